Background: an optimization exercise with open tools, aiming at small area and a short achievable clock period. Do not read the settings as production practice. The RTL was checked by simulation tests, not by an equivalence proof against the original design. Runs are listed by start time; runs that overlapped did not see each other's results, and the first one shown may already differ from the original design. Not every run is shown, and edits may drop behaviour that the tests do not exercise.

--- flow/design.v ---
package stream_fifo_pkg;
	typedef logic [15:0] sample_t;
	typedef struct packed {
		sample_t hi;
		sample_t lo;
	} sample_pair_t;
	typedef logic [31:0] word_count_t;
	typedef enum logic [1:0] {
		XFER_IDLE,
		XFER_WRITE,
		XFER_READ
	} xfer_state_t;
	localparam int IN_DEPTH_LOG2_DEF    = 4;     
	localparam int STORE_DEPTH_LOG2_DEF = 6;     
	localparam int OUT_DEPTH_LOG2_DEF   = 3;     
	localparam int OUT_BLOCK_DEF        = 4;     
endpackage
module word_pack_fifo #(
	parameter int IN_DEPTH_LOG2 = stream_fifo_pkg::IN_DEPTH_LOG2_DEF
) (
	input  logic                         ti_clk,
	input  logic                         reset,
	input  logic                         sample_wr,
	input  stream_fifo_pkg::sample_t     sample_in,
	input  logic                         pair_pop,
	output logic                         pair_avail,
	output stream_fifo_pkg::sample_pair_t pair_head,
	output stream_fifo_pkg::word_count_t in_count
);
	localparam int DEPTH = 1 << IN_DEPTH_LOG2;
	typedef logic [IN_DEPTH_LOG2:0]   in_ptr_t;
	typedef logic [IN_DEPTH_LOG2-1:0] in_addr_t;
	stream_fifo_pkg::sample_t  mem [DEPTH];
	in_ptr_t  wr_ptr;
	in_ptr_t  rd_ptr;
	in_ptr_t  fill;
	in_addr_t rd_addr_lo;
	in_addr_t rd_addr_hi;
	logic     full;
	logic     do_write;
	assign fill     = wr_ptr - rd_ptr;
	assign full     = (fill == in_ptr_t'(DEPTH));
	assign do_write = sample_wr && !full;
	always_ff @(posedge ti_clk) begin
		if (do_write) begin
			mem[wr_ptr[IN_DEPTH_LOG2-1:0]] <= sample_in;
		end
	end
	always_ff @(posedge ti_clk) begin
		if (reset) begin
			wr_ptr <= '0;
			rd_ptr <= '0;
		end else begin
			if (do_write) begin
				wr_ptr <= wr_ptr + in_ptr_t'(1);
			end
			if (pair_pop) begin
				rd_ptr <= rd_ptr + in_ptr_t'(2);
			end
		end
	end
	assign rd_addr_lo = rd_ptr[IN_DEPTH_LOG2-1:0];
	assign rd_addr_hi = rd_addr_lo | in_addr_t'(1);
	assign pair_head.lo = mem[rd_addr_lo];
	assign pair_head.hi = mem[rd_addr_hi];
	assign pair_avail = (fill >= in_ptr_t'(2));
	assign in_count   = stream_fifo_pkg::word_count_t'(fill);
endmodule
module bulk_store #(
	parameter int STORE_DEPTH_LOG2 = stream_fifo_pkg::STORE_DEPTH_LOG2_DEF
) (
	input  logic                          ti_clk,
	input  logic                          reset,
	input  logic                          pair_avail,
	input  stream_fifo_pkg::sample_pair_t pair_head,
	input  logic                          out_room,
	output logic                          pair_pop,
	output logic                          out_push,
	output stream_fifo_pkg::sample_pair_t out_pair,
	output stream_fifo_pkg::word_count_t  store_count
);
	localparam int DEPTH = 1 << STORE_DEPTH_LOG2;
	typedef logic [STORE_DEPTH_LOG2:0]   store_ptr_t;
	typedef logic [STORE_DEPTH_LOG2-1:0] store_addr_t;
	logic [31:0] mem [DEPTH];
	store_ptr_t   wr_ptr;
	store_ptr_t   rd_ptr;
	store_ptr_t   fill;
	store_addr_t  wr_addr;
	store_addr_t  rd_addr;
	stream_fifo_pkg::xfer_state_t  state;
	stream_fifo_pkg::xfer_state_t  state_next;
	logic         store_empty;
	logic         store_full;
	logic         write_ok;
	logic         read_ok;
	assign fill        = wr_ptr - rd_ptr;
	assign store_empty = (wr_ptr == rd_ptr);
	assign store_full  = (fill == store_ptr_t'(DEPTH));
	assign wr_addr     = wr_ptr[STORE_DEPTH_LOG2-1:0];
	assign rd_addr     = rd_ptr[STORE_DEPTH_LOG2-1:0];
	assign store_count = stream_fifo_pkg::word_count_t'(fill);
	assign write_ok = pair_avail && !store_full;
	assign read_ok  = !store_empty && out_room && (state != stream_fifo_pkg::XFER_READ);
	always_comb begin
		state_next = stream_fifo_pkg::XFER_IDLE;
		if (write_ok && read_ok) begin
			if (state == stream_fifo_pkg::XFER_WRITE) begin
				state_next = stream_fifo_pkg::XFER_READ;
			end else begin
				state_next = stream_fifo_pkg::XFER_WRITE;
			end
		end else if (write_ok) begin
			state_next = stream_fifo_pkg::XFER_WRITE;
		end else if (read_ok) begin
			state_next = stream_fifo_pkg::XFER_READ;
		end
	end
	assign pair_pop = (state_next == stream_fifo_pkg::XFER_WRITE);
	always_ff @(posedge ti_clk) begin
		if (reset) begin
			state <= stream_fifo_pkg::XFER_IDLE;
		end else begin
			state <= state_next;
		end
	end
	always_ff @(posedge ti_clk) begin
		if (state_next == stream_fifo_pkg::XFER_WRITE) begin
			mem[wr_addr] <= pair_head;
		end
	end
	always_ff @(posedge ti_clk) begin
		if (state_next == stream_fifo_pkg::XFER_READ) begin
			out_pair <= mem[rd_addr];
		end
	end
	always_ff @(posedge ti_clk) begin
		if (reset) begin
			wr_ptr   <= '0;
			rd_ptr   <= '0;
			out_push <= 1'b0;
		end else begin
			out_push <= (state_next == stream_fifo_pkg::XFER_READ);
			if (state_next == stream_fifo_pkg::XFER_WRITE) begin
				wr_ptr <= wr_ptr + store_ptr_t'(1);
			end
			if (state_next == stream_fifo_pkg::XFER_READ) begin
				rd_ptr <= rd_ptr + store_ptr_t'(1);
			end
		end
	end
endmodule
module out_word_fifo #(
	parameter int OUT_DEPTH_LOG2 = stream_fifo_pkg::OUT_DEPTH_LOG2_DEF,
	parameter int OUT_BLOCK      = stream_fifo_pkg::OUT_BLOCK_DEF
) (
	input  logic                          ti_clk,
	input  logic                          reset,
	input  logic                          out_push,
	input  stream_fifo_pkg::sample_pair_t out_pair,
	input  logic                          word_rd,
	output logic                          out_room,
	output stream_fifo_pkg::sample_pair_t word_out,
	output logic                          block_rdy,
	output stream_fifo_pkg::word_count_t  out_count
);
	localparam int DEPTH = 1 << OUT_DEPTH_LOG2;
	typedef logic [OUT_DEPTH_LOG2:0] out_ptr_t;
	logic [31:0] mem [DEPTH];
	out_ptr_t     wr_ptr;
	out_ptr_t     rd_ptr;
	out_ptr_t     fill;
	logic         do_read;
	assign fill      = wr_ptr - rd_ptr;
	assign out_room  = (fill != out_ptr_t'(DEPTH));
	assign out_count = stream_fifo_pkg::word_count_t'(fill);
	assign do_read   = word_rd && (fill != '0);
	always_ff @(posedge ti_clk) begin
		if (out_push) begin
			mem[wr_ptr[OUT_DEPTH_LOG2-1:0]] <= out_pair;
		end
	end
	always_ff @(posedge ti_clk) begin
		if (reset) begin
			wr_ptr    <= '0;
			rd_ptr    <= '0;
			word_out  <= '0;
			block_rdy <= 1'b0;
		end else begin
			if (out_push) begin
				wr_ptr <= wr_ptr + out_ptr_t'(1);
			end
			if (do_read) begin
				word_out <= mem[rd_ptr[OUT_DEPTH_LOG2-1:0]];
				rd_ptr   <= rd_ptr + out_ptr_t'(1);
			end
			block_rdy <= (out_count >= stream_fifo_pkg::word_count_t'(OUT_BLOCK));
		end
	end
endmodule
module stream_fifo_top #(
	parameter int IN_DEPTH_LOG2    = stream_fifo_pkg::IN_DEPTH_LOG2_DEF,
	parameter int STORE_DEPTH_LOG2 = stream_fifo_pkg::STORE_DEPTH_LOG2_DEF,
	parameter int OUT_DEPTH_LOG2   = stream_fifo_pkg::OUT_DEPTH_LOG2_DEF,
	parameter int OUT_BLOCK        = stream_fifo_pkg::OUT_BLOCK_DEF
) (
	input  logic                          ti_clk,
	input  logic                          reset,
	input  logic                          sample_wr,
	input  stream_fifo_pkg::sample_t      sample_in,
	input  logic                          word_rd,
	output stream_fifo_pkg::sample_pair_t word_out,
	output logic                          block_rdy,
	output stream_fifo_pkg::word_count_t  fill_count
);
	logic         pair_avail;
	logic         pair_pop;
	stream_fifo_pkg::sample_pair_t pair_head;
	logic         out_push;
	logic         out_room;
	stream_fifo_pkg::sample_pair_t out_pair;
	stream_fifo_pkg::word_count_t  in_count;
	stream_fifo_pkg::word_count_t  store_count;
	stream_fifo_pkg::word_count_t  out_count;
	word_pack_fifo #(
		.IN_DEPTH_LOG2(IN_DEPTH_LOG2)
	) word_pack_fifo_i (
		.ti_clk    (ti_clk),
		.reset     (reset),
		.sample_wr (sample_wr),
		.sample_in (sample_in),
		.pair_pop  (pair_pop),
		.pair_avail(pair_avail),
		.pair_head (pair_head),
		.in_count  (in_count)
	);
	bulk_store #(
		.STORE_DEPTH_LOG2(STORE_DEPTH_LOG2)
	) bulk_store_i (
		.ti_clk     (ti_clk),
		.reset      (reset),
		.pair_avail (pair_avail),
		.pair_head  (pair_head),
		.out_room   (out_room),
		.pair_pop   (pair_pop),
		.out_push   (out_push),
		.out_pair   (out_pair),
		.store_count(store_count)
	);
	out_word_fifo #(
		.OUT_DEPTH_LOG2(OUT_DEPTH_LOG2),
		.OUT_BLOCK     (OUT_BLOCK)
	) out_word_fifo_i (
		.ti_clk   (ti_clk),
		.reset    (reset),
		.out_push (out_push),
		.out_pair (out_pair),
		.word_rd  (word_rd),
		.out_room (out_room),
		.word_out (word_out),
		.block_rdy(block_rdy),
		.out_count(out_count)
	);
	assign fill_count = in_count + (store_count << 1) + (out_count << 1)
	                  + (stream_fifo_pkg::word_count_t'(out_push) << 1);
endmodule
--- flow/run.sh ---
#!/bin/bash
# synth_recipe.tcl (not shown) runs the flow's synth.tcl, then flattens the netlist and writes it again
# the make line also repeats each setting of config.mk as NAME=value (left out here)
make -C /OpenROAD-flow-scripts/flow DESIGN_CONFIG=/design/flow/config.mk WORK_HOME=/design/flow/orfs CLKGATE_MAP_FILE= SYNTH_SCRIPT=/design/flow/synth_recipe.tcl finish
--- flow/config.mk ---
export PLATFORM = sky130hd
export DESIGN_NAME = stream_fifo_top
export DESIGN_NICKNAME = stream_fifo_top
export VERILOG_FILES = /design/flow/design.v
export SDC_FILE = /design/flow/constraint.sdc
export NUM_CORES = 4
export LEC_CHECK = 0
export CAP_MARGIN = 20
export CORE_MARGIN = 2
export CORE_UTILIZATION = 40
export SLEW_MARGIN = 20
--- flow/constraint.sdc ---
create_clock -name core_clock -period 8.0 [get_ports {ti_clk}]
set_input_delay 1.6000 -clock core_clock [delete_from_list [all_inputs] [get_ports {ti_clk}]]
set_output_delay 1.6000 -clock core_clock [all_outputs]
set_load 0.01 [all_outputs]
==> results.tsv, run 1 <==
metric	value	unit
multi_input_comb_area	0.02187	mm²
whs_endpoint	out_word_fifo_i.wr_ptr[0]$_SDFFE_PP0P_	
met2_usage	31.43	%
end_kind	output pin	
num-fill-cells	20920	
synth_top_area_cell	edfxtp_1	
crit_path_start_kind	flip-flop	
required	6.40	ns
portBuffers	61	
min_from	out_word_fifo_i.wr_ptr[0]$_SDFFE_PP0P_	
status	finished clean	
max_cap_violations	0	
synth_area_leaders	edfxtp_1 76%, mux4_2 17%, dfxtp_1 1.4%	
grt_max_degree	116	
cts_root_buf	clkbuf_16	
holdPathStages	2	
fp.coreArea	0.2537	mm²
synth.avg_cell_area	23.54	µm²
ff2ff_setup_slack	1.99	ns
synth_cells	4327	
synth_edf_count	2592	
hpwl	137.0	mm
tns	0	ns
post_cts_buffers	0	
synth.top_cell.area_share	76.40	%
final_common_cell	edfxtp_1	
regArea	0.07926	mm²
antenna_found_initial	13	
ys.flop_type	edfxtp_1	
slew_violations	0	
crit_buf_inv	2	
holdCritPathClass	reg -> reg	
fin_crit_sh	89.61	%
gr-usage-met3	3.455	%
drt_wl_total	255.1	mm
r2r_end	bulk_store_i.mem[44][4]$_DFFE_PP_	
grt_pass1_vias	47540	
ys_ff_latch	2662	
wire_per_inst	31.18	µm
mappedNetlistArea	0.1019	mm²
num_rows	185	
grt.total_usage	19.69	%
place_congestion	0.7871	
yosys_warnings	3	
syn2layout_area_growth	13.90	%
finClkSkew	0.04968	ns
clk_pin_slew_worst_paths	0.06	ns
async_flop_share	0	%
cts-resized-gates	0	
num_vias	47490	
cpMostUsedCell	ha_1	
drc	0	
worst_path_max_delay_cell	dfxtp_4	
layout.nets	4670	
synth-seq-area-share	77.78	%
hold_viol	0	
die_area	0.2587	mm²
cts_tree	built	
grt_overflow_total	0	
layout_common_cells	2592 x edfxtp_1, 785 x mux4_2, 294 x clkbuf_16	
rr_worst_depth	11	
ioPinCount	85	
cp_max_fo	30	
worstSetupPathType	reg -> out	
design_area	0.1160	mm²
insertion_delay	0.93	ns
clockBufferDepth	4	
grt_pass1_wl	361.7	mm
dr.first_iter.drc_count	6179	
viasPerCell	5.804	
setup_viol	0	
utilization	45.74	%
dieWidth	508.7	µm
worstPathArrival	5.57	ns
start_util	40.16	%
cts_num_sinks	2662	
reg2reg_from	bulk_store_i.rd_ptr[1]$_SDFFE_PP0N_	
grt_most_used_layer	met2	
drtPass1Iterations	8	
fmax	139.5	MHz
dieHeight	508.7	µm
path_cells	clkinv_1 -> ha_1 -> nor2b_1 -> o22a_1 -> xor2_1 -> xnor2_1 -> ha_1 -> ha_1 -> o21ai_0 -> a21bo_2 -> a21oi_1 -> xnor2_1 -> clkdlybuf4s50_1	
drive_gt1_share	30.59	%
post-route-min-period	7.168	ns
max_slew_margin	24.23	%
critPathMaxStageDelay	0.66	ns
synth_cell_types	56	
grt_setup_unrepaired	false	
cp_top_family	buffers and inverters	
use_met1	28.08	%
placed_area	0.1075	mm²
numCtsBuffers	284	
worst_pin_slew	1.136	ns
htreeDepth	5	
cts_hold_buf	0	
detail-route-antenna-nets	0	
[routing by layer]
layer	part of all wire, %	wire length (µm)
met2	49	124100
met4	2.4	6133
met5	0	0
met1	41	104500
met3	8.0	20360
[synthesized netlist by cell type, types with 7 or more instances]
library cell / instances
a21oi_1: 26
a311oi_1: 34
a31oi_1: 13
and3_1: 16
buf_1: 50
buf_2: 56
buf_4: 34
clkbuf_1: 116
dfxtp_1: 70
edfxtp_1: 2592
ha_1: 29
inv_1: 28
mux2_2: 36
mux4_2: 785
nand2_1: 142
nand2b_1: 7
nand3_1: 13
nor2_1: 78
nor3_1: 76
o21ai_0: 15
or3_1: 10
xnor2_1: 9
xor2_1: 16
[state kept, by name, indices dropped and copies added, names as in the netlist, named ones only]
register                   flops
bulk_store_i.out_push          1
out_word_fifo_i.rd_ptr         4
bulk_store_i.out_pair         32
bulk_store_i.rd_ptr            7
bulk_store_i.mem            2048
out_word_fifo_i.mem          256
word_pack_fifo_i.mem         256
bulk_store_i.wr_ptr            7
out_word_fifo_i.word_out      32
out_word_fifo_i.block_rdy      1
word_pack_fifo_i.wr_ptr        5
bulk_store_i.state             2
word_pack_fifo_i.rd_ptr        4
out_word_fifo_i.wr_ptr         4
[kinds of logic after synthesis]
group	Yosys count	share of synthesized area (%)
adder cells (fa/ha/maj)	35	0.4741
XOR/XNOR	25	0.2149
AO/OA/AOI/OAI	117	0.8106
buffers and inverters	290	1.277
other	1	0.003681
AND/OR/NAND/NOR	374	1.673
multiplexers	823	17.77
flip-flops	2662	77.78
[worst max-delay path by stage]
stage                                             start  cells past startpoint  slack, ns                                end
finish              bulk_store_i.rd_ptr[1]$_SDFFE_PP0N_                     13       0.83                      fill_count[7]
global route        bulk_store_i.rd_ptr[1]$_SDFFE_PP0N_                     13       0.47                      fill_count[8]
CTS                 bulk_store_i.rd_ptr[1]$_SDFFE_PP0N_                     13       0.83                      fill_count[7]
detailed placement  bulk_store_i.rd_ptr[1]$_SDFFE_PP0N_                     13       1.86                      fill_count[7]
global placement    bulk_store_i.rd_ptr[1]$_SDFFE_PP0N_                     13       1.84                      fill_count[7]
floorplan           bulk_store_i.rd_ptr[1]$_SDFFE_PP0N_                     12       1.29  bulk_store_i.mem[49][0]$_DFFE_PP_
[worst reg2reg max path, stage by stage (launching register included)]
cell and delay (ns):
dfxtp_4 0.66, clkinv_1 0.60, ha_1 0.51, nor2b_1 0.23, o22a_1 0.20, xor2_1 0.38, and4bb_1 0.32, a22oi_1 0.60
nand2_2 0.54, buf_4 0.49, nor3_2 0.45, buf_4 0.61
[per-stage QoR]
stage,setup slack (ns),hold WS [ns],instances
4_1_cts,0.8350,0.4929,8172
3_5_place_dp,1.855,0.4847,7695
2_1_floorplan,1.288,0.4666,4349
5_1_grt,0.4711,0.5062,8173
3_3_place_gp,1.843,0.4804,7694
6_report,0.8316,0.4948,8182
[cell type report]
cell class	instances	area share [%]
flip-flops and latches	2662	68.31
multi-input cells	1397	18.85
clock buffers	361	6.609
well taps	3366	3.630
repair buffers	238	1.717
clock inverters	116	0.7602
inverters	32	0.1100
diodes	10	0.02157
Power of run 1 is not shown: the default activity estimate is doubtful for this run.
==> inputs of run 2 (changes only) <==
==> flow/design.v (replaced) <==
package stream_fifo_pkg;
	typedef logic [15:0] sample_t;
	typedef struct packed {
		sample_t hi;
		sample_t lo;
	} sample_pair_t;
	typedef logic [31:0] word_count_t;
endpackage
module stream_fifo_top (
	input  logic                          ti_clk,
	input  logic                          reset,
	input  logic                          sample_wr,
	input  stream_fifo_pkg::sample_t      sample_in,
	input  logic                          word_rd,
	output stream_fifo_pkg::sample_pair_t word_out,
	output logic                          block_rdy,
	output stream_fifo_pkg::word_count_t  fill_count
);
	localparam int NPAIR = 80;
	logic [15:0] mem_lo [NPAIR];
	logic [15:0] mem_hi [NPAIR];
	logic [6:0] wr_pair;     
	logic       wr_half;     
	logic [6:0] rd_pair;     
	logic [4:0] in_cnt;      
	logic [6:0] st_cnt;      
	logic [3:0] out_cnt;     
	logic       last_wr;     
	logic       last_rd;     
	logic [7:0] fill;
	logic do_write, do_read;
	logic write_ok, read_ok, mv_wr, mv_rd;
	assign do_write = sample_wr && (in_cnt != 5'd16);
	assign do_read  = word_rd && (out_cnt != 4'd0);
	assign write_ok = (in_cnt >= 5'd2) && (st_cnt != 7'd64);
	assign read_ok  = (st_cnt != 7'd0) && (out_cnt != 4'd8) && !last_rd;
	assign mv_rd    = read_ok && (!write_ok || last_wr);
	assign mv_wr    = write_ok && !mv_rd;
	always_ff @(posedge ti_clk) begin
		if (do_write) begin
			if (wr_half) mem_hi[wr_pair] <= sample_in;
			else         mem_lo[wr_pair] <= sample_in;
		end
	end
	always_ff @(posedge ti_clk) begin
		if (reset) begin
			wr_pair   <= '0;
			wr_half   <= 1'b0;
			rd_pair   <= '0;
			in_cnt    <= '0;
			st_cnt    <= '0;
			out_cnt   <= '0;
			last_wr   <= 1'b0;
			last_rd   <= 1'b0;
			fill      <= '0;
			word_out  <= '0;
			block_rdy <= 1'b0;
		end else begin
			if (do_write) begin
				wr_half <= !wr_half;
				if (wr_half) wr_pair <= (wr_pair == 7'(NPAIR - 1)) ? 7'd0 : wr_pair + 7'd1;
			end
			if (do_read) begin
				word_out <= {mem_hi[rd_pair], mem_lo[rd_pair]};
				rd_pair  <= (rd_pair == 7'(NPAIR - 1)) ? 7'd0 : rd_pair + 7'd1;
			end
			in_cnt  <= in_cnt + 5'(do_write) - (mv_wr ? 5'd2 : 5'd0);
			st_cnt  <= st_cnt + 7'(mv_wr) - 7'(mv_rd);
			out_cnt <= out_cnt + 4'(last_rd) - 4'(do_read);
			last_wr <= mv_wr;
			last_rd <= mv_rd;
			fill    <= fill + 8'(do_write) - (do_read ? 8'd2 : 8'd0);
			block_rdy <= (out_cnt >= 4'd4);
		end
	end
	assign fill_count = {24'd0, fill};
endmodule
==> results.tsv, run 2 <==
metric	value	unit	change
antenna_found_initial	11		was 13
synth_cell_types	64		was 56
dieWidth	511.5	µm	was 508.7 µm
ys_top_cells_by_count	2560 x edfxtp_1, 692 x mux2i_1, 316 x mux4_2		was 2592 x edfxtp_1, 785 x mux4_2, 142 x nand2_1
numCtsBuffers	279		was 284
grt_pass1_wl	399.2	mm	was 361.7 mm
cts_hold_buf	0		unchanged
hold_slack	0.5541	ns	was 0.4948 ns
insertion_delay	0.94	ns	was 0.93 ns
min_from	last_wr$_SDFF_PP0_		was out_word_fifo_i.wr_ptr[0]$_SDFFE_PP0P_
max_cap_violations	0		unchanged
grt_max_degree	130		was 116
synth_top_area_cell	edfxtp_1		unchanged
worst_pin_slew	1.203	ns	was 1.136 ns
worstSetupPathType	reg -> reg		was reg -> out
ys.flop_type	edfxtp_1		unchanged
regArea	0.07837	mm²	was 0.07926 mm²
fmax	222.0	MHz	was 139.5 MHz
dieHeight	511.5	µm	was 508.7 µm
synth.avg_cell_area	19.26	µm²	was 23.54 µm²
drive_gt1_share	17.66	%	was 30.59%
crit_end	word_out[7]$_SDFFE_PP0P_		was fill_count[7]
grt_setup_unrepaired	false		unchanged
placed_area	0.1078	mm²	was 0.1075 mm²
design_area	0.1162	mm²	was 0.1160 mm²
post-route-min-period	4.504	ns	was 7.168 ns
holdCritPathClass	reg -> reg		unchanged
post_cts_buffers	0		unchanged
reg2reg_from	rd_pair[1]$_SDFFE_PP0P_		was bulk_store_i.rd_ptr[1]$_SDFFE_PP0N_
ys_ff_latch	2634		was 2662
dr.first_iter.drc_count	7040		was 6179
top_regs	mem_hi (1280), mem_lo (1280), word_out (32)		was bulk_store_i.mem (2048), out_word_fifo_i.mem (256), word_pack_fifo_i.mem (256)
drt_wl_total	283.1	mm	was 255.1 mm
num_vias	53570		was 47490
hpwl	168.0	mm	was 137.0 mm
tns	0	ns	unchanged
synth_most_common_cell	edfxtp_1		unchanged
clk_pin_slew_worst_paths	0.06	ns	about the same
cts_root_buf	clkbuf_16		unchanged
status	finished clean		unchanged
drtPass1Iterations	5		was 8
max_slew_margin	19.07	%	was 24.23%
async_flop_share	0	%	unchanged
start_util	40.18	%	was 40.16%
htreeDepth	5		unchanged
cts-resized-gates	0		unchanged
detail-route-antenna-nets	0		unchanged
ff2ff_setup_slack	3.50	ns	was 1.99 ns
synth_cells	5351		was 4327
synth_area_leaders	edfxtp_1 75%, mux4_2 6.9%, mux2i_1 6.7%		was edfxtp_1 76%, mux4_2 17%, dfxtp_1 1.4%
synth-seq-area-share	76.05	%	was 77.78%
rr_worst_depth	8		was 11
num_rows	186		was 185
die_area	0.2617	mm²	was 0.2587 mm²
cp-startpoint	rd_pair[1]$_SDFFE_PP0P_		was bulk_store_i.rd_ptr[1]$_SDFFE_PP0N_
ioPinCount	85		unchanged
layout.nets	5651		was 4670
hold_viol	0		unchanged
cts_num_sinks	2634		was 2662
syn2layout_area_growth	12.79	%	was 13.90%
r2r_end	word_out[7]$_SDFFE_PP0P_		was bulk_store_i.mem[44][4]$_DFFE_PP_
wire_per_inst	30.84	µm	was 31.18 µm
grt_overflow_total	0		unchanged
end_kind	flip-flop		was output pin
yosys_warnings	1		was 3
cp_max_fo	46		was 30
synth_edf_count	2560		was 2592
place_congestion	0.8541		was 0.7871
grt.total_usage	21.28	%	was 19.69%
clockBufferDepth	4		unchanged
setup_viol	0		unchanged
final_common_cell	edfxtp_1		unchanged
cts_tree	built		unchanged
worstPathArrival	5.25	ns	was 5.57 ns
synth.top_cell.area_share	74.61	%	was 76.40%
required	8.74	ns	was 6.40 ns
slew_violations	0		unchanged
portBuffers	60		was 61
crit_path_start_kind	flip-flop		unchanged
multi_input_comb_area	0.02265	mm²	was 0.02187 mm²
mappedNetlistArea	0.1030	mm²	was 0.1019 mm²
num-fill-cells	21570		was 20920
drc	0		unchanged
fin_crit_sh	56.30	%	was 89.61%
viasPerCell	5.835		was 5.804
fp.coreArea	0.2565	mm²	was 0.2537 mm²
layout_common_cells	2560 x edfxtp_1, 692 x mux2i_1, 316 x mux4_2		was 2592 x edfxtp_1, 785 x mux4_2, 294 x clkbuf_16
grt_pass1_vias	52020		was 47540
finClkSkew	0.05466	ns	was 0.04968 ns
[run 2: changes by cell type after synthesis, moves of 67 or more]
cell     delta
mux2i_1   +690
nor2_1    +167
nand3_1   +140
a21oi_1    +67
a22oi_1   +277
mux4_2    -469
nand2_1    -68
[run 2: kinds of logic (layout without fill, tap and decap cells)]
logic type,count (synthesis),in the layout,synth area share [%]
flops,2634,2634,76.05
mux,1013,1013,13.68
simple gates,657,657,3.143
compound gates,621,621,4.316
buf+inv,372,790,2.216
fa+ha+maj,34,34,0.4275
xor+xnor,19,19,0.1615
other cells,1,28,0.003640
[run 2: layout make-up]
type                       instances  area share [%]
antenna                            4        0.008613
inverter                          33          0.1066
clock inverter                   118          0.7537
timing repair buffer             281           2.125
multi-input combinational       2368           19.49
sequential                      2634           67.44
clock buffer                     358           6.435
tap                             3384           3.643
[run 2: routing by layer]
| layer | vias up | GRT usage [%] | share of wire, % |
|---|---|---|---|
| met5 | - | 0 | 0 |
| met4 | 0 | 7.314 | 3.6 |
| met3 | 420 | 4.054 | 8.5 |
| met2 | 2551 | 33.19 | 47 |
| met1 | 28340 | 29.96 | 41 |
| li1 | 22260 | - | - |
[run 2: metrics by stage]
step | worst slack, ns | utilization, % | cells
after floorplan | 4.294 | - | 5374
after global placement | 3.226 | 42.02 | 8695
after detailed placement | 3.177 | 42.04 | 8699
after CTS | 3.585 | 45.30 | 9175
after global routing | 3.467 | 45.31 | 9177
final | 3.496 | 45.31 | 9180
[run 2: how the worst min path moves through the flow]
stage                                      to  slack, ns  cells past startpoint
finish                     last_wr$_SDFF_PP0_       0.55                      2
global route               last_wr$_SDFF_PP0_       0.58                      2
CTS                 word_out[25]$_SDFFE_PP0P_       0.54                      2
detailed placement  word_out[25]$_SDFFE_PP0P_       0.52                      2
global placement           last_wr$_SDFF_PP0_       0.53                      2
floorplan           word_out[20]$_SDFFE_PP0P_       0.47                      2
[run 2: critical path: stages (launching register included)]
cell      delay [ns]
dfxtp_4         0.93
buf_4           0.51
and2_4          0.62
buf_4           0.57
a221oi_1        0.26
a22oi_1         0.22
a21oi_1         0.11
nor4_1          1.03
nor4_2          0.03
Power of run 2 is not shown: the default activity estimate is doubtful for this run.
==> inputs of run 3 (changes only) <==
--- a/flow/config.mk
+++ b/flow/config.mk
@@ -7,5 +7,7 @@
 export LEC_CHECK = 0
 export CAP_MARGIN = 20
 export CORE_MARGIN = 2
-export CORE_UTILIZATION = 40
+export CORE_UTILIZATION = 60
+export SETUP_SLACK_MARGIN = 5
 export SLEW_MARGIN = 20
+export TNS_END_PERCENT = 5
==> results.tsv, run 3 <==
metric	value	unit	change
end_kind	flip-flop		unchanged
grt_pass1_wl	418.8	mm	was 399.2 mm
grt_overflow_total	0		unchanged
detail-route-antenna-nets	0		unchanged
max_cap_violations	0		unchanged
numCtsBuffers	284		was 279
viasPerCell	6.791		was 5.835
fin_crit_sh	39.69	%	was 56.30%
synth_most_common_cell	edfxtp_1		unchanged
grt_setup_unrepaired	true		was false
cp_top_family	multiplexers		was simple AND/OR/NAND/NOR gates
synth_top_area_cell	edfxtp_1		unchanged
syn2layout_area_growth	16.31	%	was 12.79%
clk_pin_slew_worst_paths	0.06	ns	about the same
dieHeight	418.4	µm	was 511.5 µm
synth_area_leaders	edfxtp_1 75%, mux4_2 6.9%, mux2i_1 6.7%		unchanged
insertion_delay	0.93	ns	was 0.94 ns
top_regs	mem_hi (1280), mem_lo (1280), word_out (32)		unchanged
slew_violations	0		unchanged
cts_hold_buf	0		unchanged
async_flop_share	0	%	unchanged
tns	0	ns	unchanged
crit_path_start_kind	flip-flop		unchanged
ys_top_cells_by_count	2560 x edfxtp_1, 692 x mux2i_1, 316 x mux4_2		unchanged
hpwl	172.5	mm	was 168.0 mm
ys.flop_type	edfxtp_1		unchanged
grt.total_usage	34.89	%	was 21.28%
dr.first_iter.drc_count	8362		was 7040
synth_cell_types	64		unchanged
worst_pin_slew	1.137	ns	was 1.203 ns
drt_wl_total	301.7	mm	was 283.1 mm
fp.coreArea	0.1712	mm²	was 0.2565 mm²
drtPass1Iterations	8		was 5
cp_max_fo	56		was 46
max_slew_margin	24.18	%	was 19.07%
setup_viol	0		unchanged
drive_gt1_share	24.22	%	was 17.66%
critPathMaxStageDelay	0.64	ns	was 1.03 ns
num-fill-cells	10850		was 21570
drc	0		unchanged
cts_num_sinks	2634		unchanged
fmax	315.0	MHz	was 222.0 MHz
post-route-min-period	3.175	ns	was 4.504 ns
status	finished clean		unchanged
holdCritPathClass	reg -> reg		unchanged
htreeDepth	5		unchanged
dieWidth	418.4	µm	was 511.5 µm
layout.nets	5791		was 5651
finClkSkew	0.03588	ns	was 0.05466 ns
num_vias	55480		was 53570
start_util	60.20	%	was 40.18%
final_common_cell	edfxtp_1		unchanged
num_rows	152		was 186
mappedNetlistArea	0.1030	mm²	unchanged
clockBufferDepth	4		unchanged
worstPathArrival	3.93	ns	was 5.25 ns
portBuffers	60		unchanged
cts_tree	built		unchanged
synth-seq-area-share	76.05	%	unchanged
die_area	0.1751	mm²	was 0.2617 mm²
layout_common_cells	2560 x edfxtp_1, 689 x mux2i_1, 316 x mux4_2		was 2560 x edfxtp_1, 692 x mux2i_1, 316 x mux4_2
place_congestion	0.8770		was 0.8541
synth.top_cell.area_share	74.61	%	unchanged
worstSetupPathType	reg -> reg		unchanged
antenna_found_initial	12		was 11
yosys_warnings	1		unchanged
grt_pass1_vias	53110		was 52020
wire_per_inst	36.94	µm	was 30.84 µm
ys_ff_latch	2634		unchanged
worst_path_max_delay_cell	mux4_2		was nor4_1
path_cells	buf_4 -> buf_4 -> buf_16 -> mux4_2 -> mux2i_1 -> o22ai_1 -> nor3_2 -> a211oi_1		was buf_4 -> and2_4 -> buf_4 -> a221oi_1 -> a22oi_1 -> a21oi_1 -> nor4_1 -> nor4_2
synth.avg_cell_area	19.26	µm²	unchanged
ioPinCount	85		unchanged
required	8.76	ns	was 8.74 ns
synth_cells	5351		unchanged
grt_max_degree	115		was 130
hold_viol	0		unchanged
crit_buf_inv	3		was 2
cts_root_buf	clkbuf_16		unchanged
cpMostUsedCell	buf_4		unchanged
synth_edf_count	2560		unchanged
run 3: final timing paths:
| kind | startpoint | to | slack (ns) | cells past startpoint |
|---|---|---|---|---|
| min reg2reg | word_out[1]$_SDFFE_PP0P_ | word_out[1]$_SDFFE_PP0P_ | 0.51 | 2 |
| max | rd_pair[0]$_SDFFE_PP0P_ | word_out[6]$_SDFFE_PP0P_ | 4.82 | 8 |
| min | word_out[1]$_SDFFE_PP0P_ | word_out[1]$_SDFFE_PP0P_ | 0.51 | 2 |
| max reg2reg | rd_pair[0]$_SDFFE_PP0P_ | word_out[6]$_SDFFE_PP0P_ | 4.82 | 8 |
run 3: cell families (layout without fill, tap and decap cells):
kind of cell    count (synthesis)  in the layout  share of synthesized area, %
simple gates                  657            657                         3.143
mux                          1013           1013                         13.68
fa+ha+maj                      34             34                        0.4275
buf+inv                       372            930                         2.216
flops                        2634           2634                         76.05
compound gates                621            622                         4.316
xor+xnor                       19             19                        0.1615
other cells                     1             27                      0.003640
run 3: worst reg2reg max path: stages, from the launching register on:
cell	delay [ns]
dfxtp_4	0.38
buf_4	0.22
buf_4	0.23
buf_16	0.37
mux4_2	0.69
mux2i_1	0.33
o22ai_1	0.27
nor3_2	0.40
a211oi_1	0.12
run 3: final cells by class:
type                    instances  area (µm²)  share of cell area [%]
clock inverters               110       853.3                  0.7120
well taps                    2233        2794                   2.331
clock buffers                 372        7656                   6.389
inverters                      33       132.6                  0.1107
repair buffers                415        5550                   4.631
multi-input cells            2369       24370                   20.34
flip-flops and latches       2634       78470                   65.48
diodes                          3       7.507                0.006264
run 3: per-stage QoR:
step                      utilization, %  hold WS (ns)  instances  instance area (µm²)  worst slack, ns
final                              70.01        0.5087       8169               119800            4.825
after global routing               70.01        0.5166       8166               119800            4.838
after CTS                          69.78        0.5070       8143               119400            4.644
after detailed placement           62.27        0.5353       7422               106600            2.906
after global placement             62.24        0.5422       7420               106500            2.953
after floorplan                        -        0.4737       5374               104400            4.668
run 3: what timing repair did:
action                      CTS  global route
setup buffers               223            19
gates resized for setup     243           106
setup endpoints to repair  2646          2049
gates cloned                 16             1
pin swaps                   120            15
run 3: metal layers:
metal	vias up	wire, µm	track usage [%]
li1	22620	-	-
met1	29070	117200	50.30
met2	3220	138600	52.39
met3	561	33880	8.854
met4	8	11990	12.37
met5	-	52	0
Power of run 3 is not shown: the default activity estimate is doubtful for this run.
==> inputs of run 4 (changes only) <==
--- a/flow/config.mk
+++ b/flow/config.mk
@@ -8,6 +8,8 @@
 export CAP_MARGIN = 20
 export CORE_MARGIN = 2
 export CORE_UTILIZATION = 60
+export CTS_BUF_LIST = sky130_fd_sc_hd__clkbuf_8
+export CTS_CLUSTER_SIZE = 30
 export SETUP_SLACK_MARGIN = 5
 export SLEW_MARGIN = 20
 export TNS_END_PERCENT = 5
==> results.tsv, run 4 <==
metric	value	unit	change
status	finished clean		unchanged
hold_viol	0		unchanged
dieWidth	418.4	µm	unchanged
synth_cells	5351		unchanged
cts_root_buf	clkbuf_8		was clkbuf_16
holdCritPathClass	reg -> reg		unchanged
ys_top_cells_by_count	2560 x edfxtp_1, 692 x mux2i_1, 316 x mux4_2		unchanged
fin_crit_sh	41.29	%	was 39.69%
grt_pass1_vias	53940		was 53110
utilization	69.22	%	was 70.01%
synth_most_common_cell	edfxtp_1		unchanged
portBuffers	60		unchanged
setup_viol	0		unchanged
fin_ws	4.697	ns	was 4.825 ns
ioPinCount	85		unchanged
grt_pass1_wl	421.4	mm	was 418.8 mm
dieHeight	418.4	µm	unchanged
fmax	302.8	MHz	was 315.0 MHz
clk_pin_slew_worst_paths	0.06	ns	about the same
cts_hold_buf	0		unchanged
drtPass1Iterations	5		was 8
synth_area_leaders	edfxtp_1 75%, mux4_2 6.9%, mux2i_1 6.7%		unchanged
yosys_warnings	1		unchanged
grt_setup_unrepaired	true		unchanged
ff2ff_setup_slack	4.76	ns	was 4.82 ns
worstSetupPathType	reg -> out		was reg -> reg
required	6.40	ns	was 8.76 ns
finClkSkew	0.04933	ns	was 0.03588 ns
drive_gt1_share	24.83	%	was 24.22%
cp-startpoint	word_out[19]$_SDFFE_PP0P_		was rd_pair[0]$_SDFFE_PP0P_
place_congestion	0.8770		unchanged
clockBufferDepth	4		unchanged
worstPathArrival	1.70	ns	was 3.93 ns
ys.flop_type	edfxtp_1		unchanged
layout_common_cells	2560 x edfxtp_1, 690 x mux2i_1, 431 x clkbuf_8		was 2560 x edfxtp_1, 689 x mux2i_1, 316 x mux4_2
htreeDepth	5		unchanged
synth-seq-area-share	76.05	%	unchanged
reg2reg_from	wr_pair[0]$_SDFFE_PP0P_		was rd_pair[0]$_SDFFE_PP0P_
tns	0	ns	unchanged
grt.total_usage	35.12	%	was 34.89%
synth.avg_cell_area	19.26	µm²	unchanged
drt_wl_total	304.1	mm	was 301.7 mm
r2r_end	mem_lo[9][4]$_DFFE_PP_		was word_out[6]$_SDFFE_PP0P_
viasPerCell	6.696		was 6.791
slew_violations	0		unchanged
cp_top_family	flip-flops		was multiplexers
grt_overflow_total	0		unchanged
top_regs	mem_hi (1280), mem_lo (1280), word_out (32)		unchanged
hold_slack	0.5098	ns	was 0.5087 ns
cts_tree	built		unchanged
start_util	60.20	%	unchanged
worst_path_max_delay_cell	dfxtp_4		was mux4_2
numCtsBuffers	421		was 284
final_common_cell	edfxtp_1		unchanged
critPathMaxStageDelay	0.46	ns	was 0.64 ns
insertion_delay	1.11	ns	was 0.93 ns
end_kind	output pin		was flip-flop
dpl_worst_slack	2.906	ns	unchanged
grt_max_degree	115		unchanged
die_area	0.1751	mm²	unchanged
rr_worst_depth	3		was 8
whs_endpoint	word_out[1]$_SDFFE_PP0P_		unchanged
hpwl	172.5	mm	unchanged
path_cells	buf_6		was buf_4 -> buf_4 -> buf_16 -> mux4_2 -> mux2i_1 -> o22ai_1 -> nor3_2 -> a211oi_1
cts_num_sinks	2634		unchanged
syn2layout_area_growth	14.99	%	was 16.31%
antenna_found_initial	15		was 12
synth_cell_types	64		unchanged
mappedNetlistArea	0.1030	mm²	unchanged
fp.coreArea	0.1712	mm²	unchanged
post-route-min-period	3.303	ns	was 3.175 ns
drc	0		unchanged
synth_top_area_cell	edfxtp_1		unchanged
synth_edf_count	2560		unchanged
worst_pin_slew	1.178	ns	was 1.137 ns
layout.nets	5880		was 5791
synth.top_cell.area_share	74.61	%	unchanged
async_flop_share	0	%	unchanged
max_slew_margin	21.49	%	was 24.18%
detail-route-antenna-nets	0		unchanged
holdPathStages	2		unchanged
min_from	word_out[1]$_SDFFE_PP0P_		unchanged
num_vias	56150		was 55480
ys_ff_latch	2634		unchanged
dr.first_iter.drc_count	8538		was 8362
wire_per_inst	36.27	µm	was 36.94 µm
crit_path_start_kind	flip-flop		unchanged
cp_max_fo	2		was 56
max_cap_violations	0		unchanged
crit_buf_inv	1		was 3
num_rows	152		unchanged
[run 4: layout make-up]
cell class	instances	area, µm²
clock inverters	313	1730
flip-flops and latches	2634	78500
fillers	11100	52680
diodes	5	12.51
repair buffers	367	5147
inverters	33	128.9
multi-input cells	2369	24240
well taps	2233	2794
clock buffers	431	5932
[run 4: kinds of logic (layout without fill, tap and decap cells)]
kind of cell	after synthesis	after routing	synth area share [%]
flip-flops	2634	2634	76.05
multiplexers	1013	1013	13.68
AND/OR/NAND/NOR	657	657	3.143
AO/OA/AOI/OAI	621	622	4.316
buffers and inverters	372	1144	2.216
adder cells (fa/ha/maj)	34	34	0.4275
XOR/XNOR	19	19	0.1615
other	1	29	0.003640
[run 4: timing repair]
item / in CTS / in global routing
endpoints found under the hold margin: 0 / 0
gates resized for setup: 360 / 19
endpoints found under the setup margin: 2180 / 2449
gates cloned: 22 / 0
setup buffers: 148 / 41
pin swaps: 70 / 35
[run 4: how the worst max path moves through the flow]
stage	endpoint	slack (ns)	cells past startpoint
CTS	word_out[19]	4.61	1
global placement	mem_lo[53][12]$_DFFE_PP_	2.95	5
floorplan	out_cnt[1]$_SDFF_PP0_	4.67	11
finish	word_out[19]	4.70	1
detailed placement	mem_lo[77][6]$_DFFE_PP_	2.91	5
global route	word_out[19]	4.66	1
[run 4: tightest hold or removal path, delay by kind of cell (launching register included)]
family	cells	cell delay [ns]
and+or+nand+nor	1	0.06
DFF	1	0.37
AOI/OAI and AO/OA	1	0.05
[run 4: per-layer routing]
layer / vias to the layer above / GRT usage, % / share of wire [%]
li1: 22850 / - / -
met1: 29350 / 50.70 / 39
met2: 3376 / 52.40 / 46
met3: 556 / 9.175 / 11
met4: 14 / 12.59 / 3.9
met5: - / 0 / 0.030
[run 4: metrics by stage]
stage / std cells / cell area (µm²)
3_3_place_gp: 7420 / 106500
6_report: 8385 / 118500
3_5_place_dp: 7422 / 106600
5_1_grt: 8381 / 118500
2_1_floorplan: 5374 / 104400
4_1_cts: 8336 / 117600
Power of run 4 is not shown: the default activity estimate is doubtful for this run.
==> inputs of run 5 (changes only) <==
--- a/flow/config.mk
+++ b/flow/config.mk
@@ -8,7 +8,7 @@
 export CAP_MARGIN = 20
 export CORE_MARGIN = 2
 export CORE_UTILIZATION = 60
-export CTS_BUF_LIST = sky130_fd_sc_hd__clkbuf_8
+export CTS_CLUSTER_DIAMETER = 100
 export CTS_CLUSTER_SIZE = 30
 export SETUP_SLACK_MARGIN = 5
 export SLEW_MARGIN = 20
==> results.tsv, run 5 <==
metric	value	unit	change
setup_viol	0		unchanged
grt_pass1_vias	51130		was 53940
clk_pin_slew_worst_paths	0.12	ns	was 0.06 ns
synth_compound_area_share	4.316	%	unchanged
grt_max_degree	115		unchanged
fmax	319.8	MHz	was 302.8 MHz
synth_most_common_cell	edfxtp_1		unchanged
numCtsBuffers	97		was 421
num_rows	152		unchanged
viasPerCell	6.874		was 6.696
synth-simple-area-share	3.143	%	unchanged
synth.avg_cell_area	19.26	µm²	unchanged
synth_cell_types	64		unchanged
top_regs	mem_hi (1280), mem_lo (1280), word_out (32)		unchanged
min_from	word_out[1]$_SDFFE_PP0P_		unchanged
status	finished clean		unchanged
start_util	60.20	%	unchanged
grt_pass1_wl	410.1	mm	was 421.4 mm
dr.first_iter.drc_count	8373		was 8538
post-route-min-period	3.127	ns	was 3.303 ns
required	8.48	ns	was 6.40 ns
synth_comb_area_leader	multiplexers		unchanged
die_area	0.1751	mm²	unchanged
worstSetupPathType	in -> reg		was reg -> out
end_kind	flip-flop		was output pin
dieWidth	418.4	µm	unchanged
drc	0		unchanged
holdCritPathClass	reg -> reg		unchanged
dieHeight	418.4	µm	unchanged
cts_root_buf	clkbuf_16		was clkbuf_8
ioPinCount	85		unchanged
cts_num_sinks	2634		unchanged
synth.top_cell.area_share	74.61	%	unchanged
synth_cells	5351		unchanged
final_common_cell	edfxtp_1		unchanged
synth_xor_area_share	0.1615	%	unchanged
finClkSkew	0.05791	ns	was 0.04933 ns
synth_top_area_cell	edfxtp_1		unchanged
place_congestion	0.8770		unchanged
insertion_delay	0.79	ns	was 1.11 ns
synth_adder_area_share	0.4275	%	unchanged
synth_area_leaders	edfxtp_1 75%, mux4_2 6.9%, mux2i_1 6.7%		unchanged
hold_viol	0		unchanged
whs_endpoint	word_out[1]$_SDFFE_PP0P_		unchanged
max_cap_violations	0		unchanged
detail-route-antenna-nets	0		unchanged
fp.coreArea	0.1712	mm²	unchanged
drtPass1Iterations	6		was 5
synth_edf_count	2560		unchanged
portBuffers	60		unchanged
drt_wl_total	297.5	mm	was 304.1 mm
synthMuxAreaShare	13.68	%	unchanged
ff2ff_setup_slack	4.88	ns	was 4.76 ns
holdPathStages	2		unchanged
hpwl	172.5	mm	unchanged
reg2reg_from	rd_pair[1]$_SDFFE_PP0P_		was wr_pair[0]$_SDFFE_PP0P_
cts_hold_buf	0		unchanged
mappedNetlistArea	0.1030	mm²	unchanged
grt_setup_unrepaired	true		unchanged
worstPathArrival	3.61	ns	was 1.70 ns
grt_overflow_total	0		unchanged
cp_max_fo	10		was 2
wire_per_inst	37.74	µm	was 36.27 µm
num_vias	54180		was 56150
layout_common_cells	2560 x edfxtp_1, 687 x mux2i_1, 316 x mux4_2		was 2560 x edfxtp_1, 690 x mux2i_1, 431 x clkbuf_8
slew_violations	0		unchanged
clockBufferDepth	3		was 4
layout.nets	5630		was 5880
cts_tree	built		unchanged
rr_worst_depth	8		was 3
max_slew_margin	23.13	%	was 21.49%
crit_path_start_kind	input port		was flip-flop
worst_pin_slew	1.153	ns	was 1.178 ns
tns	0	ns	unchanged
grt.total_usage	34.09	%	was 35.12%
antenna_found_initial	13		was 15
ys.flop_type	edfxtp_1		unchanged
r2r_end	word_out[18]$_SDFFE_PP0P_		was mem_lo[9][4]$_DFFE_PP_
drive_gt1_share	21.13	%	was 24.83%
synth-seq-area-share	76.05	%	unchanged
ys_top_cells_by_count	2560 x edfxtp_1, 692 x mux2i_1, 316 x mux4_2		unchanged
syn2layout_area_growth	11.23	%	was 14.99%
fin_crit_sh	39.08	%	was 41.29%
htreeDepth	3		was 5
ys_ff_latch	2634		unchanged
async_flop_share	0	%	unchanged
yosys_warnings	1		unchanged
[run 5: cell count changes in the layout (fill, tap and decap cells not counted), moves of 25 or more]
cell           delta
buf_12           +34
buf_4            +51
clkbuf_1         +60
clkbuf_16       +105
clkbuf_8        -431
clkinv_1        -117
clkinv_2         -51
dlygate4sd2_1    +25
inv_1           -118
[run 5: worst max path at each step]
| stage | end | startpoint | slack (ns) | cells after the start |
|---|---|---|---|---|
| 3_5_place_dp | mem_lo[77][6]$_DFFE_PP_ | sample_wr | 2.91 | 5 |
| 3_3_place_gp | mem_lo[53][12]$_DFFE_PP_ | sample_wr | 2.95 | 5 |
| 2_1_floorplan | out_cnt[1]$_SDFF_PP0_ | word_rd | 4.67 | 11 |
| 4_1_cts | word_out[25] | word_out[25]$_SDFFE_PP0P_ | 4.75 | 1 |
| 5_1_grt | word_out[18]$_SDFFE_PP0P_ | rd_pair[1]$_SDFFE_PP0P_ | 4.87 | 8 |
| 6_report | mem_hi[31][11]$_DFFE_PP_ | sample_wr | 4.87 | 6 |
[run 5: per-stage QoR]
step | hold slack, ns | cells | worst slack [ns] | util [%] | area [µm²]
CTS | 0.5153 | 7855 | 4.752 | 66.64 | 114100
global route | 0.5244 | 7876 | 4.868 | 66.95 | 114600
floorplan | 0.4737 | 5374 | 4.668 | - | 104400
detailed placement | 0.5353 | 7422 | 2.906 | 62.27 | 106600
finish | 0.5222 | 7882 | 4.873 | 66.96 | 114600
global placement | 0.5422 | 7420 | 2.953 | 62.24 | 106500
[run 5: worst max-delay path, stage by stage]
cell and delay, ns:
dlygate4sd2_1 0.42, and3_2 0.41, nand4_1 0.30, buf_4 0.44, nor2_4 0.25, buf_12 0.16
[run 5: cells by family after synthesis]
logic type / Yosys count
other: 1
xor gates and xnor gates: 19
buffers and inverters: 372
muxes: 1013
adders and majority gates: 34
and+or+nand+nor: 657
AOI/OAI and AO/OA: 621
DFF: 2634
[run 5: what timing repair did]
item | in CTS | in global routing
setup buffers | 251 | 12
endpoints found under the setup margin | 2647 | 1564
resized for setup | 240 | 89
pin swaps | 136 | 16
gates cloned | 18 | 4
[run 5: area by class of cell]
cell class	count	area (µm²)
antenna	8	20.02
clock buffer	161	2753
clock inverter	3	26.28
fill	11280	56560
inverter	33	132.6
multi-input combinational	2369	24410
sequential	2634	78480
tap	2233	2794
timing repair buffer	441	5986
[run 5: routing by layer]
metal  vias up  routed length, µm  track usage, %
met5         -                 49               0
met4         8              10970           10.83
met3       403              32810           7.035
met2      3124             137200           51.93
met1     28580             116400           50.20
li1      22060                  -               -
Power of run 5 is not shown: the default activity estimate is doubtful for this run.
==> inputs of run 6 (changes only) <==
--- a/flow/design.v
+++ b/flow/design.v
@@ -16,12 +16,12 @@
 	output logic                          block_rdy,
 	output stream_fifo_pkg::word_count_t  fill_count
 );
-	localparam int NPAIR = 80;
-	logic [15:0] mem_lo [NPAIR];
-	logic [15:0] mem_hi [NPAIR];
-	logic [6:0] wr_pair;     
-	logic       wr_half;     
-	logic [6:0] rd_pair;     
+	localparam int NROW = 10;
+	localparam int NCOL = 8;
+	logic [31:0] mem [NROW*NCOL];
+	logic [NROW-1:0] wr_row, rd_row;    
+	logic [NCOL-1:0] wr_col, rd_col;    
+	logic            wr_half;           
 	logic [4:0] in_cnt;      
 	logic [6:0] st_cnt;      
 	logic [3:0] out_cnt;     
@@ -36,17 +36,38 @@
 	assign read_ok  = (st_cnt != 7'd0) && (out_cnt != 4'd8) && !last_rd;
 	assign mv_rd    = read_ok && (!write_ok || last_wr);
 	assign mv_wr    = write_ok && !mv_rd;
-	always_ff @(posedge ti_clk) begin
-		if (do_write) begin
-			if (wr_half) mem_hi[wr_pair] <= sample_in;
-			else         mem_lo[wr_pair] <= sample_in;
+	logic [NCOL-1:0] wcol_lo, wcol_hi;
+	assign wcol_lo = do_write && !wr_half ? wr_col : '0;
+	assign wcol_hi = do_write &&  wr_half ? wr_col : '0;
+	for (genvar r = 0; r < NROW; r++) begin : g_row
+		for (genvar c = 0; c < NCOL; c++) begin : g_col
+			always_ff @(posedge ti_clk) begin
+				if (wr_row[r] && wcol_lo[c]) mem[r*NCOL+c][15:0]  <= sample_in;
+				if (wr_row[r] && wcol_hi[c]) mem[r*NCOL+c][31:16] <= sample_in;
+			end
+		end
+	end
+	logic [31:0] row_word [NROW];
+	logic [31:0] head;
+	always_comb begin
+		for (int r = 0; r < NROW; r++) begin
+			row_word[r] = '0;
+			for (int c = 0; c < NCOL; c++) begin
+				row_word[r] = row_word[r] | (mem[r*NCOL+c] & {32{rd_col[c]}});
+			end
+		end
+		head = '0;
+		for (int r = 0; r < NROW; r++) begin
+			head = head | (row_word[r] & {32{rd_row[r]}});
 		end
 	end
 	always_ff @(posedge ti_clk) begin
 		if (reset) begin
-			wr_pair   <= '0;
+			wr_row    <= NROW'(1);
+			wr_col    <= NCOL'(1);
 			wr_half   <= 1'b0;
-			rd_pair   <= '0;
+			rd_row    <= NROW'(1);
+			rd_col    <= NCOL'(1);
 			in_cnt    <= '0;
 			st_cnt    <= '0;
 			out_cnt   <= '0;
@@ -58,18 +79,27 @@
 		end else begin
 			if (do_write) begin
 				wr_half <= !wr_half;
-				if (wr_half) wr_pair <= (wr_pair == 7'(NPAIR - 1)) ? 7'd0 : wr_pair + 7'd1;
+				if (wr_half) begin
+					wr_col <= {wr_col[NCOL-2:0], wr_col[NCOL-1]};
+					if (wr_col[NCOL-1]) wr_row <= {wr_row[NROW-2:0], wr_row[NROW-1]};
+				end
 			end
 			if (do_read) begin
-				word_out <= {mem_hi[rd_pair], mem_lo[rd_pair]};
-				rd_pair  <= (rd_pair == 7'(NPAIR - 1)) ? 7'd0 : rd_pair + 7'd1;
+				word_out <= head;
+				rd_col   <= {rd_col[NCOL-2:0], rd_col[NCOL-1]};
+				if (rd_col[NCOL-1]) rd_row <= {rd_row[NROW-2:0], rd_row[NROW-1]};
 			end
 			in_cnt  <= in_cnt + 5'(do_write) - (mv_wr ? 5'd2 : 5'd0);
 			st_cnt  <= st_cnt + 7'(mv_wr) - 7'(mv_rd);
 			out_cnt <= out_cnt + 4'(last_rd) - 4'(do_read);
 			last_wr <= mv_wr;
 			last_rd <= mv_rd;
-			fill    <= fill + 8'(do_write) - (do_read ? 8'd2 : 8'd0);
+			case ({do_write, do_read})
+				2'b10:   fill <= fill + 8'd1;
+				2'b01:   fill <= fill - 8'd2;
+				2'b11:   fill <= fill - 8'd1;
+				default: fill <= fill;
+			endcase
 			block_rdy <= (out_cnt >= 4'd4);
 		end
 	end
==> results.tsv, run 6 <==
metric	value	unit	change
wl_met3	33.43	mm	was 32.81 mm
holdCritPathClass	reg -> reg		unchanged
wire_per_inst	37.68	µm	was 37.74 µm
worstSetupPathType	in -> reg		unchanged
setup_viol	0		unchanged
synth_edf_count	2560		unchanged
grt.total_usage	33.88	%	was 34.09%
required	8.41	ns	was 8.48 ns
regMostFlops	mem		
syn2layout_area_growth	5.537	%	was 11.23%
fin_crit_sh	38.80	%	was 39.08%
async_flop_share	0	%	unchanged
fmax	322.1	MHz	was 319.8 MHz
regArea	0.07893	mm²	was 0.07848 mm²
fin_ws	4.896	ns	was 4.873 ns
portBuffers	60		unchanged
cts_tree	built		unchanged
synth.top_cell.area_share	78.87	%	was 74.61%
crit_path_start_kind	input port		unchanged
numCtsBuffers	98		was 97
hold_viol	0		unchanged
status	finished clean		unchanged
top_layer	met5		unchanged
route.met2.wl	126.6	mm	was 137.2 mm
num_vias	54130		was 54180
grt_pass1_vias	49960		was 51130
yosys_warnings	3		was 1
place_congestion	0.9215		was 0.8770
synth_cell_types	56		was 64
drive_gt1_share	9.060	%	was 21.13%
hpwl	160.9	mm	was 172.5 mm
top_regs	mem (2560), word_out (32)		was mem_hi (1280), mem_lo (1280), word_out (32)
slew_violations	0		unchanged
grt_overflow_total	0		unchanged
cp_max_fo	16		was 10
grt_pass1_wl	391.0	mm	was 410.1 mm
detail-route-antenna-nets	0		unchanged
ff2ff_setup_slack	4.92	ns	was 4.88 ns
mappedNetlistArea	0.09746	mm²	was 0.1030 mm²
dpl_worst_slack	2.859	ns	was 2.906 ns
ys_top_cells_by_count	2560 x edfxtp_1, 1365 x a22oi_1, 320 x nand4_1		was 2560 x edfxtp_1, 692 x mux2i_1, 316 x mux4_2
worst_pin_slew	1.183	ns	was 1.153 ns
grt_max_degree	131		was 115
synth-seq-area-share	80.85	%	was 76.05%
final_common_cell	edfxtp_1		unchanged
clk_pin_slew_worst_paths	0.11	ns	was 0.12 ns
drtPass1Iterations	6		unchanged
synth_top_area_cell	edfxtp_1		unchanged
finClkSkew	0.02250	ns	was 0.05791 ns
worstPathArrival	3.52	ns	was 3.61 ns
num_rows	147		was 152
drc	0		unchanged
synth_area_leaders	edfxtp_1 79%, a22oi_1 11%, nand4_1 2.1%		was edfxtp_1 75%, mux4_2 6.9%, mux2i_1 6.7%
start_util	60.56	%	was 60.20%
post-route-min-period	3.104	ns	was 3.127 ns
antenna_found_initial	27		was 13
dieHeight	407.0	µm	was 418.4 µm
die_area	0.1657	mm²	was 0.1751 mm²
cts_root_buf	clkbuf_16		unchanged
dr.first_iter.drc_count	9463		was 8373
cts_num_sinks	2656		was 2634
insertion_delay	0.77	ns	was 0.79 ns
layout_common_cells	2560 x edfxtp_1, 1363 x a22oi_1, 320 x nand4_1		was 2560 x edfxtp_1, 687 x mux2i_1, 316 x mux4_2
htreeDepth	3		unchanged
utilization	63.91	%	was 66.96%
grt_setup_unrepaired	true		unchanged
synth.avg_cell_area	18.14	µm²	was 19.26 µm²
max_cap_violations	0		unchanged
drt_wl_total	283.2	mm	was 297.5 mm
finalNonFillerCells	7514		was 7882
layout.nets	5317		was 5630
dieWidth	407.0	µm	was 418.4 µm
ioPinCount	85		unchanged
tns	0	ns	unchanged
met1_length	114.0	mm	was 116.4 mm
fp.coreArea	0.1609	mm²	was 0.1712 mm²
multi_input_comb_area	0.01651	mm²	was 0.02441 mm²
max_slew_margin	20.90	%	was 23.13%
ys_ff_latch	2656		was 2634
largest_reg_flops	2560		
post-place-cells	7289		was 7422
synth_most_common_cell	edfxtp_1		unchanged
end_kind	flip-flop		unchanged
num-fill-cells	11200		was 11280
viasPerCell	7.204		was 6.874
clockBufferDepth	3		unchanged
synth_cells	5372		was 5351
ys.flop_type	edfxtp_1		unchanged
## run 6: metal layers
metal | vias to the layer above | GRT usage [%]
li1 | 22120 | -
met1 | 28180 | 52.11
met2 | 3417 | 49.54
met3 | 403 | 6.795
met4 | 14 | 10.17
met5 | - | 0
## run 6: kinds of logic (layout without fill, tap and decap cells)
logic type      count (synthesis)  after routing  share of synthesized area [%]
xor+xnor                       19             19                         0.1707
compound gates               1549           1549                          11.89
other cells                     1             47                       0.003848
buf+inv                       446            382                          2.571
fa+ha+maj                      32             32                         0.4339
flops                        2656           2656                          80.85
simple gates                  667            667                          4.067
mux                             2              2                        0.02182
## run 6: metrics by stage
| stage | instance area, µm² | hold slack (ns) |
|---|---|---|
| 2_1_floorplan | 97620 | 0.4887 |
| 3_3_place_gp | 99360 | 0.4531 |
| 3_5_place_dp | 99360 | 0.4720 |
| 4_1_cts | 102600 | 0.4885 |
| 5_1_grt | 102800 | 0.5278 |
| 6_report | 102900 | 0.4931 |
## run 6: layout make-up
cell class | count | area share, %
repair buffers | 180 | 1.673
flip-flops and latches | 2656 | 76.73
repair inverters | 4 | 0.02919
clock inverters | 8 | 0.08272
diodes | 23 | 0.05595
well taps | 2160 | 2.627
multi-input cells | 2293 | 16.05
clock buffers | 158 | 2.603
inverters | 32 | 0.1472
## run 6: critical path, cell delays in order
cell and delay (ns):
clkdlybuf4s15_1 0.20, o21ai_4 0.13, inv_8 0.11, buf_4 0.11
and3_2 0.62, and2_1 0.72
## run 6: worst paths after layout
check	startpoint	end	cells after the start
min reg2reg	rd_row[1]$_SDFFE_PP0P_	rd_row[1]$_SDFFE_PP0P_	2
max reg2reg	rd_col[6]$_SDFFE_PP0P_	word_out[13]$_SDFFE_PP0P_	6
min	rd_row[1]$_SDFFE_PP0P_	rd_row[1]$_SDFFE_PP0P_	2
max	sample_wr	mem[74][24]$_DFFE_PP_	6
## run 6: repair_timing
item | CTS | global route
setup endpoints to repair | 2669 | 663
pin swaps | 10 | 9
hold buffers | 0 | 0
setup buffers | 16 | 9
resized for setup | 315 | 36
cloned | 5 | 1
Power of run 6 is not shown: the default activity estimate is doubtful for this run.
==> inputs of run 7 (changes only) <==
--- a/flow/design.v
+++ b/flow/design.v
@@ -74,7 +74,6 @@
 			last_wr   <= 1'b0;
 			last_rd   <= 1'b0;
 			fill      <= '0;
-			word_out  <= '0;
 			block_rdy <= 1'b0;
 		end else begin
 			if (do_write) begin
@@ -85,7 +84,6 @@
 				end
 			end
 			if (do_read) begin
-				word_out <= head;
 				rd_col   <= {rd_col[NCOL-2:0], rd_col[NCOL-1]};
 				if (rd_col[NCOL-1]) rd_row <= {rd_row[NROW-2:0], rd_row[NROW-1]};
 			end
@@ -103,5 +101,10 @@
 			block_rdy <= (out_cnt >= 4'd4);
 		end
 	end
+	logic wo_load;
+	assign wo_load = reset || do_read;
+	always_ff @(posedge ti_clk) begin
+		if (wo_load) word_out <= reset ? 32'd0 : head;
+	end
 	assign fill_count = {24'd0, fill};
 endmodule
--- a/flow/config.mk
+++ b/flow/config.mk
@@ -7,9 +7,9 @@
 export LEC_CHECK = 0
 export CAP_MARGIN = 20
 export CORE_MARGIN = 2
-export CORE_UTILIZATION = 60
+export CORE_UTILIZATION = 70
 export CTS_CLUSTER_DIAMETER = 100
-export CTS_CLUSTER_SIZE = 30
+export CTS_CLUSTER_SIZE = 25
 export SETUP_SLACK_MARGIN = 5
 export SLEW_MARGIN = 20
 export TNS_END_PERCENT = 5
==> results.tsv, run 7 <==
metric	value	unit	change
fmax	309.0	MHz	was 322.1 MHz
finClkSkew	0.02994	ns	was 0.02250 ns
clk_pin_slew_worst_paths	0.09	ns	was 0.11 ns
ioPinCount	85		unchanged
whs_endpoint	rd_row[8]$_SDFFE_PP0P_		was rd_row[1]$_SDFFE_PP0P_
cts_tree	built		unchanged
cts_num_sinks	2656		unchanged
ys_ff_latch	2656		unchanged
worst_pin_slew	1.311	ns	was 1.183 ns
finalNonFillerCells	7169		was 7514
synth_most_common_cell	edfxtp_1		unchanged
synth_cells	5301		was 5372
place_congestion	0.9295		was 0.9215
dieHeight	377.5	µm	was 407.0 µm
largest_reg_flops	2560		unchanged
ys.flop_type	edfxtp_1		unchanged
end_kind	flip-flop		unchanged
synth-seq-area-share	81.03	%	was 80.85%
worstSetupPathType	reg -> reg		was in -> reg
cts_root_buf	clkbuf_16		unchanged
grt_setup_unrepaired	true		unchanged
numCtsBuffers	116		was 98
post-route-min-period	3.237	ns	was 3.104 ns
dr.first_iter.drc_count	10440		was 9463
final_common_cell	edfxtp_1		unchanged
fin_crit_sh	40.46	%	was 38.80%
path_cells	buf_16 -> a22oi_1 -> nand4_1 -> a22o_1 -> a221oi_2 -> a31oi_1		was clkdlybuf4s15_1 -> o21ai_4 -> inv_8 -> buf_4 -> and3_2 -> and2_1
synth_cell_types	56		unchanged
min_from	rd_row[8]$_SDFFE_PP0P_		was rd_row[1]$_SDFFE_PP0P_
rr_worst_depth	6		unchanged
num_vias	54660		was 54130
max_cap_violations	0		unchanged
drive_gt1_share	8.932	%	was 9.060%
holdCritPathClass	reg -> reg		unchanged
post-place-cells	6947		was 7289
clockBufferDepth	3		unchanged
cp_max_fo	123		was 16
ff2ff_setup_slack	4.76	ns	was 4.92 ns
layout_common_cells	2592 x edfxtp_1, 1301 x a22oi_1, 320 x nand4_1		was 2560 x edfxtp_1, 1363 x a22oi_1, 320 x nand4_1
dieWidth	377.5	µm	was 407.0 µm
route.met2.wl	128.2	mm	was 126.6 mm
critPathMaxStageDelay	0.56	ns	was 0.72 ns
tns	0	ns	unchanged
insertion_delay	0.79	ns	was 0.77 ns
grt_pass1_wl	383.5	mm	was 391.0 mm
drt_wl_total	279.1	mm	was 283.2 mm
max_slew_margin	12.61	%	was 20.90%
htreeDepth	3		unchanged
start_util	70.23	%	was 60.56%
die_area	0.1425	mm²	was 0.1657 mm²
mappedNetlistArea	0.09764	mm²	was 0.09746 mm²
antenna_found_initial	18		was 27
worstPathArrival	3.70	ns	was 3.52 ns
grt.total_usage	38.90	%	was 33.88%
top_regs	mem (2560), word_out (32)		unchanged
reg2reg_from	rd_col[5]$_SDFFE_PP0P_		was rd_col[6]$_SDFFE_PP0P_
crit_buf_inv	1		was 3
drc	0		unchanged
viasPerCell	7.625		was 7.204
ys_top_cells_by_count	2592 x edfxtp_1, 1310 x a22oi_1, 320 x nand4_1		was 2560 x edfxtp_1, 1365 x a22oi_1, 320 x nand4_1
worst_path_max_delay_cell	a221oi_2		was and2_1
yosys_warnings	3		unchanged
synth_edf_count	2592		was 2560
detail-route-antenna-nets	0		unchanged
holdPathStages	2		unchanged
num_rows	137		was 147
layout.nets	5262		was 5317
r2r_end	word_out[10]$_SDFFCE_PP0P_		was word_out[13]$_SDFFE_PP0P_
portBuffers	60		unchanged
fp.coreArea	0.1390	mm²	was 0.1609 mm²
wire_per_inst	38.93	µm	was 37.68 µm
grt_max_degree	161		was 131
setup_viol	0		unchanged
hpwl	164.3	mm	was 160.9 mm
synth.top_cell.area_share	79.72	%	was 78.87%
regMostFlops	mem		unchanged
met1_length	99.85	mm	was 114.0 mm
async_flop_share	0	%	unchanged
wl_met3	40.94	mm	was 33.43 mm
cts_hold_buf	0		unchanged
synth_top_area_cell	edfxtp_1		unchanged
cp_top_family	compound AO/OA/AOI/OAI gates		was simple AND/OR/NAND/NOR gates
drtPass1Iterations	6		unchanged
status	finished clean		unchanged
grt_pass1_vias	50380		was 49960
grt_overflow_total	0		unchanged
slew_violations	0		unchanged
synth_area_leaders	edfxtp_1 80%, a22oi_1 10%, nand4_1 2.1%		was edfxtp_1 79%, a22oi_1 11%, nand4_1 2.1%
top_layer	met5		unchanged
required	8.46	ns	was 8.41 ns
hold_viol	0		unchanged
syn2layout_area_growth	5.862	%	was 5.537%
synth.avg_cell_area	18.42	µm²	was 18.14 µm²
crit_path_start_kind	flip-flop		was input port
[run 7: cell type report]
class | instances | area (µm²)
multi-input cells | 2231 | 16690
well taps | 1876 | 2347
flip-flops and latches | 2656 | 79180
clock inverters | 6 | 71.32
clock buffers | 164 | 3126
repair inverters | 1 | 6.256
repair buffers | 172 | 1717
fillers | 8136 | 35660
diodes | 31 | 77.57
inverters | 32 | 142.6
[run 7: per-layer routing]
layer	GRT usage (%)	up-vias
met5	0	-
met4	12.97	8
met3	9.966	545
met2	58.10	4431
met1	57.15	27740
li1	-	21940
[run 7: what timing repair did]
action | CTS | global route
resized for setup | 152 | 71
pin swaps | 1 | 16
setup endpoints to repair | 2635 | 2312
setup buffers | 7 | 12
gates cloned | 1 | 1
[run 7: metrics by stage]
| stage | area, µm² | setup slack, ns | hold slack, ns | utilization [%] |
|---|---|---|---|---|
| 2_1_floorplan | 97780 | 4.544 | 0.4887 | - |
| 3_3_place_gp | 99450 | 3.225 | 0.4400 | 71.54 |
| 3_5_place_dp | 99450 | 3.188 | 0.4511 | 71.54 |
| 4_1_cts | 102900 | 4.744 | 0.4649 | 73.99 |
| 5_1_grt | 103300 | 4.803 | 0.4778 | 74.30 |
| 6_report | 103400 | 4.763 | 0.4654 | 74.35 |
[run 7: worst max-delay path by stage]
stage | from | endpoint | slack, ns | cells past startpoint
2_1_floorplan | word_rd | fill[7]$_SDFFE_PP0P_ | 4.54 | 11
3_3_place_gp | sample_wr | mem[29][20]$_DFFE_PP_ | 3.22 | 6
3_5_place_dp | sample_wr | mem[27][17]$_DFFE_PP_ | 3.19 | 5
4_1_cts | sample_wr | mem[58][13]$_DFFE_PP_ | 4.74 | 5
5_1_grt | word_out[28]$_SDFFCE_PP0P_ | word_out[28] | 4.80 | 1
6_report | rd_col[5]$_SDFFE_PP0P_ | word_out[10]$_SDFFCE_PP0P_ | 4.76 | 6
[run 7: logic make-up (layout without fill, tap and decap cells)]
group / Yosys count / in the layout / share of synthesized area [%]
AOI/OAI and AO/OA: 1549 / 1549 / 12.35
xor gates and xnor gates: 19 / 19 / 0.1704
adders and majority gates: 32 / 32 / 0.4331
buffers and inverters: 437 / 375 / 2.337
DFF: 2656 / 2656 / 81.03
muxes: 2 / 2 / 0.02178
other: 1 / 55 / 0.003841
and+or+nand+nor: 605 / 605 / 3.651
[run 7: worst reg2reg max path, delay by kind of cell, from the launching register on]
kind / cells / cell delay (ns)
buffers and inverters: 1 / 0.27
flip-flops: 1 / 0.49
AND/OR/NAND/NOR: 1 / 0.18
AO/OA/AOI/OAI: 4 / 1.98
Power of run 7 is not shown: the default activity estimate is doubtful for this run.
==> inputs of run 8 (changes only) <==
--- a/flow/design.v
+++ b/flow/design.v
@@ -19,8 +19,9 @@
 	localparam int NROW = 10;
 	localparam int NCOL = 8;
 	logic [31:0] mem [NROW*NCOL];
-	logic [NROW-1:0] wr_row, rd_row;    
-	logic [NCOL-1:0] wr_col, rd_col;    
+	logic [NROW-1:0] wr_row;            
+	logic [NCOL-1:0] wr_col;            
+	logic [NROW*NCOL-1:0] rd_sel;       
 	logic            wr_half;           
 	logic [4:0] in_cnt;      
 	logic [6:0] st_cnt;      
@@ -28,17 +29,19 @@
 	logic       last_wr;     
 	logic       last_rd;     
 	logic [7:0] fill;
+	logic in_full;
 	logic do_write, do_read;
 	logic write_ok, read_ok, mv_wr, mv_rd;
-	assign do_write = sample_wr && (in_cnt != 5'd16);
+	assign in_full  = (in_cnt == 5'd16);
+	assign do_write = sample_wr && !in_full;
 	assign do_read  = word_rd && (out_cnt != 4'd0);
 	assign write_ok = (in_cnt >= 5'd2) && (st_cnt != 7'd64);
 	assign read_ok  = (st_cnt != 7'd0) && (out_cnt != 4'd8) && !last_rd;
 	assign mv_rd    = read_ok && (!write_ok || last_wr);
 	assign mv_wr    = write_ok && !mv_rd;
 	logic [NCOL-1:0] wcol_lo, wcol_hi;
-	assign wcol_lo = do_write && !wr_half ? wr_col : '0;
-	assign wcol_hi = do_write &&  wr_half ? wr_col : '0;
+	assign wcol_lo = !in_full && !wr_half ? wr_col : '0;
+	assign wcol_hi = !in_full &&  wr_half ? wr_col : '0;
 	for (genvar r = 0; r < NROW; r++) begin : g_row
 		for (genvar c = 0; c < NCOL; c++) begin : g_col
 			always_ff @(posedge ti_clk) begin
@@ -47,18 +50,11 @@
 			end
 		end
 	end
-	logic [31:0] row_word [NROW];
 	logic [31:0] head;
 	always_comb begin
-		for (int r = 0; r < NROW; r++) begin
-			row_word[r] = '0;
-			for (int c = 0; c < NCOL; c++) begin
-				row_word[r] = row_word[r] | (mem[r*NCOL+c] & {32{rd_col[c]}});
-			end
-		end
 		head = '0;
-		for (int r = 0; r < NROW; r++) begin
-			head = head | (row_word[r] & {32{rd_row[r]}});
+		for (int i = 0; i < NROW*NCOL; i++) begin
+			head = head | (mem[i] & {32{rd_sel[i]}});
 		end
 	end
 	always_ff @(posedge ti_clk) begin
@@ -66,14 +62,14 @@
 			wr_row    <= NROW'(1);
 			wr_col    <= NCOL'(1);
 			wr_half   <= 1'b0;
-			rd_row    <= NROW'(1);
-			rd_col    <= NCOL'(1);
+			rd_sel    <= (NROW*NCOL)'(1);
 			in_cnt    <= '0;
 			st_cnt    <= '0;
 			out_cnt   <= '0;
 			last_wr   <= 1'b0;
 			last_rd   <= 1'b0;
 			fill      <= '0;
+			word_out  <= '0;
 			block_rdy <= 1'b0;
 		end else begin
 			if (do_write) begin
@@ -84,8 +80,8 @@
 				end
 			end
 			if (do_read) begin
-				rd_col   <= {rd_col[NCOL-2:0], rd_col[NCOL-1]};
-				if (rd_col[NCOL-1]) rd_row <= {rd_row[NROW-2:0], rd_row[NROW-1]};
+				word_out <= head;
+				rd_sel <= {rd_sel[NROW*NCOL-2:0], rd_sel[NROW*NCOL-1]};
 			end
 			in_cnt  <= in_cnt + 5'(do_write) - (mv_wr ? 5'd2 : 5'd0);
 			st_cnt  <= st_cnt + 7'(mv_wr) - 7'(mv_rd);
@@ -101,10 +97,5 @@
 			block_rdy <= (out_cnt >= 4'd4);
 		end
 	end
-	logic wo_load;
-	assign wo_load = reset || do_read;
-	always_ff @(posedge ti_clk) begin
-		if (wo_load) word_out <= reset ? 32'd0 : head;
-	end
 	assign fill_count = {24'd0, fill};
 endmodule
==> flow/flow/run.sh (new file) <==
#!/bin/bash
# The standard layout, with two changes to how it is made:
#  - sizing may swap a cell for one of another footprint (the platform
#    limits repair to same-footprint swaps);
#  - port buffers are buf_4 cells rather than the slow delay buffers the
#    port buffering step picks on its own.
# make's output goes to standard.log; ORFS keeps each tool's log under orfs/logs.
set -euo pipefail
bash standard.sh MATCH_CELL_FOOTPRINT=0 \
  "BUFFER_PORTS_ARGS=-buffer_cell sky130_fd_sc_hd__buf_4" \
  finish > standard.log 2>&1
==> flow/standard.sh (new file) <==
#!/bin/bash
# synth_recipe.tcl (not shown) runs the flow's synth.tcl, then flattens the netlist and writes it again
# the make line also repeats each setting of config.mk as NAME=value (left out here)
make -C /OpenROAD-flow-scripts/flow DESIGN_CONFIG=/design/flow/config.mk WORK_HOME=/design/flow/orfs CLKGATE_MAP_FILE= SYNTH_SCRIPT=/design/flow/synth_recipe.tcl "${@:-finish}"
--- a/flow/config.mk
+++ b/flow/config.mk
@@ -7,7 +7,7 @@
 export LEC_CHECK = 0
 export CAP_MARGIN = 20
 export CORE_MARGIN = 2
-export CORE_UTILIZATION = 70
+export CORE_UTILIZATION = 60
 export CTS_CLUSTER_DIAMETER = 100
 export CTS_CLUSTER_SIZE = 25
 export SETUP_SLACK_MARGIN = 5
removed: flow/run.sh
==> results.tsv, run 8 <==
metric	value	unit	change
portBuffers	60		unchanged
wire_per_inst	55.42	µm	was 38.93 µm
slew_violations	0		unchanged
synth-seq-area-share	81.44	%	was 81.03%
ys_ff_latch	2718		was 2656
die_area	0.1671	mm²	was 0.1425 mm²
ioPinCount	85		unchanged
synth_area_leaders	edfxtp_1 78%, a22oi_1 3.8%, a221oi_1 3.5%		was edfxtp_1 80%, a22oi_1 10%, nand4_1 2.1%
fp.coreArea	0.1628	mm²	was 0.1390 mm²
crit_path_start_kind	flip-flop		unchanged
synth_top_area_cell	edfxtp_1		unchanged
layout.nets	5536		was 5262
post-route-min-period	3.619	ns	was 3.237 ns
cp_max_fo	24		was 123
synth.top_cell.area_share	78.22	%	was 79.72%
viasPerCell	8.453		was 7.625
grt_setup_unrepaired	true		unchanged
drc	0		unchanged
antenna_found_initial	29		was 18
crit_buf_inv	1		unchanged
path_cells	buf_4 -> a22o_1 -> a221oi_1 -> nand4_1 -> nor4_1 -> a21oi_1		was buf_16 -> a22oi_1 -> nand4_1 -> a22o_1 -> a221oi_2 -> a31oi_1
status	finished clean		unchanged
synth_cells	5446		was 5301
placed_area	0.1021	mm²	was 0.09945 mm²
end_kind	flip-flop		unchanged
dr.first_iter.drc_count	16540		was 10440
place_congestion	0.9395		was 0.9295
design_area	0.1057	mm²	was 0.1034 mm²
fmax	276.3	MHz	was 309.0 MHz
grt_pass1_vias	56730		was 50380
worstSetupPathType	reg -> reg		unchanged
dieWidth	408.7	µm	was 377.5 µm
clockBufferDepth	3		unchanged
hold_slack	0.4675	ns	was 0.4654 ns
synth.avg_cell_area	18.05	µm²	was 18.42 µm²
finClkSkew	0.03813	ns	was 0.02994 ns
grt_overflow_total	0		unchanged
htreeDepth	3		unchanged
syn2layout_area_growth	7.556	%	was 5.862%
top_regs	mem (2560), rd_sel (80), word_out (32)		was mem (2560), word_out (32)
num-fill-cells	11140		was 8136
mappedNetlistArea	0.09828	mm²	was 0.09764 mm²
detail-route-antenna-nets	0		unchanged
grt.total_usage	50.99	%	was 38.90%
num_rows	148		was 137
synth_cell_types	53		was 56
max_slew_margin	16.65	%	was 12.61%
regMostFlops	mem		unchanged
cts_tree	built		unchanged
final_common_cell	edfxtp_1		unchanged
grt_max_degree	116		was 161
insertion_delay	0.82	ns	was 0.79 ns
dieHeight	408.7	µm	was 377.5 µm
cp_top_family	simple AND/OR/NAND/NOR gates		was compound AO/OA/AOI/OAI gates
cts_num_sinks	2718		was 2656
critPathMaxStageDelay	0.89	ns	was 0.56 ns
tns	0	ns	unchanged
hold_viol	0		unchanged
synth_most_common_cell	edfxtp_1		unchanged
hpwl	240.6	mm	was 164.3 mm
cts_root_buf	clkbuf_16		unchanged
async_flop_share	0	%	unchanged
yosys_warnings	2		was 3
grt_pass1_wl	551.5	mm	was 383.5 mm
layout_common_cells	2560 x edfxtp_1, 502 x a22oi_1, 389 x a22o_1		was 2592 x edfxtp_1, 1301 x a22oi_1, 320 x nand4_1
worstPathArrival	4.28	ns	was 3.70 ns
start_util	60.38	%	was 70.23%
cts_hold_buf	0		unchanged
numCtsBuffers	118		was 116
worst_path_max_delay_cell	nor4_1		was a221oi_2
fin_crit_sh	45.24	%	was 40.46%
synth_edf_count	2560		was 2592
ys_top_cells_by_count	2560 x edfxtp_1, 502 x a22oi_1, 390 x a221oi_1		was 2592 x edfxtp_1, 1310 x a22oi_1, 320 x nand4_1
required	8.66	ns	was 8.46 ns
num_vias	65630		was 54660
drtPass1Iterations	9		was 6
max_cap_violations	0		unchanged
ys.flop_type	edfxtp_1		unchanged
worst_pin_slew	1.239	ns	was 1.311 ns
drt_wl_total	430.3	mm	was 279.1 mm
setup_viol	0		unchanged
dpl_worst_slack	3.487	ns	was 3.188 ns
fin_ws	4.381	ns	was 4.763 ns
drive_gt1_share	11.90	%	was 8.932%
clk_pin_slew_worst_paths	0.11	ns	was 0.09 ns
holdCritPathClass	reg -> reg		unchanged
largest_reg_flops	2560		unchanged
[run 8: cell count changes in the layout (fill, tap and decap cells not counted), moves of 40 or more]
cell and change:
dfxtp_1 +44, nand4_1 -91, and3_1 +40, nor4_1 +45
and2_1 -61, a22o_1 +326, a221oi_1 +387, nand2_1 +151
a221oi_2 -55, buf_4 +213, a22oi_1 -799, a21oi_1 +96
dfxtp_2 +61
[run 8: cell type report]
class	instances	area [µm²]	area share, %
inverters	32	137.6	0.1302
well taps	2175	2721	2.574
flip-flops and latches	2718	80140	75.81
clock inverters	4	50.05	0.04735
repair buffers	328	2575	2.436
clock buffers	193	3298	3.120
multi-input cells	2286	16720	15.81
diodes	28	70.07	0.06628
[run 8: repair_timing]
item                                    in CTS  in global routing
setup buffers                                1                  0
endpoints found under the setup margin     716               1648
resized for setup                           16                 26
pin swaps                                    2                  0
gates cloned                                 2                  0
[run 8: final timing paths]
path | startpoint | endpoint | slack, ns | depth (start not counted)
min | rd_sel[46]$_SDFFE_PP0P_ | rd_sel[47]$_SDFFE_PP0P_ | 0.47 | 2
max | rd_sel[42]$_SDFFE_PP0P_ | word_out[0]$_SDFFE_PP0P_ | 4.38 | 6
max reg2reg | rd_sel[42]$_SDFFE_PP0P_ | word_out[0]$_SDFFE_PP0P_ | 4.38 | 6
min reg2reg | rd_sel[46]$_SDFFE_PP0P_ | rd_sel[47]$_SDFFE_PP0P_ | 0.47 | 2
[run 8: per-stage QoR]
stage          util (%)  instances
2_1_floorplan         -       5469
4_1_cts           64.84       7736
6_report          64.94       7764
3_5_place_dp      62.73       7536
5_1_grt           64.90       7736
3_3_place_gp      62.72       7536
[run 8: per-layer routing]
metal | track usage [%] | vias up | wire, µm
li1 | - | 22680 | -
met1 | 68.03 | 33360 | 140200
met2 | 68.00 | 7928 | 171300
met3 | 27.18 | 1631 | 89860
met4 | 25.31 | 28 | 28460
met5 | 1.264 | - | 424
[run 8: worst min-delay path, stage by stage (launching register included)]
cell and delay, ns:
dfxtp_2 0.33, nand2_1 0.05, a21oi_1 0.05
[run 8: cells by family (layout without fill, tap and decap cells)]
group | count (synthesis) | in the layout | synth area share (%)
buffers and inverters | 467 | 557 | 2.033
other | 1 | 52 | 0.003816
DFF | 2718 | 2718 | 81.44
muxes | 2 | 2 | 0.02037
adders and majority gates | 32 | 32 | 0.4303
and+or+nand+nor | 729 | 731 | 4.076
xor gates and xnor gates | 15 | 15 | 0.1337
AOI/OAI and AO/OA | 1482 | 1482 | 11.87
Power of run 8 is not shown: the default activity estimate is doubtful for this run.
==> inputs of run 9 (changes only) <==
==> flow/run.sh (new file) <==
#!/bin/bash
# synth_recipe.tcl (not shown) runs the flow's synth.tcl, then flattens the netlist and writes it again
# the make line also repeats each setting of config.mk as NAME=value (left out here)
make -C /OpenROAD-flow-scripts/flow DESIGN_CONFIG=/design/flow/config.mk WORK_HOME=/design/flow/orfs CLKGATE_MAP_FILE= SYNTH_SCRIPT=/design/flow/synth_recipe.tcl finish
removed: flow/flow/run.sh
removed: flow/standard.sh
==> results.tsv, run 9 <==
metric	value	unit	change
synth_cells	5446		unchanged
num_rows	148		unchanged
drtPass1Iterations	9		unchanged
drive_gt1_share	12.25	%	was 11.90%
num-fill-cells	11270		was 11140
hpwl	244.8	mm	was 240.6 mm
tns	0	ns	unchanged
max_cap_violations	0		unchanged
layout.nets	5547		was 5536
synth-seq-area-share	81.44	%	unchanged
synth.avg_cell_area	18.05	µm²	unchanged
clk_pin_slew_worst_paths	0.10	ns	was 0.11 ns
slew_violations	0		unchanged
finClkSkew	0.03100	ns	was 0.03813 ns
grt_overflow_total	0		unchanged
final_common_cell	edfxtp_1		unchanged
fp.coreArea	0.1628	mm²	unchanged
cts_tree	built		unchanged
place_congestion	0.9602		was 0.9395
setup_viol	0		unchanged
cts_root_buf	clkbuf_16		unchanged
synth_cell_types	53		unchanged
end_kind	flip-flop		unchanged
dr.first_iter.drc_count	16970		was 16540
wire_per_inst	55.91	µm	was 55.42 µm
yosys_warnings	2		unchanged
dieWidth	408.7	µm	unchanged
grt_max_degree	114		was 116
ioPinCount	85		unchanged
utilization	65.16	%	was 64.94%
required	8.63	ns	was 8.66 ns
status	finished clean		unchanged
grt.total_usage	51.45	%	was 50.99%
viasPerCell	8.503		was 8.453
insertion_delay	0.82	ns	about the same
synth_top_area_cell	edfxtp_1		unchanged
portBuffers	60		unchanged
synth_edf_count	2560		unchanged
synth_area_leaders	edfxtp_1 78%, a22oi_1 3.8%, a221oi_1 3.5%		unchanged
regMostFlops	mem		unchanged
worstSetupPathType	reg -> reg		unchanged
hold_viol	0		unchanged
cts_hold_buf	0		unchanged
multi_input_comb_area	0.01684	mm²	was 0.01672 mm²
worst_pin_slew	1.365	ns	was 1.239 ns
synth.top_cell.area_share	78.22	%	unchanged
cts_num_sinks	2718		unchanged
syn2layout_area_growth	7.923	%	was 7.556%
crit_path_start_kind	flip-flop		unchanged
fin_crit_sh	44.06	%	was 45.24%
max_slew_margin	8.259	%	was 16.65%
largest_reg_flops	2560		unchanged
synth_most_common_cell	edfxtp_1		unchanged
grt_pass1_vias	57050		was 56730
ys.flop_type	edfxtp_1		unchanged
drt_wl_total	434.3	mm	was 430.3 mm
mappedNetlistArea	0.09828	mm²	unchanged
numCtsBuffers	118		unchanged
ys_top_cells_by_count	2560 x edfxtp_1, 502 x a22oi_1, 390 x a221oi_1		unchanged
regArea	0.08020	mm²	was 0.08014 mm²
cp_max_fo	19		was 24
fmax	283.7	MHz	was 276.3 MHz
async_flop_share	0	%	unchanged
layout_common_cells	2560 x edfxtp_1, 502 x a22oi_1, 389 x a22o_1		unchanged
detail-route-antenna-nets	0		unchanged
die_area	0.1671	mm²	unchanged
grt_pass1_wl	556.2	mm	was 551.5 mm
antenna_found_initial	30		was 29
grt_setup_unrepaired	true		unchanged
post-route-min-period	3.525	ns	was 3.619 ns
drc	0		unchanged
holdCritPathClass	reg -> reg		unchanged
dieHeight	408.7	µm	unchanged
num_vias	66040		was 65630
htreeDepth	3		unchanged
start_util	60.38	%	unchanged
top_regs	mem (2560), rd_sel (80), word_out (32)		unchanged
clockBufferDepth	3		unchanged
ys_ff_latch	2718		unchanged
worstPathArrival	4.16	ns	was 4.28 ns
run 9: cell counts after synthesis:
No cell type changed its count.
run 9: repair_timing:
item | CTS | global route
setup buffers | 6 | 7
gates resized for setup | 131 | 53
pin swaps | 6 | 6
setup endpoints to repair | 966 | 1703
cloned | 2 | 0
run 9: area by class of cell:
class	count	share of cell area [%]
clock buffer	181	3.076
timing repair inverter	1	0.008257
inverter	32	0.1357
timing repair buffer	339	2.603
antenna	32	0.07550
sequential	2718	75.62
tap	2175	2.566
multi-input combinational	2285	15.87
clock inverter	4	0.04600
run 9: worst max-delay path, stage by stage, from the launching register on:
cell and delay, ns:
dfxtp_2 0.56, buf_4 0.34, buf_4 0.35, a221oi_1 0.53
nand4_1 0.17, nor4_2 1.15, a21oi_1 0.15
run 9: final timing paths:
kind,end,depth (start not counted),startpoint,slack (ns)
setup / recovery,word_out[3]$_SDFFE_PP0P_,6,rd_sel[3]$_SDFFE_PP0P_,4.48
hold / removal,rd_sel[35]$_SDFFE_PP0P_,2,rd_sel[34]$_SDFFE_PP0P_,0.48
setup reg to reg,word_out[3]$_SDFFE_PP0P_,6,rd_sel[3]$_SDFFE_PP0P_,4.48
hold reg to reg,rd_sel[35]$_SDFFE_PP0P_,2,rd_sel[34]$_SDFFE_PP0P_,0.48
run 9: metrics by stage:
| step | cell area [µm²] | setup WS [ns] | hold slack [ns] | cells |
|---|---|---|---|---|
| 6_report | 106100 | 4.475 | 0.4753 | 7767 |
| 4_1_cts | 105700 | 4.701 | 0.4806 | 7728 |
| 2_1_floorplan | 98420 | 4.609 | 0.4602 | 5469 |
| 5_1_grt | 106000 | 4.697 | 0.4882 | 7735 |
| 3_5_place_dp | 102200 | 3.313 | 0.4644 | 7535 |
| 3_3_place_gp | 102200 | 3.266 | 0.4470 | 7534 |
run 9: metal layers:
metal | track usage (%) | vias up | wire length [µm]
met4 | 27.59 | 26 | 31040
met1 | 68.99 | 33670 | 139700
li1 | - | 22720 | -
met2 | 68.25 | 7958 | 173000
met5 | 0.8046 | - | 367
met3 | 26.24 | 1674 | 90150
run 9: kinds of logic (layout without fill, tap and decap cells):
kind of cell / Yosys count / after routing / share of synthesized area [%]
muxes: 2 / 2 / 0.02037
other: 1 / 56 / 0.003816
xor gates and xnor gates: 15 / 15 / 0.1337
AOI/OAI and AO/OA: 1482 / 1482 / 11.87
buffers and inverters: 467 / 557 / 2.033
DFF: 2718 / 2718 / 81.44
and+or+nand+nor: 729 / 730 / 4.076
adders and majority gates: 32 / 32 / 0.4303
Power of run 9 is not shown: the default activity estimate is doubtful for this run.
==> inputs of run 10 (changes only) <==
==> flow/design.v (replaced) <==
package stream_fifo_pkg;
	typedef logic [15:0] sample_t;
	typedef struct packed {
		sample_t hi;
		sample_t lo;
	} sample_pair_t;
	typedef logic [31:0] word_count_t;
endpackage
module stream_fifo_top (
	input  logic                          ti_clk,
	input  logic                          reset,
	input  logic                          sample_wr,
	input  stream_fifo_pkg::sample_t      sample_in,
	input  logic                          word_rd,
	output stream_fifo_pkg::sample_pair_t word_out,
	output logic                          block_rdy,
	output stream_fifo_pkg::word_count_t  fill_count
);
	localparam int NROW = 10;
	localparam int NCOL = 8;
	localparam int NPAIR = NROW * NCOL;
	logic [31:0] mem [NPAIR];
	logic [NROW-1:0]  wr_row;      
	logic [NCOL-1:0]  wr_col;      
	logic             wr_half;     
	logic [NCOL-1:0]  wen_lo;      
	logic [NCOL-1:0]  wen_hi;      
	logic [NPAIR-1:0] rd_sel;      
	logic [4:0] in_cnt;      
	logic       in_full;     
	logic [6:0] st_cnt;      
	logic [3:0] out_cnt;     
	logic       last_wr;     
	logic       last_rd;     
	logic [7:0] fill;
	logic write_ok, read_ok, mv_wr, mv_rd;
	assign write_ok = (in_cnt >= 5'd2) && (st_cnt != 7'd64);
	assign read_ok  = (st_cnt != 7'd0) && (out_cnt != 4'd8) && !last_rd;
	assign mv_rd    = read_ok && (!write_ok || last_wr);
	assign mv_wr    = write_ok && !mv_rd;
	for (genvar r = 0; r < NROW; r++) begin : g_row
		for (genvar c = 0; c < NCOL; c++) begin : g_col
			always_ff @(posedge ti_clk) begin
				if (wr_row[r] && wen_lo[c]) mem[r*NCOL+c][15:0]  <= sample_in;
				if (wr_row[r] && wen_hi[c]) mem[r*NCOL+c][31:16] <= sample_in;
			end
		end
	end
	logic [31:0] head;
	always_comb begin
		head = '0;
		for (int i = 0; i < NPAIR; i++) begin
			head = head | (mem[i] & {32{rd_sel[i]}});
		end
	end
	logic [4:0]      in_nw, in_w;
	logic            full_nw, full_w;
	logic            half_w;
	logic [NCOL-1:0] col_w;
	logic [NROW-1:0] row_w;
	logic [NCOL-1:0] wlo_nw, whi_nw, wlo_w, whi_w;
	assign in_nw   = in_cnt - (mv_wr ? 5'd2 : 5'd0);
	assign in_w    = in_nw + 5'd1;
	assign full_nw = (in_nw == 5'd16);
	assign full_w  = (in_nw == 5'd15);
	assign half_w  = !wr_half;
	assign col_w   = wr_half ? {wr_col[NCOL-2:0], wr_col[NCOL-1]} : wr_col;
	assign row_w   = (wr_half && wr_col[NCOL-1]) ? {wr_row[NROW-2:0], wr_row[NROW-1]} : wr_row;
	assign wlo_nw  = (!full_nw && !wr_half) ? wr_col : '0;
	assign whi_nw  = (!full_nw &&  wr_half) ? wr_col : '0;
	assign wlo_w   = (!full_w  && !half_w)  ? col_w  : '0;
	assign whi_w   = (!full_w  &&  half_w)  ? col_w  : '0;
	logic [3:0]       out_nr, out_r;
	logic [NPAIR-1:0] sel_r;
	assign out_nr = out_cnt + 4'(last_rd);
	assign out_r  = out_nr - 4'd1;
	assign sel_r  = {rd_sel[NPAIR-2:0], rd_sel[NPAIR-1]};
	logic [4:0]       in_cnt_d;
	logic             in_full_d;
	logic             wr_half_d;
	logic [NCOL-1:0]  wr_col_d, wen_lo_d, wen_hi_d;
	logic [NROW-1:0]  wr_row_d;
	logic [3:0]       out_cnt_d;
	logic             pop;
	logic [31:0]      word_out_d;
	logic [7:0]       fill_d;
	stream_fifo_late #(
		.NROW(NROW),
		.NCOL(NCOL)
	) late_i (
		.reset     (reset),
		.sample_wr (sample_wr),
		.word_rd   (word_rd),
		.in_full   (in_full),
		.out_empty (out_cnt == 4'd0),
		.in_nw     (in_nw),
		.in_w      (in_w),
		.full_nw   (full_nw),
		.full_w    (full_w),
		.half      (wr_half),
		.half_w    (half_w),
		.col       (wr_col),
		.col_w     (col_w),
		.row       (wr_row),
		.row_w     (row_w),
		.wlo_nw    (wlo_nw),
		.wlo_w     (wlo_w),
		.whi_nw    (whi_nw),
		.whi_w     (whi_w),
		.out_nr    (out_nr),
		.out_r     (out_r),
		.wo        (word_out),
		.head      (head),
		.fill      (fill),
		.fill_p1   (fill + 8'd1),
		.fill_m1   (fill - 8'd1),
		.fill_m2   (fill - 8'd2),
		.in_cnt_d  (in_cnt_d),
		.in_full_d (in_full_d),
		.half_d    (wr_half_d),
		.col_d     (wr_col_d),
		.row_d     (wr_row_d),
		.wlo_d     (wen_lo_d),
		.whi_d     (wen_hi_d),
		.out_cnt_d (out_cnt_d),
		.pop       (pop),
		.wo_d      (word_out_d),
		.fill_d    (fill_d)
	);
	always_ff @(posedge ti_clk) begin
		in_cnt   <= in_cnt_d;
		in_full  <= in_full_d;
		wr_half  <= wr_half_d;
		wr_col   <= wr_col_d;
		wr_row   <= wr_row_d;
		wen_lo   <= wen_lo_d;
		wen_hi   <= wen_hi_d;
		out_cnt  <= out_cnt_d;
		word_out <= word_out_d;
		fill     <= fill_d;
	end
	always_ff @(posedge ti_clk) begin
		if (reset || pop) rd_sel <= reset ? NPAIR'(1) : sel_r;
	end
	always_ff @(posedge ti_clk) begin
		if (reset) begin
			st_cnt    <= '0;
			last_wr   <= 1'b0;
			last_rd   <= 1'b0;
			block_rdy <= 1'b0;
		end else begin
			st_cnt    <= st_cnt + 7'(mv_wr) - 7'(mv_rd);
			last_wr   <= mv_wr;
			last_rd   <= mv_rd;
			block_rdy <= (out_cnt >= 4'd4);
		end
	end
	assign fill_count = {24'd0, fill};
endmodule
module stream_fifo_late #(
	parameter int NROW = 10,
	parameter int NCOL = 8
) (
	input  logic                 reset,
	input  logic                 sample_wr,
	input  logic                 word_rd,
	input  logic                 in_full,
	input  logic                 out_empty,
	input  logic [4:0]           in_nw,
	input  logic [4:0]           in_w,
	input  logic                 full_nw,
	input  logic                 full_w,
	input  logic                 half,
	input  logic                 half_w,
	input  logic [NCOL-1:0]      col,
	input  logic [NCOL-1:0]      col_w,
	input  logic [NROW-1:0]      row,
	input  logic [NROW-1:0]      row_w,
	input  logic [NCOL-1:0]      wlo_nw,
	input  logic [NCOL-1:0]      wlo_w,
	input  logic [NCOL-1:0]      whi_nw,
	input  logic [NCOL-1:0]      whi_w,
	input  logic [3:0]           out_nr,
	input  logic [3:0]           out_r,
	input  logic [31:0]          wo,
	input  logic [31:0]          head,
	input  logic [7:0]           fill,
	input  logic [7:0]           fill_p1,
	input  logic [7:0]           fill_m1,
	input  logic [7:0]           fill_m2,
	output logic [4:0]           in_cnt_d,
	output logic                 in_full_d,
	output logic                 half_d,
	output logic [NCOL-1:0]      col_d,
	output logic [NROW-1:0]      row_d,
	output logic [NCOL-1:0]      wlo_d,
	output logic [NCOL-1:0]      whi_d,
	output logic [3:0]           out_cnt_d,
	output logic                 pop,
	output logic [31:0]          wo_d,
	output logic [7:0]           fill_d
);
	logic w, r;
	assign w = sample_wr && !in_full;
	assign r = word_rd && !out_empty;
	assign pop = r;
	always_comb begin
		if (reset) begin
			in_cnt_d  = '0;
			in_full_d = 1'b0;
			half_d    = 1'b0;
			col_d     = NCOL'(1);
			row_d     = NROW'(1);
			wlo_d     = NCOL'(1);
			whi_d     = '0;
			out_cnt_d = '0;
			wo_d      = '0;
			fill_d    = '0;
		end else begin
			in_cnt_d  = w ? in_w    : in_nw;
			in_full_d = w ? full_w  : full_nw;
			half_d    = w ? half_w  : half;
			col_d     = w ? col_w   : col;
			row_d     = w ? row_w   : row;
			wlo_d     = w ? wlo_w   : wlo_nw;
			whi_d     = w ? whi_w   : whi_nw;
			out_cnt_d = r ? out_r   : out_nr;
			wo_d      = r ? head    : wo;
			case ({w, r})
				2'b10:   fill_d = fill_p1;
				2'b01:   fill_d = fill_m2;
				2'b11:   fill_d = fill_m1;
				default: fill_d = fill;
			endcase
		end
	end
endmodule
==> flow/flow/run.sh (new file) <==
#!/bin/bash
# The standard layout, with two changes to how it is made:
#  - sizing may swap a cell for one of another footprint (the platform
#    limits repair to same-footprint swaps);
#  - port buffers are buf_4 cells rather than the slow delay buffers the
#    port buffering step picks on its own.
# make's output goes to standard.log; ORFS keeps each tool's log under orfs/logs.
set -euo pipefail
bash standard.sh MATCH_CELL_FOOTPRINT=0 \
  "BUFFER_PORTS_ARGS=-buffer_cell sky130_fd_sc_hd__buf_4" \
  finish > standard.log 2>&1
==> flow/standard.sh (new file) <==
#!/bin/bash
# synth_recipe.tcl (not shown) runs the flow's synth.tcl, then flattens the netlist and writes it again
# the make line also repeats each setting of config.mk as NAME=value (left out here)
make -C /OpenROAD-flow-scripts/flow DESIGN_CONFIG=/design/flow/config.mk WORK_HOME=/design/flow/orfs CLKGATE_MAP_FILE= SYNTH_SCRIPT=/design/flow/synth_recipe.tcl "${@:-finish}"
--- a/flow/config.mk
+++ b/flow/config.mk
@@ -7,7 +7,7 @@
 export LEC_CHECK = 0
 export CAP_MARGIN = 20
 export CORE_MARGIN = 2
-export CORE_UTILIZATION = 60
+export CORE_UTILIZATION = 55
 export CTS_CLUSTER_DIAMETER = 100
 export CTS_CLUSTER_SIZE = 25
 export SETUP_SLACK_MARGIN = 5
removed: flow/run.sh
==> results.tsv, run 10 <==
metric	value	unit	change
post-route-min-period	3.354	ns	was 3.525 ns
cp_top_family	simple AND/OR/NAND/NOR gates		unchanged
synth_top_area_cell	edfxtp_1		unchanged
layout.nets	5451		was 5547
drtPass1Iterations	7		was 9
grt_setup_unrepaired	true		unchanged
die_area	0.1825	mm²	was 0.1671 mm²
start_util	55.28	%	was 60.38%
crit_path_start_kind	flip-flop		unchanged
placed_area	0.1032	mm²	was 0.1022 mm²
max_slew_margin	15.72	%	was 8.259%
ys.flop_type	edfxtp_1		unchanged
worst_pin_slew	1.264	ns	was 1.365 ns
yosys_warnings	3		was 2
ioPinCount	85		unchanged
cpMostUsedCell	buf_4		unchanged
insertion_delay	0.85	ns	was 0.82 ns
detail-route-antenna-nets	0		unchanged
synth_cell_types	48		was 53
grt.total_usage	47.72	%	was 51.45%
fmax	298.1	MHz	was 283.7 MHz
grt_max_degree	104		was 114
hpwl	245.4	mm	was 244.8 mm
status	finished clean		unchanged
dieHeight	427.3	µm	was 408.7 µm
min_from	fill[0]$_SDFFE_PP0P_		was rd_sel[34]$_SDFFE_PP0P_
synth-seq-area-share	82.39	%	was 81.44%
r2r_end	word_out[6]$_SDFFE_PP0P_		was word_out[3]$_SDFFE_PP0P_
grt_pass1_wl	559.2	mm	was 556.2 mm
cts_num_sinks	2735		was 2718
synth_most_common_cell	edfxtp_1		unchanged
clk_pin_slew_worst_paths	0.10	ns	about the same
path_cells	buf_4 -> buf_4 -> a22o_1 -> a221oi_1 -> nand4_1 -> nor4_2 -> a21oi_1		was buf_4 -> buf_4 -> a221oi_1 -> nand4_1 -> nor4_2 -> a21oi_1
cp_max_fo	22		was 19
cts_root_buf	clkbuf_16		unchanged
reg2reg_from	rd_sel[68]$_SDFFCE_PP0P_		was rd_sel[3]$_SDFFE_PP0P_
path_depth	7		was 6
fp.coreArea	0.1782	mm²	was 0.1628 mm²
dr.first_iter.drc_count	15200		was 16970
numCtsBuffers	119		was 118
synth_area_leaders	edfxtp_1 80%, a22o_1 4.0%, a221oi_1 4.0%		was edfxtp_1 78%, a22oi_1 3.8%, a221oi_1 3.5%
mappedNetlistArea	0.09853	mm²	was 0.09828 mm²
finClkSkew	0.03484	ns	was 0.03100 ns
end_kind	flip-flop		unchanged
top_regs	mem (2560), rd_sel (80), word_out (32)		unchanged
htreeDepth	3		unchanged
hold_viol	0		unchanged
slew_violations	0		unchanged
antenna_found_initial	30		unchanged
cts_tree	built		unchanged
regMostFlops	mem		unchanged
critPathMaxStageDelay	0.81	ns	was 1.15 ns
ff2ff_setup_slack	4.65	ns	was 4.48 ns
crit_buf_inv	2		unchanged
drive_gt1_share	11.51	%	was 12.25%
drt_wl_total	437.3	mm	was 434.3 mm
design_area	0.1071	mm²	was 0.1061 mm²
syn2layout_area_growth	8.650	%	was 7.923%
grt_overflow_total	0		unchanged
layout_common_cells	2640 x edfxtp_1, 449 x a22o_1, 444 x a221oi_1		was 2560 x edfxtp_1, 502 x a22oi_1, 389 x a22o_1
synth_cells	5208		was 5446
synth.top_cell.area_share	80.46	%	was 78.22%
setup_viol	0		unchanged
largest_reg_flops	2560		unchanged
num_vias	64180		was 66040
worst_path_max_delay_cell	nand4_1		was nor4_2
ys_ff_latch	2735		was 2718
fin_ws	4.646	ns	was 4.475 ns
dpl_worst_slack	4.146	ns	was 3.313 ns
viasPerCell	8.155		was 8.503
dieWidth	427.3	µm	was 408.7 µm
drc	0		unchanged
async_flop_share	0	%	unchanged
place_congestion	0.9398		was 0.9602
worstPathArrival	4.06	ns	was 4.16 ns
cts_hold_buf	0		unchanged
worstSetupPathType	reg -> reg		unchanged
cp-startpoint	rd_sel[68]$_SDFFCE_PP0P_		was rd_sel[3]$_SDFFE_PP0P_
crit_end	word_out[6]$_SDFFE_PP0P_		was word_out[3]$_SDFFE_PP0P_
synth.avg_cell_area	18.92	µm²	was 18.05 µm²
tns	0	ns	unchanged
holdCritPathClass	reg -> reg		unchanged
ys_top_cells_by_count	2640 x edfxtp_1, 449 x a22o_1, 448 x a221oi_1		was 2560 x edfxtp_1, 502 x a22oi_1, 390 x a221oi_1
final_common_cell	edfxtp_1		unchanged
rr_worst_depth	7		was 6
portBuffers	60		unchanged
num_rows	155		was 148
wire_per_inst	55.57	µm	was 55.91 µm
synth_edf_count	2640		was 2560
clockBufferDepth	3		unchanged
grt_pass1_vias	56590		was 57050
required	8.70	ns	was 8.63 ns
max_cap_violations	0		unchanged
fin_crit_sh	41.93	%	was 44.06%
[run 10: stage by stage]
step	cells	hold slack (ns)	utilization, %
after floorplan	5231	0.4664	-
after global placement	7620	0.5156	57.87
after detailed placement	7620	0.5227	57.88
after CTS	7828	0.5371	59.86
after global routing	7839	0.5530	60.02
final	7870	0.5331	60.06
[run 10: worst min path at each step]
stage	to	slack (ns)	cells past startpoint
2_1_floorplan	wr_col[7]$_SDFFE_PP0P_	0.47	2
3_3_place_gp	wr_col[6]$_SDFFE_PP0P_	0.52	2
3_5_place_dp	fill[0]$_SDFFE_PP0P_	0.52	2
4_1_cts	fill[0]$_SDFFE_PP0P_	0.54	2
5_1_grt	wr_col[3]$_SDFFE_PP0P_	0.55	2
6_report	fill[0]$_SDFFE_PP0P_	0.53	2
[run 10: kinds of logic after synthesis]
kind of cell             synth area share, %
flip-flops                             82.39
AO/OA/AOI/OAI                          11.71
AND/OR/NAND/NOR                        3.996
buffers and inverters                  1.405
adder cells (fa/ha/maj)               0.3327
XOR/XNOR                              0.1600
other                               0.003806
[run 10: layout make-up]
type,count,area [µm²]
clock buffer,194,3323
timing repair buffer,367,2875
clock inverter,5,52.55
sequential,2735,81190
multi-input combinational,2161,16500
fill,12820,71180
tap,2355,2947
inverter,22,85.08
antenna,31,77.57
[run 10: layer usage]
layer | vias to the layer above | routed length, µm | GRT usage (%)
met3 | 1827 | 75660 | 18.25
met5 | - | 264 | 0.4497
met4 | 18 | 43050 | 36.94
met2 | 7598 | 180300 | 65.88
li1 | 22300 | - | -
met1 | 32440 | 138100 | 60.77
[run 10: repair_timing]
item / 4_1_cts / 5_1_grt
setup buffers: 9 / 10
endpoints found under the setup margin: 65 / 73
pin swaps: 8 / 14
hold endpoints to repair: 0 / 0
resized for setup: 18 / 35
[run 10: tightest hold or removal path, cell delays in order (launching register included)]
cell and delay, ns:
dfxtp_1 0.37, nand2_1 0.07, a21oi_1 0.05
Power of run 10 is not shown: the default activity estimate is doubtful for this run.
==> inputs of run 11 (changes only) <==
==> flow/design.v (replaced) <==
package stream_fifo_pkg;
	typedef logic [15:0] sample_t;
	typedef struct packed {
		sample_t hi;
		sample_t lo;
	} sample_pair_t;
	typedef logic [31:0] word_count_t;
endpackage
module stream_fifo_top (
	input  logic                          ti_clk,
	input  logic                          reset,
	input  logic                          sample_wr,
	input  stream_fifo_pkg::sample_t      sample_in,
	input  logic                          word_rd,
	output stream_fifo_pkg::sample_pair_t word_out,
	output logic                          block_rdy,
	output stream_fifo_pkg::word_count_t  fill_count
);
	localparam int NROW = 10;
	localparam int NCOL = 8;
	logic [31:0] mem [NROW*NCOL];
	logic [NROW-1:0] wr_row, rd_row;    
	logic [NCOL-1:0] wr_col, rd_col;    
	logic            wr_half;           
	logic [4:0] in_cnt;      
	logic [6:0] st_cnt;      
	logic [3:0] out_cnt;     
	logic       last_wr;     
	logic       last_rd;     
	logic [7:0] fill;
	logic in_full;
	logic do_write, do_read;
	logic write_ok, read_ok, mv_wr, mv_rd;
	assign in_full  = (in_cnt == 5'd16);
	assign do_write = sample_wr && !in_full;
	assign do_read  = word_rd && (out_cnt != 4'd0);
	assign write_ok = (in_cnt >= 5'd2) && (st_cnt != 7'd64);
	assign read_ok  = (st_cnt != 7'd0) && (out_cnt != 4'd8) && !last_rd;
	assign mv_rd    = read_ok && (!write_ok || last_wr);
	assign mv_wr    = write_ok && !mv_rd;
	logic [NCOL-1:0] wcol_lo, wcol_hi;
	for (genvar r = 0; r < NROW; r++) begin : g_row
		for (genvar c = 0; c < NCOL; c++) begin : g_col
			always_ff @(posedge ti_clk) begin
				if (wr_row[r] && wcol_lo[c]) mem[r*NCOL+c][15:0]  <= sample_in;
				if (wr_row[r] && wcol_hi[c]) mem[r*NCOL+c][31:16] <= sample_in;
			end
		end
	end
	logic [31:0] row_word [NROW];
	logic [31:0] head;
	always_comb begin
		for (int r = 0; r < NROW; r++) begin
			row_word[r] = '0;
			for (int c = 0; c < NCOL; c++) begin
				row_word[r] = row_word[r] | (mem[r*NCOL+c] & {32{rd_col[c]}});
			end
		end
		head = '0;
		for (int r = 0; r < NROW; r++) begin
			head = head | (row_word[r] & {32{rd_row[r]}});
		end
	end
	logic [4:0]      in_cnt_d;
	logic            half_d;
	logic [NCOL-1:0] col_d;
	assign in_cnt_d = in_cnt + 5'(do_write) - (mv_wr ? 5'd2 : 5'd0);
	assign half_d   = do_write ? !wr_half : wr_half;
	assign col_d    = (do_write && wr_half) ? {wr_col[NCOL-2:0], wr_col[NCOL-1]} : wr_col;
	always_ff @(posedge ti_clk) begin
		if (reset) begin
			wcol_lo <= NCOL'(1);
			wcol_hi <= '0;
		end else begin
			wcol_lo <= (in_cnt_d != 5'd16 && !half_d) ? col_d : '0;
			wcol_hi <= (in_cnt_d != 5'd16 &&  half_d) ? col_d : '0;
		end
	end
	always_ff @(posedge ti_clk) begin
		if (reset) begin
			wr_row    <= NROW'(1);
			wr_col    <= NCOL'(1);
			wr_half   <= 1'b0;
			rd_row    <= NROW'(1);
			rd_col    <= NCOL'(1);
			in_cnt    <= '0;
			st_cnt    <= '0;
			out_cnt   <= '0;
			last_wr   <= 1'b0;
			last_rd   <= 1'b0;
			fill      <= '0;
			word_out  <= '0;
			block_rdy <= 1'b0;
		end else begin
			wr_half <= half_d;
			wr_col  <= col_d;
			if (do_write && wr_half && wr_col[NCOL-1]) wr_row <= {wr_row[NROW-2:0], wr_row[NROW-1]};
			if (do_read) begin
				word_out <= head;
				rd_col   <= {rd_col[NCOL-2:0], rd_col[NCOL-1]};
				if (rd_col[NCOL-1]) rd_row <= {rd_row[NROW-2:0], rd_row[NROW-1]};
			end
			in_cnt  <= in_cnt_d;
			st_cnt  <= st_cnt + 7'(mv_wr) - 7'(mv_rd);
			out_cnt <= out_cnt + 4'(last_rd) - 4'(do_read);
			last_wr <= mv_wr;
			last_rd <= mv_rd;
			case ({do_write, do_read})
				2'b10:   fill <= fill + 8'd1;
				2'b01:   fill <= fill - 8'd2;
				2'b11:   fill <= fill - 8'd1;
				default: fill <= fill;
			endcase
			block_rdy <= (out_cnt >= 4'd4);
		end
	end
	assign fill_count = {24'd0, fill};
endmodule
==> flow/run.sh (new file) <==
#!/bin/bash
# synth_recipe.tcl (not shown) runs the flow's synth.tcl, then flattens the netlist and writes it again
# the make line also repeats each setting of config.mk as NAME=value (left out here)
make -C /OpenROAD-flow-scripts/flow DESIGN_CONFIG=/design/flow/config.mk WORK_HOME=/design/flow/orfs CLKGATE_MAP_FILE= SYNTH_SCRIPT=/design/flow/synth_recipe.tcl finish
--- a/flow/config.mk
+++ b/flow/config.mk
@@ -7,7 +7,7 @@
 export LEC_CHECK = 0
 export CAP_MARGIN = 20
 export CORE_MARGIN = 2
-export CORE_UTILIZATION = 55
+export CORE_UTILIZATION = 60
 export CTS_CLUSTER_DIAMETER = 100
 export CTS_CLUSTER_SIZE = 25
 export SETUP_SLACK_MARGIN = 5
removed: flow/flow/run.sh
removed: flow/standard.sh
==> results.tsv, run 11 <==
metric	value	unit	change
status	finished clean		unchanged
synth.avg_cell_area	18.08	µm²	was 18.92 µm²
num_vias	55000		was 64180
drt_wl_total	294.2	mm	was 437.3 mm
drive_gt1_share	8.956	%	was 11.51%
cp_top_family	compound AO/OA/AOI/OAI gates		was simple AND/OR/NAND/NOR gates
critPathMaxStageDelay	1.04	ns	was 0.81 ns
grt_setup_unrepaired	true		unchanged
synth.top_cell.area_share	78.93	%	was 80.46%
cts_hold_buf	0		unchanged
fin_ws	4.761	ns	was 4.646 ns
layout_common_cells	2560 x edfxtp_1, 1331 x a22oi_1, 320 x nand4_1		was 2640 x edfxtp_1, 449 x a22o_1, 444 x a221oi_1
worstPathArrival	3.91	ns	was 4.06 ns
required	8.67	ns	was 8.70 ns
crit_path_start_kind	flip-flop		unchanged
utilization	65.44	%	was 60.06%
fmax	308.8	MHz	was 298.1 MHz
cts_tree	built		unchanged
drc	0		unchanged
hold_slack	0.5489	ns	was 0.5331 ns
ys.flop_type	edfxtp_1		unchanged
fin_crit_sh	40.48	%	was 41.93%
synth_area_leaders	edfxtp_1 79%, a22oi_1 10%, dfxtp_1 2.3%		was edfxtp_1 80%, a22o_1 4.0%, a221oi_1 4.0%
max_slew_margin	10.83	%	was 15.72%
worst_pin_slew	1.336	ns	was 1.264 ns
synth-seq-area-share	81.23	%	was 82.39%
yosys_warnings	3		unchanged
ys_top_cells_by_count	2560 x edfxtp_1, 1340 x a22oi_1, 320 x nand4_1		was 2640 x edfxtp_1, 449 x a22o_1, 448 x a221oi_1
dpl_worst_slack	2.845	ns	was 4.146 ns
ioPinCount	85		unchanged
numCtsBuffers	116		was 119
synth_most_common_cell	edfxtp_1		unchanged
grt_overflow_total	0		unchanged
detail-route-antenna-nets	0		unchanged
regMostFlops	mem		unchanged
drtPass1Iterations	6		was 7
synth_cells	5386		was 5208
htreeDepth	3		unchanged
viasPerCell	7.199		was 8.155
hold_viol	0		unchanged
crit_buf_inv	1		was 2
insertion_delay	0.78	ns	was 0.85 ns
cp_max_fo	77		was 22
layout.nets	5448		was 5451
grt.total_usage	35.28	%	was 47.72%
dr.first_iter.drc_count	8065		was 15200
portBuffers	60		unchanged
post-route-min-period	3.239	ns	was 3.354 ns
top_regs	mem (2560), word_out (32)		was mem (2560), rd_sel (80), word_out (32)
worst_path_max_delay_cell	a222oi_1		was nand4_1
ys_ff_latch	2672		was 2735
tns	0	ns	unchanged
synth_top_area_cell	edfxtp_1		unchanged
grt_max_degree	98		was 104
start_util	60.52	%	was 55.28%
fp.coreArea	0.1609	mm²	was 0.1782 mm²
holdCritPathClass	reg -> reg		unchanged
antenna_found_initial	22		was 30
syn2layout_area_growth	8.120	%	was 8.650%
final_common_cell	edfxtp_1		unchanged
async_flop_share	0	%	unchanged
grt_pass1_wl	404.2	mm	was 559.2 mm
largest_reg_flops	2560		unchanged
die_area	0.1656	mm²	was 0.1825 mm²
clockBufferDepth	3		unchanged
end_kind	flip-flop		unchanged
hpwl	152.2	mm	was 245.4 mm
wire_per_inst	38.51	µm	was 55.57 µm
setup_viol	0		unchanged
num_rows	147		was 155
mappedNetlistArea	0.09740	mm²	was 0.09853 mm²
cts_num_sinks	2672		was 2735
dieWidth	406.9	µm	was 427.3 µm
synth_edf_count	2560		was 2640
worstSetupPathType	reg -> reg		unchanged
grt_pass1_vias	50680		was 56590
cts_root_buf	clkbuf_16		unchanged
dieHeight	406.9	µm	was 427.3 µm
synth_cell_types	49		was 48
place_congestion	0.8583		was 0.9398
path_cells	buf_12 -> a22oi_2 -> nand4_1 -> a222oi_1 -> nand3_1 -> a2111oi_4 -> nor2_1		was buf_4 -> buf_4 -> a22o_1 -> a221oi_1 -> nand4_1 -> nor4_2 -> a21oi_1
slew_violations	0		unchanged
finClkSkew	0.01835	ns	was 0.03484 ns
clk_pin_slew_worst_paths	0.10	ns	about the same
max_cap_violations	0		unchanged
==> run 11: cell type report <==
class,count,area [µm²]
clock inverter,5,55.05
multi-input combinational,2315,16770
fill,11030,55630
inverter,34,151.4
sequential,2672,79230
timing repair buffer,254,3149
timing repair inverter,2,17.52
antenna,30,75.07
tap,2160,2703
clock buffer,167,3158
==> run 11: cells by family after synthesis <==
| group | after synthesis | synth area share [%] |
|---|---|---|
| DFF | 2672 | 81.23 |
| AOI/OAI and AO/OA | 1548 | 11.96 |
| and+or+nand+nor | 682 | 3.998 |
| adders and majority gates | 33 | 0.4470 |
| other | 1 | 0.003850 |
| xor gates and xnor gates | 19 | 0.1709 |
| muxes | 9 | 0.09378 |
| buffers and inverters | 422 | 2.099 |
==> run 11: through the flow <==
step / area (µm²) / cells
final: 105300 / 7639
after global routing: 105200 / 7610
after CTS: 104800 / 7595
after detailed placement: 100000 / 7351
after global placement: 100000 / 7351
after floorplan: 97560 / 5409
==> run 11: path summary, 6_finish.rpt <==
kind | startpoint | to | slack (ns) | cells after the start
worst min register to register | word_out[23]$_SDFFE_PP0P_ | word_out[23]$_SDFFE_PP0P_ | 0.55 | 2
worst min-delay path | word_out[23]$_SDFFE_PP0P_ | word_out[23]$_SDFFE_PP0P_ | 0.55 | 2
worst max register to register | rd_col[7]$_SDFFE_PP0P_ | word_out[1]$_SDFFE_PP0P_ | 4.76 | 7
worst max-delay path | rd_col[7]$_SDFFE_PP0P_ | word_out[1]$_SDFFE_PP0P_ | 4.76 | 7
==> run 11: timing repair <==
item,CTS,global route
endpoints found under the setup margin,170,189
gates resized for setup,186,70
setup buffers,49,11
gates cloned,23,3
pin swaps,26,43
==> run 11: worst reg2reg max path, stage by stage, from the launching register on <==
cell and delay [ns]:
dfxtp_4 0.47, buf_12 0.25, a22oi_2 0.42, nand4_1 0.27
a222oi_1 1.05, nand3_1 0.28, a2111oi_4 0.31, nor2_1 0.07
==> run 11: metal layers <==
metal  GRT usage (%)  vias up  wire length (µm)
met5               0        -                54
met4           14.80        8             14830
met3           5.979      521             28250
met2           54.88     3195            138000
met1           50.07    28900            113100
li1                -    22380                 -
Power of run 11 is not shown: the default activity estimate is doubtful for this run.
==> inputs of run 12 (changes only) <==
==> flow/flow/run.sh (new file) <==
#!/bin/bash
# The standard layout, with one change to how it is made: port buffers are
# buf_4 cells rather than the slow delay buffers the port buffering step
# picks on its own. make's output goes to standard.log; ORFS keeps each
# tool's log under orfs/logs.
set -euo pipefail
bash standard.sh "BUFFER_PORTS_ARGS=-buffer_cell sky130_fd_sc_hd__buf_4" \
  finish > standard.log 2>&1
==> flow/standard.sh (new file) <==
#!/bin/bash
# synth_recipe.tcl (not shown) runs the flow's synth.tcl, then flattens the netlist and writes it again
# the make line also repeats each setting of config.mk as NAME=value (left out here)
make -C /OpenROAD-flow-scripts/flow DESIGN_CONFIG=/design/flow/config.mk WORK_HOME=/design/flow/orfs CLKGATE_MAP_FILE= SYNTH_SCRIPT=/design/flow/synth_recipe.tcl "${@:-finish}"
removed: flow/run.sh
==> results.tsv, run 12 <==
metric	value	unit	change
dieHeight	406.9	µm	unchanged
max_cap_violations	0		unchanged
dieWidth	406.9	µm	unchanged
dr.first_iter.drc_count	8588		was 8065
cts_root_buf	clkbuf_16		unchanged
post-route-min-period	3.210	ns	was 3.239 ns
drive_gt1_share	8.793	%	was 8.956%
drtPass1Iterations	8		was 6
cts_tree	built		unchanged
fin_crit_sh	40.13	%	was 40.48%
place_congestion	0.8777		was 0.8583
grt_pass1_wl	404.2	mm	about the same
cts_hold_buf	0		unchanged
synth_cells	5386		unchanged
rr_worst_depth	7		unchanged
async_flop_share	0	%	unchanged
fp.coreArea	0.1609	mm²	unchanged
htreeDepth	3		unchanged
drt_wl_total	294.0	mm	was 294.2 mm
cts_num_sinks	2672		unchanged
required	8.68	ns	was 8.67 ns
num_rows	147		unchanged
regMostFlops	mem		unchanged
clk_pin_slew_worst_paths	0.10	ns	about the same
cp_max_fo	61		was 77
antenna_found_initial	16		was 22
grt_max_degree	99		was 98
final_common_cell	edfxtp_1		unchanged
synthMuxAreaShare	0.09377	%	unchanged
detail-route-antenna-nets	0		unchanged
worstPathArrival	3.89	ns	was 3.91 ns
grt_overflow_total	0		unchanged
die_area	0.1656	mm²	unchanged
worst_path_max_delay_cell	a222oi_1		unchanged
setup_viol	0		unchanged
largest_reg_flops	2560		unchanged
syn2layout_area_growth	7.790	%	was 8.120%
portBuffers	60		unchanged
synth-seq-area-share	81.23	%	unchanged
hpwl	153.2	mm	was 152.2 mm
synth_edf_count	2560		unchanged
ys.flop_type	edfxtp_1		unchanged
num_vias	54830		was 55000
status	finished clean		unchanged
grt_pass1_vias	50620		was 50680
hold_viol	0		unchanged
holdCritPathClass	reg -> reg		unchanged
top_regs	mem (2560), word_out (32)		unchanged
insertion_delay	0.79	ns	was 0.78 ns
mappedNetlistArea	0.09740	mm²	unchanged
worstSetupPathType	reg -> reg		unchanged
yosys_warnings	3		unchanged
crit_path_start_kind	flip-flop		unchanged
synth_compound_area_share	11.96	%	unchanged
synth_adder_area_share	0.4470	%	unchanged
synth_cell_types	49		unchanged
synth.avg_cell_area	18.08	µm²	unchanged
layout_common_cells	2560 x edfxtp_1, 1330 x a22oi_1, 320 x nand4_1		was 2560 x edfxtp_1, 1331 x a22oi_1, 320 x nand4_1
end_kind	flip-flop		unchanged
finClkSkew	0.03097	ns	was 0.01835 ns
synth_comb_area_leader	compound AO/OA/AOI/OAI gates		unchanged
grt_setup_unrepaired	true		unchanged
reg2reg_from	rd_col[1]$_SDFFE_PP0P_		was rd_col[7]$_SDFFE_PP0P_
max_slew_margin	14.96	%	was 10.83%
tns	0	ns	unchanged
drc	0		unchanged
holdPathStages	2		unchanged
grt.total_usage	35.26	%	was 35.28%
ioPinCount	85		unchanged
start_util	60.52	%	unchanged
whs_endpoint	wcol_lo[7]$_SDFF_PP0_		was word_out[23]$_SDFFE_PP0P_
ys_ff_latch	2672		unchanged
clockBufferDepth	3		unchanged
viasPerCell	7.209		was 7.199
r2r_end	word_out[14]$_SDFFE_PP0P_		was word_out[1]$_SDFFE_PP0P_
synth.top_cell.area_share	78.93	%	unchanged
synth_top_area_cell	edfxtp_1		unchanged
synth_xor_area_share	0.1709	%	unchanged
path_cells	buf_12 -> a22oi_1 -> nand4_1 -> a222oi_1 -> nand3_1 -> a2111oi_4 -> nor2_1		was buf_12 -> a22oi_2 -> nand4_1 -> a222oi_1 -> nand3_1 -> a2111oi_4 -> nor2_1
wire_per_inst	38.66	µm	was 38.51 µm
ys_top_cells_by_count	2560 x edfxtp_1, 1340 x a22oi_1, 320 x nand4_1		unchanged
ff2ff_setup_slack	4.79	ns	was 4.76 ns
synth_most_common_cell	edfxtp_1		unchanged
worst_pin_slew	1.274	ns	was 1.336 ns
min_from	wr_col[6]$_SDFF_PP0_		was word_out[23]$_SDFFE_PP0P_
slew_violations	0		unchanged
layout.nets	5436		was 5448
synth_area_leaders	edfxtp_1 79%, a22oi_1 10%, dfxtp_1 2.3%		unchanged
fmax	311.5	MHz	was 308.8 MHz
synth-simple-area-share	3.998	%	unchanged
critPathMaxStageDelay	1.11	ns	was 1.04 ns
numCtsBuffers	116		unchanged
[run 12: cell count changes in the layout (fill, tap and decap cells not counted), sizes merged, moves of 3 or more]
cell and change:
clkdlybuf4s15 -15, diode -10, dlygate4sd2 -25, clkinv -3
clkbuf -12, buf +31
[run 12: what timing repair did]
action                                  4_1_cts  5_1_grt
gates cloned                                 21        2
endpoints found under the setup margin       81       71
pin swaps                                    32       33
setup buffers                                47       10
resized for setup                            93       46
[run 12: worst max-delay path, delay by kind of cell (launching register included)]
kind                   cells  cell delay (ns)
AO/OA/AOI/OAI              3             1.68
buffers and inverters      1             0.19
flip-flops                 1             0.41
AND/OR/NAND/NOR            3             0.64
[run 12: cell families (layout without fill, tap and decap cells)]
| logic type | after synthesis | count (layout) |
|---|---|---|
| mux | 9 | 9 |
| other cells | 1 | 44 |
| compound gates | 1548 | 1548 |
| xor+xnor | 19 | 19 |
| simple gates | 682 | 682 |
| fa+ha+maj | 33 | 33 |
| flops | 2672 | 2672 |
| buf+inv | 422 | 438 |
[run 12: worst max-delay path by stage]
stage	cells past startpoint	start	to
after floorplan	12	word_rd	fill[7]$_SDFFE_PP0P_
after global placement	13	word_rd	fill[7]$_SDFFE_PP0P_
after detailed placement	13	word_rd	fill[7]$_SDFFE_PP0P_
after CTS	1	word_out[31]$_SDFFE_PP0P_	word_out[31]
after global routing	1	word_out[7]$_SDFFE_PP0P_	word_out[7]
final	7	rd_col[1]$_SDFFE_PP0P_	word_out[14]$_SDFFE_PP0P_
[run 12: final cells by class]
cell class / count / area [µm²]
Tap cell: 2160 / 2703
Timing Repair Buffer: 242 / 3000
Inverter: 34 / 148.9
Sequential cell: 2672 / 79180
Fill cell: 11000 / 55950
Timing Repair inverter: 2 / 17.52
Antenna cell: 20 / 50.05
Multi-Input combinational cell: 2315 / 16720
Clock buffer: 156 / 3127
Clock inverter: 4 / 46.29
[run 12: routing by layer]
layer | up-vias | routed length (µm) | track usage, %
met5 | - | 86 | 0
met4 | 14 | 12580 | 13.41
met3 | 430 | 30160 | 5.721
met2 | 3269 | 138000 | 54.41
met1 | 28820 | 113200 | 51.23
li1 | 22290 | - | -
[run 12: through the flow]
| step | hold slack (ns) | instance area (µm²) | util [%] | worst slack, ns | std cells |
|---|---|---|---|---|---|
| 5_1_grt | 0.6000 | 104900 | 65.21 | 4.868 | 7585 |
| 4_1_cts | 0.5576 | 104600 | 64.99 | 4.891 | 7571 |
| 6_report | 0.5542 | 105000 | 65.24 | 4.790 | 7605 |
| 2_1_floorplan | 0.4652 | 97560 | - | 4.455 | 5409 |
| 3_5_place_dp | 0.5296 | 99830 | 62.03 | 3.554 | 7343 |
| 3_3_place_gp | 0.5199 | 99830 | 62.03 | 3.612 | 7343 |
Power of run 12 is not shown: the default activity estimate is doubtful for this run.
==> inputs of run 13 (changes only) <==
--- a/flow/design.v
+++ b/flow/design.v
@@ -28,17 +28,17 @@
 	logic       last_wr;     
 	logic       last_rd;     
 	logic [7:0] fill;
-	logic in_full;
 	logic do_write, do_read;
 	logic write_ok, read_ok, mv_wr, mv_rd;
-	assign in_full  = (in_cnt == 5'd16);
-	assign do_write = sample_wr && !in_full;
+	assign do_write = sample_wr && (in_cnt != 5'd16);
 	assign do_read  = word_rd && (out_cnt != 4'd0);
 	assign write_ok = (in_cnt >= 5'd2) && (st_cnt != 7'd64);
 	assign read_ok  = (st_cnt != 7'd0) && (out_cnt != 4'd8) && !last_rd;
 	assign mv_rd    = read_ok && (!write_ok || last_wr);
 	assign mv_wr    = write_ok && !mv_rd;
 	logic [NCOL-1:0] wcol_lo, wcol_hi;
+	assign wcol_lo = do_write && !wr_half ? wr_col : '0;
+	assign wcol_hi = do_write &&  wr_half ? wr_col : '0;
 	for (genvar r = 0; r < NROW; r++) begin : g_row
 		for (genvar c = 0; c < NCOL; c++) begin : g_col
 			always_ff @(posedge ti_clk) begin
@@ -61,21 +61,6 @@
 			head = head | (row_word[r] & {32{rd_row[r]}});
 		end
 	end
-	logic [4:0]      in_cnt_d;
-	logic            half_d;
-	logic [NCOL-1:0] col_d;
-	assign in_cnt_d = in_cnt + 5'(do_write) - (mv_wr ? 5'd2 : 5'd0);
-	assign half_d   = do_write ? !wr_half : wr_half;
-	assign col_d    = (do_write && wr_half) ? {wr_col[NCOL-2:0], wr_col[NCOL-1]} : wr_col;
-	always_ff @(posedge ti_clk) begin
-		if (reset) begin
-			wcol_lo <= NCOL'(1);
-			wcol_hi <= '0;
-		end else begin
-			wcol_lo <= (in_cnt_d != 5'd16 && !half_d) ? col_d : '0;
-			wcol_hi <= (in_cnt_d != 5'd16 &&  half_d) ? col_d : '0;
-		end
-	end
 	always_ff @(posedge ti_clk) begin
 		if (reset) begin
 			wr_row    <= NROW'(1);
@@ -92,15 +77,19 @@
 			word_out  <= '0;
 			block_rdy <= 1'b0;
 		end else begin
-			wr_half <= half_d;
-			wr_col  <= col_d;
-			if (do_write && wr_half && wr_col[NCOL-1]) wr_row <= {wr_row[NROW-2:0], wr_row[NROW-1]};
+			if (do_write) begin
+				wr_half <= !wr_half;
+				if (wr_half) begin
+					wr_col <= {wr_col[NCOL-2:0], wr_col[NCOL-1]};
+					if (wr_col[NCOL-1]) wr_row <= {wr_row[NROW-2:0], wr_row[NROW-1]};
+				end
+			end
 			if (do_read) begin
 				word_out <= head;
 				rd_col   <= {rd_col[NCOL-2:0], rd_col[NCOL-1]};
 				if (rd_col[NCOL-1]) rd_row <= {rd_row[NROW-2:0], rd_row[NROW-1]};
 			end
-			in_cnt  <= in_cnt_d;
+			in_cnt  <= in_cnt + 5'(do_write) - (mv_wr ? 5'd2 : 5'd0);
 			st_cnt  <= st_cnt + 7'(mv_wr) - 7'(mv_rd);
 			out_cnt <= out_cnt + 4'(last_rd) - 4'(do_read);
 			last_wr <= mv_wr;
==> flow/run.sh (new file) <==
#!/bin/bash
# synth_recipe.tcl (not shown) runs the flow's synth.tcl, then flattens the netlist and writes it again
# the make line also repeats each setting of config.mk as NAME=value (left out here)
make -C /OpenROAD-flow-scripts/flow DESIGN_CONFIG=/design/flow/config.mk WORK_HOME=/design/flow/orfs CLKGATE_MAP_FILE= SYNTH_SCRIPT=/design/flow/synth_recipe.tcl finish
--- a/flow/config.mk
+++ b/flow/config.mk
@@ -7,9 +7,9 @@
 export LEC_CHECK = 0
 export CAP_MARGIN = 20
 export CORE_MARGIN = 2
-export CORE_UTILIZATION = 60
-export CTS_CLUSTER_DIAMETER = 100
-export CTS_CLUSTER_SIZE = 25
+export CORE_UTILIZATION = 65
+export CTS_CLUSTER_DIAMETER = 90
+export CTS_CLUSTER_SIZE = 30
 export SETUP_SLACK_MARGIN = 5
 export SLEW_MARGIN = 20
 export TNS_END_PERCENT = 5
removed: flow/flow/run.sh
removed: flow/standard.sh
==> results.tsv, run 13 <==
metric	value	unit	change
ioPinCount	85		unchanged
num_vias	54310		was 54830
finClkSkew	0.04335	ns	was 0.03097 ns
yosys_warnings	3		unchanged
drc	0		unchanged
cp_top_family	simple AND/OR/NAND/NOR gates		was compound AO/OA/AOI/OAI gates
synth_cells	5372		was 5386
grt_max_degree	109		was 99
holdCritPathClass	reg -> reg		unchanged
numCtsBuffers	100		was 116
place_congestion	0.8857		was 0.8777
synth.top_cell.area_share	78.87	%	was 78.93%
worstPathArrival	3.66	ns	was 3.89 ns
status	finished clean		unchanged
path_cells	dlygate4sd2_1 -> o21ai_4 -> buf_12 -> nor2_2 -> and3_1		was buf_12 -> a22oi_1 -> nand4_1 -> a222oi_1 -> nand3_1 -> a2111oi_4 -> nor2_1
synth_top_area_cell	edfxtp_1		unchanged
post-route-min-period	3.243	ns	was 3.210 ns
largest_reg_flops	2560		unchanged
cts_root_buf	clkbuf_16		unchanged
cp_max_fo	16		was 61
grt.total_usage	35.90	%	was 35.26%
worst_pin_slew	1.197	ns	was 1.274 ns
layout.nets	5315		was 5436
synth_cell_types	56		was 49
final_common_cell	edfxtp_1		unchanged
clk_pin_slew_worst_paths	0.10	ns	about the same
drt_wl_total	276.7	mm	was 294.0 mm
cts_num_sinks	2656		was 2672
setup_viol	0		unchanged
dr.first_iter.drc_count	8744		was 8588
synth-seq-area-share	80.85	%	was 81.23%
ys.flop_type	edfxtp_1		unchanged
crit_buf_inv	2		was 1
synth_edf_count	2560		unchanged
ys_ff_latch	2656		was 2672
num_rows	142		was 147
mappedNetlistArea	0.09746	mm²	was 0.09740 mm²
end_kind	flip-flop		unchanged
hpwl	159.5	mm	was 153.2 mm
viasPerCell	7.367		was 7.209
grt_pass1_vias	50620		about the same
slew_violations	0		unchanged
max_slew_margin	20.18	%	was 14.96%
dieHeight	391.2	µm	was 406.9 µm
fin_crit_sh	40.53	%	was 40.13%
worst_path_max_delay_cell	and3_1		was a222oi_1
required	8.41	ns	was 8.68 ns
grt_setup_unrepaired	true		unchanged
grt_overflow_total	0		unchanged
tns	0	ns	unchanged
insertion_delay	0.79	ns	about the same
drive_gt1_share	8.590	%	was 8.793%
htreeDepth	3		unchanged
start_util	65.23	%	was 60.52%
dieWidth	391.2	µm	was 406.9 µm
clockBufferDepth	3		unchanged
layout_common_cells	2560 x edfxtp_1, 1365 x a22oi_1, 320 x nand4_1		was 2560 x edfxtp_1, 1330 x a22oi_1, 320 x nand4_1
critPathMaxStageDelay	0.86	ns	was 1.11 ns
regMostFlops	mem		unchanged
async_flop_share	0	%	unchanged
die_area	0.1531	mm²	was 0.1656 mm²
top_regs	mem (2560), word_out (32)		unchanged
ys_top_cells_by_count	2560 x edfxtp_1, 1365 x a22oi_1, 320 x nand4_1		was 2560 x edfxtp_1, 1340 x a22oi_1, 320 x nand4_1
synth.avg_cell_area	18.14	µm²	was 18.08 µm²
grt_pass1_wl	386.2	mm	was 404.2 mm
fmax	308.4	MHz	was 311.5 MHz
wire_per_inst	37.54	µm	was 38.66 µm
fp.coreArea	0.1494	mm²	was 0.1609 mm²
portBuffers	60		unchanged
design_area	0.1029	mm²	was 0.1050 mm²
cts_tree	built		unchanged
crit_path_start_kind	input port		was flip-flop
syn2layout_area_growth	5.556	%	was 7.790%
synth_area_leaders	edfxtp_1 79%, a22oi_1 11%, nand4_1 2.1%		was edfxtp_1 79%, a22oi_1 10%, dfxtp_1 2.3%
worstSetupPathType	in -> reg		was reg -> reg
antenna_found_initial	16		unchanged
synth_most_common_cell	edfxtp_1		unchanged
detail-route-antenna-nets	0		unchanged
hold_viol	0		unchanged
max_cap_violations	0		unchanged
drtPass1Iterations	10		was 8
placed_area	0.09917	mm²	was 0.09983 mm²
## run 13: worst paths after layout
check	from	end	slack [ns]	cells past startpoint
max	sample_wr	mem[56][7]$_DFFE_PP_	4.76	5
min reg2reg	word_out[30]$_SDFFE_PP0P_	word_out[30]$_SDFFE_PP0P_	0.51	2
min	word_out[30]$_SDFFE_PP0P_	word_out[30]$_SDFFE_PP0P_	0.51	2
max reg2reg	rd_col[5]$_SDFFE_PP0P_	word_out[24]$_SDFFE_PP0P_	4.80	5
## run 13: final cells by class
type / instances / area, µm²
Inverter: 32 / 155.1
Sequential cell: 2656 / 78940
Fill cell: 9830 / 46540
Clock buffer: 158 / 2825
Timing Repair Buffer: 174 / 1682
Clock inverter: 13 / 127.6
Antenna cell: 23 / 57.56
Timing Repair inverter: 4 / 30.03
Multi-Input combinational cell: 2295 / 16540
Tap cell: 2016 / 2522
## run 13: through the flow
stage / hold WS (ns) / setup WS, ns / instances / util (%)
after global placement: 0.4868 / 2.822 / 7152 / 66.37
after global routing: 0.5278 / 4.754 / 7351 / 68.82
after floorplan: 0.4887 / 4.457 / 5395 / -
after CTS: 0.5113 / 4.807 / 7344 / 68.69
final: 0.5147 / 4.757 / 7371 / 68.85
after detailed placement: 0.4957 / 2.771 / 7153 / 66.37
## run 13: timing repair
action | in CTS | in global routing
cloned | 8 | 1
setup buffers | 12 | 3
resized for setup | 227 | 29
hold buffers | 0 | 0
pin swaps | 9 | 4
setup endpoints to repair | 2706 | 1922
## run 13: tightest hold or removal path, cell delays in order (launching register included)
cell and delay [ns]:
dfxtp_1 0.33, nor2_1 0.10, a211oi_1 0.05
## run 13: per-layer routing
layer	wire length (µm)	global-route usage (%)	up-vias
met1	106200	53.62	28160
met4	11360	12.75	0
met5	0	0	-
met2	129900	55.44	3574
li1	-	-	22110
met3	29290	4.772	455
## run 13: cells by family (layout without fill, tap and decap cells)
| group | count (synthesis) | after routing | synth area share, % |
|---|---|---|---|
| DFF | 2656 | 2656 | 80.85 |
| AOI/OAI and AO/OA | 1549 | 1549 | 11.89 |
| and+or+nand+nor | 667 | 669 | 4.067 |
| buffers and inverters | 446 | 381 | 2.571 |
| adders and majority gates | 32 | 32 | 0.4339 |
| xor gates and xnor gates | 19 | 19 | 0.1707 |
| muxes | 2 | 2 | 0.02182 |
| other | 1 | 47 | 0.003848 |
Power of run 13 is not shown: the default activity estimate is doubtful for this run.

==> port drivers added, routing unchanged <==
Ports are ideal in the flow. The routed layouts listed here were re-timed in OpenROAD. Step 1, drivers: a clkbuf_16 drives ti_clk and a buf_2 each remaining input, both assumed. Step 2, shift: input delay + t, output delay - t, t = (earliest + latest rising clock arrival at the registers) / 2. This alone moves slack from input paths to output paths. Slacks: ideal ports / drivers / drivers and shift; pairs: ideal ports / drivers.
run	shift t [ns]	setup WS [ns]	worst register clock-pin slew, ns
run 1	1.004	0.832 / 0.736 / 1.740	0.06 / 0.06
run 2	1.011	3.496 / 3.496 / 3.114	0.07 / 0.07
run 3	0.998	4.825 / 4.760 / 3.948	0.06 / 0.06
run 4	1.163	4.697 / 4.616 / 3.604	0.08 / 0.08
run 5	0.850	4.873 / 4.806 / 4.091	0.12 / 0.12
run 6	0.857	4.896 / 4.844 / 4.109	0.12 / 0.12
run 7	0.861	4.763 / 4.699 / 4.277	0.10 / 0.10
run 8	0.907	4.381 / 4.381 / 4.067	0.11 / 0.11
run 9	0.903	4.475 / 4.475 / 4.080	0.11 / 0.11
run 10	0.931	4.646 / 4.646 / 4.081	0.12 / 0.12
run 11	0.871	4.761 / 4.755 / 4.076	0.11 / 0.11
run 12	0.860	4.790 / 4.790 / 4.100	0.11 / 0.11
run 13	0.857	4.757 / 4.707 / 3.964	0.12 / 0.12
After both steps every run listed still meets setup and hold. For run 4, which loses most, drivers alone change the setup slack by -0.081 ns; drivers and shift together by -1.093 ns.
